From an optimization exercise on the open Yosys and OpenROAD flow, aimed at small area; shortcuts taken in it are not production practice.
Where RTL was checked, it was by simulation tests only, not by an equivalence proof against the original.
Runs are listed by start time; runs that overlapped did not see each other's results, and the first one shown may already differ from the original design.
The series may have gaps, and a smaller design here may also do less where the tests do not look.
Function not checked in runs 1 to 3, 8 and 11: the RTL went through the layout flow alone.
No driver is modelled on the clock port, so clocking that relies on it looks cheaper here than on a real chip.
Power figures rest on the tool's default switching activity, not on a simulated workload.

==> design/flow/design.v <==
module bus_message_endpoint_fifo #(
  parameter int W     = 8,
  parameter int DEPTH = 4
) (
  input  logic         clk,
  input  logic         rst_n,
  input  logic         clear_i,
  input  logic         push_i,
  input  logic [W-1:0] wdata_i,
  input  logic         pop_i,
  output logic [W-1:0] rdata_o,
  output logic         full_o,
  output logic         empty_o
);
  localparam int AW = $clog2(DEPTH);
  localparam logic [AW:0] PTR_ONE = {{AW{1'b0}}, 1'b1};
  logic [W-1:0] mem_q [DEPTH];
  logic [AW:0]  wptr_q, wptr_d;
  logic [AW:0]  rptr_q, rptr_d;
  logic         push_ok, pop_ok;
  assign full_o  = (wptr_q[AW] != rptr_q[AW]) && (wptr_q[AW-1:0] == rptr_q[AW-1:0]);
  assign empty_o = (wptr_q == rptr_q);
  assign rdata_o = mem_q[rptr_q[AW-1:0]];
  assign push_ok = push_i & ~full_o & ~clear_i;
  assign pop_ok  = pop_i & ~empty_o & ~clear_i;
  always_comb begin
    wptr_d = wptr_q;
    rptr_d = rptr_q;
    if (clear_i) begin
      wptr_d = '0;
      rptr_d = '0;
    end else begin
      if (push_ok) wptr_d = wptr_q + PTR_ONE;
      if (pop_ok)  rptr_d = rptr_q + PTR_ONE;
    end
  end
  always_ff @(posedge clk or negedge rst_n) begin
    if (!rst_n) begin
      wptr_q <= '0;
      rptr_q <= '0;
      for (int i = 0; i < DEPTH; i++) mem_q[i] <= '0;
    end else begin
      wptr_q <= wptr_d;
      rptr_q <= rptr_d;
      if (push_ok) mem_q[wptr_q[AW-1:0]] <= wdata_i;
    end
  end
endmodule
module bus_message_endpoint #(
  parameter logic [31:0] NODE_ID  = 32'd5,
  parameter int          TX_DEPTH = 4,
  parameter int          RX_DEPTH = 4
) (
  input  logic        clk,
  input  logic        rst_n,
  input  logic        flush,
  input  logic        core_val_i,
  output logic        core_ack_o,
  input  logic [31:0] core_dst_i,
  input  logic [31:0] core_tag_i,
  input  logic [63:0] core_msg_i,
  output logic        core_val_o,
  input  logic        core_rdy_i,
  output logic [31:0] core_src_o,
  output logic [31:0] core_tag_o,
  output logic [63:0] core_msg_o,
  output logic        net_tx_val_o,
  input  logic        net_tx_rdy_i,
  output logic [31:0] net_tx_dst_o,
  output logic [31:0] net_tx_src_o,
  output logic [31:0] net_tx_tag_o,
  output logic [63:0] net_tx_msg_o,
  input  logic        net_rx_val_i,
  output logic        net_rx_rdy_o,
  input  logic [31:0] net_rx_dst_i,
  input  logic [31:0] net_rx_src_i,
  input  logic [31:0] net_rx_tag_i,
  input  logic [63:0] net_rx_msg_i,
  output logic [15:0] drop_count_o
);
  localparam int TXW = 160;
  localparam int RXW = 128;
  logic           active;
  logic           core_is_local, local_cand;
  logic           net_match, net_cand, contention;
  logic           local_grant, net_grant;
  logic           remote_ack, local_ack;
  logic           net_acc, net_drop;
  logic           tx_push, tx_pop, tx_full, tx_empty;
  logic           rx_push, rx_pop, rx_full, rx_empty;
  logic [TXW-1:0] tx_wdata, tx_head;
  logic [RXW-1:0] rx_wdata, rx_head;
  logic           last_local_q, last_local_d;
  logic [15:0]    drop_count_q, drop_count_d;
  assign active        = rst_n & ~flush;
  assign core_is_local = (core_dst_i == NODE_ID);
  assign local_cand    = core_val_i & core_is_local;
  assign net_match     = (net_rx_dst_i == NODE_ID);
  assign net_cand      = net_rx_val_i & net_match;
  assign contention    = local_cand & net_cand;
  assign local_grant = ~net_cand | ~last_local_q;
  assign net_grant   = ~local_cand | (net_cand & last_local_q);
  assign remote_ack = active & core_val_i & ~core_is_local & ~tx_full;
  assign local_ack  = active & local_cand & local_grant & ~rx_full;
  assign core_ack_o = remote_ack | local_ack;
  assign net_rx_rdy_o = active & (net_match ? (~rx_full & net_grant) : 1'b1);
  assign net_acc      = net_rx_val_i & net_rx_rdy_o & net_match;
  assign net_drop     = net_rx_val_i & net_rx_rdy_o & ~net_match;
  assign tx_push  = remote_ack;
  assign tx_wdata = {core_dst_i, NODE_ID, core_tag_i, core_msg_i};
  assign rx_push  = local_ack | net_acc;
  assign rx_wdata = local_ack ? {NODE_ID, core_tag_i, core_msg_i}
                              : {net_rx_src_i, net_rx_tag_i, net_rx_msg_i};
  assign core_val_o   = active & ~rx_empty;
  assign rx_pop       = core_val_o & core_rdy_i;
  assign net_tx_val_o = active & ~tx_empty;
  assign tx_pop       = net_tx_val_o & net_tx_rdy_i;
  assign {core_src_o, core_tag_o, core_msg_o}                 = rx_head;
  assign {net_tx_dst_o, net_tx_src_o, net_tx_tag_o, net_tx_msg_o} = tx_head;
  assign drop_count_o = drop_count_q;
  always_comb begin
    last_local_d = last_local_q;
    if (flush) begin
      last_local_d = 1'b0;
    end else if (contention && !rx_full) begin
      last_local_d = local_ack;
    end
  end
  always_comb begin
    drop_count_d = drop_count_q;
    if (net_drop && (drop_count_q != 16'hFFFF)) drop_count_d = drop_count_q + 16'd1;
  end
  always_ff @(posedge clk or negedge rst_n) begin
    if (!rst_n) begin
      last_local_q <= 1'b0;
      drop_count_q <= 16'd0;
    end else begin
      last_local_q <= last_local_d;
      drop_count_q <= drop_count_d;
    end
  end
  bus_message_endpoint_fifo #(.W(TXW), .DEPTH(TX_DEPTH)) u_tx_fifo (
    .clk     (clk),
    .rst_n   (rst_n),
    .clear_i (flush),
    .push_i  (tx_push),
    .wdata_i (tx_wdata),
    .pop_i   (tx_pop),
    .rdata_o (tx_head),
    .full_o  (tx_full),
    .empty_o (tx_empty)
  );
  bus_message_endpoint_fifo #(.W(RXW), .DEPTH(RX_DEPTH)) u_rx_fifo (
    .clk     (clk),
    .rst_n   (rst_n),
    .clear_i (flush),
    .push_i  (rx_push),
    .wdata_i (rx_wdata),
    .pop_i   (rx_pop),
    .rdata_o (rx_head),
    .full_o  (rx_full),
    .empty_o (rx_empty)
  );
endmodule
==> design/flow/run.sh <==
#!/bin/bash
# synth_recipe.tcl (not shown) runs the flow's synth.tcl, then flattens the netlist and writes it again
# the make line also repeats each setting of config.mk as NAME=value (left out here)
make -C /OpenROAD-flow-scripts/flow DESIGN_CONFIG=/design/flow/config.mk WORK_HOME=/design/flow/orfs CLKGATE_MAP_FILE= SYNTH_SCRIPT=/design/flow/synth_recipe.tcl finish
==> design/flow/config.mk <==
export PLATFORM = sky130hd
export DESIGN_NAME = bus_message_endpoint
export DESIGN_NICKNAME = bus_message_endpoint
export VERILOG_FILES = /design/flow/design.v
export SDC_FILE = /design/flow/constraint.sdc
export NUM_CORES = 4
export LEC_CHECK = 0
export CAP_MARGIN = 20
export CORE_MARGIN = 2
export CORE_UTILIZATION = 40
export SLEW_MARGIN = 20
==> design/flow/constraint.sdc <==
create_clock -name core_clock -period 8.0 [get_ports {clk}]
set_input_delay 1.6000 -clock core_clock [delete_from_list [all_inputs] [get_ports {clk}]]
set_output_delay 1.6000 -clock core_clock [all_outputs]
set_load 0.01 [all_outputs]
==> metrics.md, run 1 <==
| Metric | Value |
|---|---|
| Status | complete, no violations |
| Post CTS Setup Buffer Count | 0 |
| Buffers on Ports | roughly 570 |
| Uppermost layer routed | met5 |
| TNS Setup | 0 ps |
| Width of the die | around 350 um |
| Simple-gate share of the synthesized area | under 10% |
| Setup Skew | approximately 41 ps |
| Vias per cell | 5.36 |
| CP Class | in2out |
| Non-filler cells, final | approximately 6100 |
| Adder-cell area share of the yosys netlist | less than 1% |
| Slew margin rel. | 26.0% |
| Most common cell after layout, fill and taps aside | dfrtp_1 |
| Most frequent cells in the layout | 1057 x dfrtp_1, 571 x clkdlybuf4s50_1, 549 x nand2_1, 515 x mux2_2, 508 x o21ai_1 |
| # DRC | 0 |
| R2r endpoint | u_rx_fifo.mem_q[1][37] |
| Worst hold endpoint | u_tx_fifo.mem_q[0][98] |
| Post-CTS Resized | 0 |
| Setup Viol. Count Final | 0 |
| Later-pin clock latency in the skew report | about 700 ps |
| CTS H-tree depth | 3 |
| Multi-input gate area | 19000 um2 |
| Final HPWL DP | roughly 88000 um |
| Clock sinks | ~1100 |
| Synth Register Bits | around 1100 |
| Die Area | ~120000 um2 |
| Post-synthesis compound-gate area fraction | 10.9% |
| Initial Utilization | 40.4% |
| Cell Area, Synth | 47800 um2 |
| Seq/Total Area, Yosys | a little under three fifths |
| Pre-CTS WS | approximately 1400 ps |
| R2R setup slack | ~3400 ps |
| Hold buffers post-CTS | 0 |
| Hold_ws | 446 ps |
| CTS Buf Count | 116 |
| Clock slew at reported path FFs | about 60 ps |
| Final Max Slew Viols | 0 |
| Worst hold-check path type | reg2reg |
| Critical Path End Type | output pin |
| Top delay family on crit path | simple AND/OR/NAND/NOR gates |
| Worst setup slack after layout | around 1400 ps |
| Unrepaired setup endpoints after global routing | no |
| Fill cell count | about 11000 |
| Area Growth Syn to Fin | 23.0% |
| Number of global-route vias before repair | ~33000 |
| Tot GR Track Use | 22.8% |
| Crit-path max FO | 5 |
| Fin crit period | between 6000 and 7000 ps |
| Buf/Inv on CP | 2 |
| Fraction of layout instances using a drive strength above 1 | between 10% and 20% |
| Post-synthesis xor/xnor area fraction | less than 1% |
| Fmax | ~150 MHz |
| PwrDens | about 230 nW/um2 |
| Final ANT Viol Nets | 0 |
| Largest net degree at the start of global routing | 190 |
| Register area | between 20000 and 30000 um2 |
| Design Power | approximately 13 mW |
| Total routed wirelength | 141000 um |
| Cells after Synth | about 4000 |
| Core area | approximately 120000 um2 |
| Die height | around 350 um |
| Required @ worst endpoint | approximately 6400 ps |
| Hold Path Stages | 2 |
| Wire length on met1 | slightly above 60000 um |
| Most used cell, CP | clkdlybuf4s50_1 |
| Worst-case reg-to-reg path depth | 8 |
| CP max stage delay | between 600 and 700 ps |
| First DRT Iteration DRCs | about 3000 |
| Worst Setup Start Kind | input port |
| Hold Crit Start | u_tx_fifo.mem_q[0][98] |
| Gpl congestion | roughly 0.8 |
| Avg Inst Size Synth | roughly 12 um2 |
| CTS root buf | clkbuf_16 |
| Slew at the pin closest to its max-slew limit | ~1100 ps |
| Tcrit/Tclk final | between 80% and 90% |
| Grt total ovfl | 0 |
| Yosys Warn Count | 5 |
| Unique masters post-synth | 44 |
| Initial antenna violation count | 32 |
| I/O pin count | between 600 and 700 |
| Final #Nets | between 4000 and 5000 |
| Mux cell area share after synthesis | between 20% and 30% |
| Clk buf depth | 3 |
| Met3 WL | between 8000 and 9000 um |
| Final Hold Fails | 0 |
| Via count | 32965 |
| Met2 WL post-DR | a little under 70000 um |
| CP max stage cell | nor4b_1 |
| First-pass GRT wire length | roughly 210000 um |
| Largest family of logic cells by synthesized area | multiplexers |
| Placed cell count | between 5000 and 6000 |
| MaxCap Viol Count | 0 |
| CTS tree | done |
| Reg-to-reg startpoint | u_rx_fifo.rptr_q[1] |
| Row cnt | about 130 |
| Lkg Pwr | roughly 27 nW |
| Routed wire per std cell | about 23 um |
| CP Cell Sequence | clkdlybuf4s50_1 > nor4b_1 > nand4_1 > or2_0 > a2111o_2 > nand2b_1 > clkdlybuf4s50_1 |
| First-pass DRT Iterations | 9 |
| Maximum VDD drop | ~0.00019 V |
| WP data arrival | roughly 5000 ps |
==> flip-flops by register name, indices dropped and copies added (netlist names) <==
signal / cells
u_tx_fifo.mem_q: 516
drop_count_q: 16
u_tx_fifo.rptr_q: 3
u_tx_fifo.wptr_q: 3
u_rx_fifo.mem_q: 512
u_rx_fifo.rptr_q: 3
last_local_q: 1
u_rx_fifo.wptr_q: 3
==> per-layer routing <==
layer / vias up / GRT usage, %
met5: - / 0
met4: 32 / 6.18
met3: 189 / 4.92
met2: 857 / 37.4
met1: 16720 / 30.6
li1: 15167 / -
==> per-stage QoR <==
step / utilization, % / cell area, um2
3_5_place_dp: 46.3 / 54800
2_1_floorplan: - / 48000
4_1_cts: 49.7 / 58800
6_report: 49.7 / 58900
5_1_grt: 49.7 / 58800
3_3_place_gp: 46.3 / 54800
==> where the power goes <==
group          leakage [nW]  switching, mW  total, mW  internal, mW
clock network          2.00           2.23       5.58          3.35
registers              14.2          0.259       6.12          5.86
logic                  10.9          0.778       1.73         0.955
total                  27.1           3.26       13.4          10.2
==> how the worst max path moves through the flow <==
stage                        startpoint          to  slack [ps]  depth (start not counted)
after floorplan           core_dst_i[1]  core_ack_o        3160                          8
after global placement    core_dst_i[4]  core_ack_o        1330                          7
after detailed placement  core_dst_i[5]  core_ack_o        1360                          7
after CTS                 core_dst_i[5]  core_ack_o        1360                          7
after global routing      core_dst_i[5]  core_ack_o        1340                          7
final                     core_dst_i[4]  core_ack_o        1420                          7
==> cell families after synthesis <==
kind of cell               after synthesis
and+or+nand+nor                        639
AOI/OAI and AO/OA                      783
muxes                                  870
other                                    1
buffers and inverters                  596
xor gates and xnor gates                27
adders and majority gates               17
DFF                                   1057
==> worst reg2reg max path, stage by stage (launching register included) <==
cell	delay, ps
dfrtp_1	480
xor2_1	210
nor3_1	620
a2111o_2	190
buf_4	730
buf_4	780
buf_4	850
mux2i_4	460
o21ai_1	100
==> area by class of cell <==
type	instances	share of cell area [%]
antenna	18	0.0765
timing repair buffer	625	10.7
sequential	1057	44.9
tap	1600	3.40
multi-input combinational	2366	32.3
inverter	267	1.70
clock inverter	39	0.893
clock buffer	177	5.99
==> synth_stat cells (all sizes together) <==
library cell  count  area share, %
dfrtp          1057             55
nand2           562            4.5
mux2            515             12
o21ai           513            5.4
mux2i           355            9.8
inv             267            2.1
a222oi          257            5.4
clkbuf          206            1.6
buf             123            1.8
ha               17           0.44
nor2             17           0.13
xnor2            15           0.27
nor4             13           0.17
xor2             12           0.22
nand3            11           0.12
nand4             9           0.12
nor3              7           0.11
nand2b            6          0.078
a21oi             4          0.042
nor4b             4          0.073
o211ai            4          0.063
and3              3          0.039
and4              2          0.037
nor2b             2          0.026
a2111o            1          0.024
a2111oi           1          0.018
a21o              1          0.016
conb              1         0.0078
nand3b            1          0.016
o2111a            1          0.024
o31ai             1          0.016
or2               1          0.013
or3b              1          0.018
==> inputs of run 2 (changes only) <==
--- a/design/flow/design.v
+++ b/design/flow/design.v
@@ -22,3 +22,7 @@
   assign empty_o = (wptr_q == rptr_q);
-  assign rdata_o = mem_q[rptr_q[AW-1:0]];
+  always_comb begin
+    rdata_o = '0;
+    for (int i = 0; i < DEPTH; i++)
+      rdata_o = rdata_o | (mem_q[i] & {W{rptr_q[AW-1:0] == AW'(i)}});
+  end
   assign push_ok = push_i & ~full_o & ~clear_i;
@@ -40,3 +44,2 @@
       rptr_q <= '0;
-      for (int i = 0; i < DEPTH; i++) mem_q[i] <= '0;
     end else begin
@@ -44,4 +47,6 @@
       rptr_q <= rptr_d;
-      if (push_ok) mem_q[wptr_q[AW-1:0]] <= wdata_i;
     end
+  end
+  always_ff @(posedge clk) begin
+    if (push_ok) mem_q[wptr_q[AW-1:0]] <= wdata_i;
   end
@@ -80,3 +85,3 @@
 );
-  localparam int TXW = 160;
+  localparam int TXW = 128;
   localparam int RXW = 128;
@@ -109,3 +114,3 @@
   assign tx_push  = remote_ack;
-  assign tx_wdata = {core_dst_i, NODE_ID, core_tag_i, core_msg_i};
+  assign tx_wdata = {core_dst_i, core_tag_i, core_msg_i};
   assign rx_push  = local_ack | net_acc;
@@ -117,4 +122,5 @@
   assign tx_pop       = net_tx_val_o & net_tx_rdy_i;
-  assign {core_src_o, core_tag_o, core_msg_o}                 = rx_head;
-  assign {net_tx_dst_o, net_tx_src_o, net_tx_tag_o, net_tx_msg_o} = tx_head;
+  assign {core_src_o, core_tag_o, core_msg_o}   = rx_head;
+  assign {net_tx_dst_o, net_tx_tag_o, net_tx_msg_o} = tx_head;
+  assign net_tx_src_o = NODE_ID;
   assign drop_count_o = drop_count_q;
--- a/design/flow/config.mk
+++ b/design/flow/config.mk
@@ -9,3 +9,4 @@
 export CORE_MARGIN = 2
-export CORE_UTILIZATION = 40
+export CORE_UTILIZATION = 65
+export PLACE_DENSITY = 0.75
 export SLEW_MARGIN = 20
==> run 2 against run 1 <==
Effect of this change: still clean on timing, DRC and antenna; clock-buffer cell count down 46; clock skew down 17 ps; sequential share of layout area up 19 points; power down 17%; largest cell class unchanged.
==> metrics.md, run 2 <==
| Metric | Value |
|---|---|
| Status | complete, no violations |
| Fin crit period | 6270 ps (-309 ps) |
| Unrepaired setup endpoints after global routing | no |
| Post CTS Setup Buffer Count | 0 (unchanged) |
| I/O pin count | 603 (unchanged) |
| Hold buffers post-CTS | 0 (unchanged) |
| Critical Path End Type | output pin |
| Cell Area, Synth | 39900 um2 (-17%) |
| CP Cell Sequence | clkdlybuf4s50_1 > nor4b_1 > nand4_1 > nor3_2 > and3_4 > nand2b_1 > clkdlybuf4s50_1 |
| Slew at the pin closest to its max-slew limit | 1140 ps (+26.4 ps) |
| Crit-path max FO | 27 (+22) |
| Via count | 23700 (-28%) |
| Clock slew at reported path FFs | 60 ps (about the same) |
| Hold_ws | 499 ps (+53.1 ps) |
| Number of global-route vias before repair | 23058 (-31%) |
| Design Power | 11.1 mW (-17%) |
| Fill cell count | 3154 (-70%) |
| Initial antenna violation count | 29 (-9.4%) |
| Unique masters post-synth | 47 (+6.8%) |
| Core area | 60600 um2 (-49%) |
| # DRC | 0 (unchanged) |
| Clk buf depth | 3 (unchanged) |
| Final ANT Viol Nets | 0 (unchanged) |
| Post-synth ARST share | 2.75% (-97 points) |
| Tcrit/Tclk final | 78.4% (-3.9 points) |
| Worst Setup Start Kind | input port |
| Final #Nets | 3170 (-33%) |
| Buffers on Ports | 570 (-0.35%) |
| Routed wire per std cell | 27.9 um (+22%) |
| Most frequent cells in the layout | 1024 x edfxtp_1, 570 x clkdlybuf4s50_1, 512 x a22oi_1, 269 x nand2_1, 102 x clkbuf_16 |
| Later-pin clock latency in the skew report | 670 ps (-30 ps) |
| Cells after Synth | 2279 (-43%) |
| Final Max Slew Viols | 0 (unchanged) |
| Row cnt | 90 (-29%) |
| First DRT Iteration DRCs | 2457 (-19%) |
| Required @ worst endpoint | 6400 ps (about the same) |
| Worst hold-check path type | reg2reg |
| Count leader, synth | edfxtp_1 |
| Synth area leader | edfxtp_1 |
| Fraction of layout instances using a drive strength above 1 | 10.1% (-9.3 points) |
| WP data arrival | 4670 ps (-310 ps) |
| Grt total ovfl | 0 (unchanged) |
| Share of the synthesized area in the top cell type | 77.0% (+22 points) |
| Yosys Warn Count | 2 (-3) |
| PwrDens | 225 nW/um2 (-1.6%) |
| Placed Area | 46300 um2 (-15%) |
| Vias per cell | 6.34 (+18%) |
| EDFF count, synth | 1024 (+1024) |
| Die height | 252 um (-28%) |
| Setup Skew | 23.5 ps (-17.4 ps) |
| Area Growth Syn to Fin | 23.8% |
| Final Hold Fails | 0 (unchanged) |
| Largest net degree at the start of global routing | 102 (-46%) |
| First-pass GRT wire length | 149000 um (-31%) |
| Post-CTS Resized | 0 (unchanged) |
| First-pass DRT Iterations | 5 (-4) |
| Slew margin rel. | 24.2% (-1.8 points) |
| Initial Utilization | 65.9% (+25 points) |
| Most frequent cells after synthesis | 1024 x edfxtp_1, 512 x a22oi_1, 269 x nand2_1, 103 x clkbuf_1, 77 x mux2_4 |
| MaxCap Viol Count | 0 (unchanged) |
| Die Area | 63400 um2 (-48%) |
| Tot GR Track Use | 32.0% (+9.2 points) |
| Maximum VDD drop | 0.000188 V (-1.2%) |
| Most used cell, CP | clkdlybuf4s50_1 |
| CP max stage delay | 600 ps (-60 ps) |
| CTS root buf | clkbuf_16 |
| Design area | 49400 um2 (-16%) |
| Util after Layout | 81.6% (+32 points) |
| Gpl congestion | 0.807 (+2.5%) |
| Fmax | 160 MHz (+4.9%) |
| Clock sinks | 1053 (-0.38%) |
| CP max stage cell | and3_4 |
| CTS H-tree depth | 3 (unchanged) |
| Avg Inst Size Synth | 17.5 um2 (+46%) |
| Width of the die | 252 um (-28%) |
| CP Class | in2out |
| Setup Viol. Count Final | 0 (unchanged) |
| Synth top area cells | edfxtp_1 77%, a22oi_1 9.6%, mux2_4 2.9% |
| Total routed wirelength | 104000 um (-26%) |
| CTS Buf Count | 100 (-14%) |
| Most common cell after layout, fill and taps aside | edfxtp_1 |
| CTS tree | done |
| Seq/Total Area, Yosys | 78.8% (+24 points) |
| Lkg Pwr | 16.6 nW (-39%) |
| Final HPWL DP | 63000 um (-29%) |
| Synth Flop Type | edfxtp_1 |
| Synth Register Bits | 1053 (-0.38%) |
| TNS Setup | 0 ps (unchanged) |
## run 2: cell count changes after synthesis, sizes merged, moves of 103 or more
cell	change
mux2i	-355
dfrtp	-1028
mux2	-415
edfxtp	+1024
o21ai	-510
inv	-253
a222oi	-257
nand2	-293
a22oi	+512
clkbuf	-103
## run 2: critical path, delay by kind of cell
family        cells  cell delay [ps]
simple gates      5             1970
buf+inv           2             1100
## run 2: cell type report
class,instances,area [um2],share of cell area [%]
tap,782,978,1.98
sequential,1053,31500,63.7
antenna,19,47.5,0.0962
clock buffer,131,2690,5.45
inverter,14,52.6,0.106
clock inverter,51,355,0.719
timing repair buffer,607,6020,12.2
multi-input combinational,1082,7790,15.8
## run 2: logic make-up after synthesis
group | Yosys count | share of synthesized area [%]
AOI/OAI and AO/OA | 524 | 9.83
xor gates and xnor gates | 26 | 0.570
adders and majority gates | 17 | 0.533
buffers and inverters | 174 | 2.34
DFF | 1053 | 78.8
muxes | 100 | 3.54
other | 2 | 0.0188
and+or+nand+nor | 383 | 4.32
## run 2: metrics by stage
step                worst slack, ps  instances
floorplan                      -718       2309
global placement               1830       3538
detailed placement             1760       3538
CTS                            1770       3720
global route                   1650       3728
finish                         1730       3739
## run 2: per-layer routing
layer	share of wire, %	global-route usage (%)
met5	0.18	0
met4	3.3	10.8
met3	10	9.31
met1	37	42.6
met2	49	51.6
## run 2: power breakdown
part / leakage (nW) / switching (mW) / internal, mW
combinational: 5.46 / 0.249 / 0.278
clock: 1.50 / 1.95 / 2.49
sequential: 9.62 / 0.0252 / 6.10
total: 16.6 / 2.23 / 8.87
## run 2: path summary, 6_finish.rpt
path,from,endpoint,slack (ps),cells past startpoint
min in group asynchronous,rst_n,drop_count_q[8],1340,2
min reg2reg,drop_count_q[4],drop_count_q[4],500,1
min,drop_count_q[4],drop_count_q[4],500,1
max,core_dst_i[5],core_ack_o,1730,7
max in group asynchronous,rst_n,u_rx_fifo.wptr_q[2],6380,2
max reg2reg,u_tx_fifo.rptr_q[0],u_tx_fifo.mem_q[3][63],4470,5
==> inputs of run 3 (changes only) <==
==> design/flow/flow/run.sh (new file) <==
#!/bin/bash
# Standard layout, with two changes to how it is built: the port buffers are the
# smallest buffer cell, and clock tree synthesis inserts no dummy loads.
set -euo pipefail
bash standard.sh \
  "BUFFER_PORTS_ARGS=-buffer_cell sky130_fd_sc_hd__buf_1" \
  "CTS_ARGS=-sink_clustering_enable -repair_clock_nets -dont_use_dummy_load" \
  finish > standard.log 2>&1
==> design/flow/standard.sh (new file) <==
#!/bin/bash
# synth_recipe.tcl (not shown) runs the flow's synth.tcl, then flattens the netlist and writes it again
# the make line also repeats each setting of config.mk as NAME=value (left out here)
make -C /OpenROAD-flow-scripts/flow DESIGN_CONFIG=/design/flow/config.mk WORK_HOME=/design/flow/orfs CLKGATE_MAP_FILE= SYNTH_SCRIPT=/design/flow/synth_recipe.tcl "${@:-finish}"
removed: design/flow/run.sh
==> run 3 against run 2 <==
Effect of this change: worst setup slack improved by 680 ps; synthesized cell count unchanged; non-clock buffer count decreased by 15; critical endpoint unchanged; sequential cell count unchanged; design area decreased by 8.4%; sequential power about the same; maximum frequency increased by 12%; sequential share of layout area increased by 5.9 points; clock skew increased by 17 ps.
==> metrics.md, run 3 <==
| Metric | Value |
|---|---|
| Worst Setup Start Kind | input port |
| Area Growth Syn to Fin | 13.3% |
| EDFF count, synth | 1024 (unchanged) |
| Synth Register Bits | 1053 (unchanged) |
| Hold_ws | 496 ps (-2.87 ps) |
| Fin crit period | 5590 ps (-682 ps) |
| Placed Area | 42700 um2 (-7.8%) |
| MaxCap Viol Count | 0 (unchanged) |
| Most common cell after layout, fill and taps aside | edfxtp_1 |
| Top delay family on crit path | simple AND/OR/NAND/NOR gates |
| WP data arrival | 3990 ps (-680 ps) |
| Largest net degree at the start of global routing | 129 (+26%) |
| Status | complete, no violations |
| I/O pin count | 603 (unchanged) |
| Required @ worst endpoint | 6400 ps (about the same) |
| Clock slew at reported path FFs | 50 ps (about the same) |
| Buffers on Ports | 570 (unchanged) |
| Final Hold Fails | 0 (unchanged) |
| Row cnt | 90 (unchanged) |
| Slew at the pin closest to its max-slew limit | 1190 ps (+50.1 ps) |
| Post-CTS Resized | 0 (unchanged) |
| CTS Buf Count | 100 (unchanged) |
| Reg-to-reg startpoint | u_rx_fifo.rptr_q[0] |
| CTS tree | done |
| Vias per cell | 6.43 (+1.4%) |
| Gpl congestion | 0.842 (+4.4%) |
| Cells after Synth | 2279 (unchanged) |
| Maximum VDD drop | 0.000228 V (+21%) |
| Final #Nets | 3155 (-0.47%) |
| Clock sinks | 1053 (unchanged) |
| CP Class | in2out |
| Setup Skew | 40.9 ps (+17.4 ps) |
| Synth Flop Type | edfxtp_1 |
| Setup Viol. Count Final | 0 (unchanged) |
| Hold buffers post-CTS | 0 (unchanged) |
| Grt total ovfl | 0 (unchanged) |
| Count leader, synth | edfxtp_1 |
| Util after Layout | 74.7% (-6.9 points) |
| Post-synth ARST share | 2.75% (unchanged) |
| First DRT Iteration DRCs | 2562 (+4.3%) |
| Seq/Total Area, Yosys | 78.8% (unchanged) |
| CP max stage cell | and3_4 |
| Fraction of layout instances using a drive strength above 1 | 8.76% (-1.3 points) |
| Clk buf depth | 3 (unchanged) |
| Most used cell, CP | buf_1 |
| Critical Path End Type | output pin |
| Lkg Pwr | 14.7 nW (-11%) |
| First-pass DRT Iterations | 6 (+1) |
| Tot GR Track Use | 30.4% (-1.7 points) |
| Number of global-route vias before repair | 23070 (+0.052%) |
| Cell Area, Synth | 39900 um2 (unchanged) |
| Die Area | 63400 um2 (unchanged) |
| Unique masters post-synth | 47 (unchanged) |
| Total routed wirelength | 99000 um (-5.1%) |
| CTS H-tree depth | 3 (unchanged) |
| Design area | 45200 um2 (-8.4%) |
| Buf/Inv on CP | 2 (unchanged) |
| Later-pin clock latency in the skew report | 650 ps (-20 ps) |
| Routed wire per std cell | 27.2 um (-2.6%) |
| Width of the die | 252 um (unchanged) |
| Initial antenna violation count | 31 (+6.9%) |
| Most frequent cells in the layout | 1024 x edfxtp_1, 570 x buf_1, 512 x a22oi_1, 269 x nand2_1, 100 x clkbuf_16 |
| Via count | 23419 (-1.2%) |
| Crit path from | core_dst_i[2] |
| Die height | 252 um (unchanged) |
| Avg Inst Size Synth | 17.5 um2 (unchanged) |
| Post CTS Setup Buffer Count | 0 (unchanged) |
| Synth top area cells | edfxtp_1 77%, a22oi_1 9.6%, mux2_4 2.9% |
| Initial Utilization | 65.9% (unchanged) |
| # DRC | 0 (unchanged) |
| CTS root buf | clkbuf_16 |
| Final Max Slew Viols | 0 (unchanged) |
| Design Power | 10.4 mW (-6.0%) |
| Fmax | 179 MHz (+12%) |
| PwrDens | 230 nW/um2 (+2.6%) |
| Yosys Warn Count | 2 (unchanged) |
| Hold Crit Start | drop_count_q[12] |
| Worst hold-check path type | reg2reg |
| CP max stage delay | 770 ps (+170 ps) |
| Share of the synthesized area in the top cell type | 77.0% (unchanged) |
| Unrepaired setup endpoints after global routing | no |
| First-pass GRT wire length | 142000 um (-4.5%) |
| Tcrit/Tclk final | 69.8% (-8.5 points) |
| Core area | 60600 um2 (unchanged) |
| Most frequent cells after synthesis | 1024 x edfxtp_1, 512 x a22oi_1, 269 x nand2_1, 103 x clkbuf_1, 77 x mux2_4 |
| Synth area leader | edfxtp_1 |
| Final HPWL DP | 57200 um (-9.2%) |
| Final ANT Viol Nets | 0 (unchanged) |
| CP Cell Sequence | buf_1 > nor4b_1 > nand4_1 > nor3_2 > and3_4 > nand2b_1 > buf_1 |
| Fill cell count | 3584 (+14%) |
| Crit-path max FO | 36 (+33%) |
| Slew margin rel. | 20.9% (-3.3 points) |
## run 3: power breakdown
part | internal, mW | total (mW) | switching (mW) | leakage, nW
sequential | 6.10 | 6.13 | 0.0245 | 9.62
combinational | 0.125 | 0.369 | 0.244 | 3.84
clock | 2.18 | 3.93 | 1.75 | 1.23
## run 3: kinds of logic (layout without fill, tap and decap cells)
group	after synthesis	in the layout	share of synthesized area, %
other cells	2	53	0.0188
compound gates	524	524	9.83
xor+xnor	26	26	0.570
simple gates	383	383	4.32
mux	100	100	3.54
buf+inv	174	706	2.34
flops	1053	1053	78.8
fa+ha+maj	17	17	0.533
## run 3: through the flow
| step | instances | setup TNS [ps] | setup WS (ps) |
|---|---|---|---|
| final | 3644 | 0 | 2410 |
| after global placement | 3523 | 0 | 2480 |
| after global routing | 3634 | 0 | 2230 |
| after floorplan | 2309 | -275820 | -718 |
| after detailed placement | 3523 | 0 | 2450 |
| after CTS | 3623 | 0 | 2450 |
## run 3: path summary, 6_finish.rpt
path                                           to  slack (ps)  cells past startpoint
max                                    core_ack_o        2410                      7
min                              drop_count_q[12]         500                      1
max reg2reg                u_rx_fifo.mem_q[0][10]        4510                      5
min reg2reg                      drop_count_q[12]         500                      1
max in group asynchronous     u_tx_fifo.rptr_q[0]        6740                      2
min in group asynchronous        drop_count_q[12]         980                      2
## run 3: metal layers
metal	wire length (um)	global-route usage (%)	vias up
li1	-	-	10101
met4	3050	11.3	28
met1	36600	39.8	11846
met2	49000	49.3	1242
met5	181	0	-
met3	10200	8.47	202
## run 3: cell type report
class	instances	area, um2	area share (%)
sequential	1053	31500	69.6
clock buffer	100	2500	5.53
tap	782	978	2.16
antenna	21	52.6	0.116
timing repair buffer	592	2390	5.29
multi-input combinational	1082	7790	17.2
inverter	14	52.6	0.116
## run 3: worst register-to-register path, stage by stage (launching register included)
cell	delay, ps
dfrtp_1	480
xnor2_1	230
a31oi_1	300
and3_4	790
buf_4	870
mux2_2	560
==> inputs of run 4 (changes only) <==
--- a/design/flow/design.v
+++ b/design/flow/design.v
@@ -22,6 +22,7 @@
   assign empty_o = (wptr_q == rptr_q);
+  logic [DEPTH-1:0] rsel_n_q;
   always_comb begin
-    rdata_o = '0;
+    rdata_o = '1;
     for (int i = 0; i < DEPTH; i++)
-      rdata_o = rdata_o | (mem_q[i] & {W{rptr_q[AW-1:0] == AW'(i)}});
+      rdata_o = rdata_o & (mem_q[i] | {W{rsel_n_q[i]}});
   end
@@ -48,2 +49,5 @@
     end
+  end
+  always_ff @(posedge clk) begin
+    for (int i = 0; i < DEPTH; i++) rsel_n_q[i] <= (rptr_d[AW-1:0] != AW'(i));
   end
==> design/flow/flow/run.sh (replaced) <==
#!/bin/bash
# Standard layout (standard.sh, standard synthesis unchanged), built with:
#  - the smallest buffer cell as the port buffers;
#  - a clock tree of clkbuf_4 cells over clusters of up to 10 flip-flops, with no
#    dummy loads;
#  - an area recovery step after clock tree synthesis (flow/post_cts.tcl).
set -euo pipefail
here=$(pwd)
bash standard.sh \
  "BUFFER_PORTS_ARGS=-buffer_cell sky130_fd_sc_hd__buf_1" \
  "CTS_ARGS=-sink_clustering_enable -repair_clock_nets -dont_use_dummy_load -buf_list sky130_fd_sc_hd__clkbuf_4 -sink_clustering_size 10 -sink_clustering_max_diameter 60" \
  "POST_CTS_TCL=$here/flow/post_cts.tcl" \
  finish > "$here/standard.log" 2>&1
==> design/flow/flow/post_cts.tcl (new file) <==
# Area recovery after clock tree synthesis: downsize cells off the critical
# paths (any footprint), then legalize again.
estimate_parasitics -placement
repair_timing -recover_power 100 -verbose
detailed_placement
check_placement -verbose
estimate_parasitics -placement
report_worst_slack -max
report_worst_slack -min
==> run 4 against run 3 <==
Effect of this change: still clean on timing, DRC and antenna; clock skew rose by 72 ps; design area is 4.3% lower; hold slack better by 8.9 ps; wire length shrank 2.5%; critical endpoint unchanged; largest power group unchanged.
==> metrics.md, run 4 <==
| Metric | Value |
|---|---|
| Status | complete, no violations |
| Maximum VDD drop | 0.000170 V (-26%) |
| Comb pwr share | 4.0% (+0.5 points) |
| # DRC | 0 (unchanged) |
| EDFF count, synth | 1024 (unchanged) |
| Final #Nets | 3219 (+2.0%) |
| Internal cell power | 6.91 mW (-18%) |
| WP data arrival | 4390 ps (+400 ps) |
| Required @ worst endpoint | 6400 ps (about the same) |
| Initial antenna violation count | 26 (-16%) |
| Slew at the pin closest to its max-slew limit | 1140 ps (-44.6 ps) |
| Non-filler cells, final | 3712 (+1.9%) |
| Tot GR Track Use | 29.9% (-0.45 points) |
| Hold Path Stages | 1 (unchanged) |
| Buffers on Ports | 570 (unchanged) |
| Synth area leader | edfxtp_1 |
| Post-synth ARST share | 2.73% (-0.021 points) |
| Total routed wirelength | 96600 um (-2.5%) |
| Design Power | 8.72 mW (-16%) |
| MaxCap Viol Count | 0 (unchanged) |
| First-pass GRT wire length | 140000 um (-1.2%) |
| CP Class | in2out |
| Synth top area cells | edfxtp_1 78%, o22ai_1 8.1%, mux2_4 2.9% |
| Worst-case reg-to-reg path depth | 7 (+2) |
| Final ANT Viol Nets | 0 (unchanged) |
| Cells after Synth | 2317 (+1.7%) |
| Most common cell after layout, fill and taps aside | edfxtp_1 |
| Die height | 251 um (-0.33%) |
| Routed wire per std cell | 26.0 um (-4.3%) |
| Most frequent cells after synthesis | 1024 x edfxtp_1, 512 x o22ai_1, 270 x nor2_1, 103 x clkbuf_1, 77 x mux2_4 |
| Lkg Pwr | 13.4 nW (-8.8%) |
| Row cnt | 90 (unchanged) |
| Tcrit/Tclk final | 74.9% (+5.1 points) |
| Via count | 23691 (+1.2%) |
| Fraction of layout instances using a drive strength above 1 | 6.32% (-2.4 points) |
| Avg Inst Size Synth | 17.1 um2 (-2.3%) |
| Core area | 60400 um2 (-0.37%) |
| I/O pin count | 603 (unchanged) |
| Reg power frac | 70.7% (+12 points) |
| Initial Utilization | 65.7% (-0.20 points) |
| Yosys Warn Count | 2 (unchanged) |
| Clock share of power | 25.3% (-12 points) |
| Switching share of total power | 20.8% (+1.4 points) |
| Grt total ovfl | 0 (unchanged) |
| PwrDens | 202 nW/um2 (-13%) |
| Unique masters post-synth | 56 (+19%) |
| Unrepaired setup endpoints after global routing | no |
| Final Max Slew Viols | 0 (unchanged) |
| CTS tree | done |
| Largest net degree at the start of global routing | 129 (unchanged) |
| Seq/Total Area, Yosys | 79.8% (+0.94 points) |
| Number of global-route vias before repair | 23027 (-0.19%) |
| Cell Area, Synth | 39700 um2 (-0.67%) |
| Most frequent cells in the layout | 1024 x edfxtp_1, 540 x buf_1, 512 x o22ai_1, 270 x nor2_1, 118 x clkbuf_4 |
| Placed cell count | 3561 (+1.1%) |
| Crit-path max FO | 18 (-50%) |
| Hold_ws | 505 ps (+8.88 ps) |
| Worst hold-check path type | reg2reg |
| Final HPWL DP | 56800 um (-0.75%) |
| Count leader, synth | edfxtp_1 |
| Clock sinks | 1061 (+0.76%) |
| Slew margin rel. | 23.8% (+2.9 points) |
| Fmax | 167 MHz (-6.8%) |
| Final Hold Fails | 0 (unchanged) |
| Gpl congestion | 0.820 (-2.6%) |
| Util after Layout | 71.7% (-3.0 points) |
| Setup Skew | 113 ps (+71.8 ps) |
| Fin crit period | 5990 ps (+405 ps) |
| Vias per cell | 6.38 (-0.69%) |
| First-pass DRT Iterations | 5 (-1) |
| Synth Register Bits | 1061 (+0.76%) |
| Die Area | 63000 um2 (-0.66%) |
| Clock slew at reported path FFs | 100 ps (+50 ps) |
| Area Growth Syn to Fin | 9.13% |
| Later-pin clock latency in the skew report | 960 ps (+310 ps) |
| Synth Flop Type | edfxtp_1 |
| Setup Viol. Count Final | 0 (unchanged) |
| Width of the die | 251 um (-0.33%) |
| Share of the synthesized area in the top cell type | 77.5% (+0.52 points) |
| Switch Pwr | 1.81 mW (-10%) |
| First DRT Iteration DRCs | 2042 (-20%) |
| Worst Setup Start Kind | input port |
| Critical Path End Type | output pin |
## run 4: cells by family (layout without fill, tap and decap cells)
| logic type | count (synthesis) | count (layout) | share of synthesized area [%] |
|---|---|---|---|
| simple gates | 409 | 409 | 4.78 |
| mux | 104 | 104 | 3.67 |
| fa+ha+maj | 11 | 11 | 0.347 |
| flops | 1061 | 1061 | 79.8 |
| buf+inv | 171 | 735 | 2.34 |
| compound gates | 532 | 532 | 8.45 |
| other cells | 2 | 51 | 0.0189 |
| xor+xnor | 27 | 27 | 0.615 |
## run 4: cell type report
| cell class | instances | area [um2] |
|---|---|---|
| multi-input combinational | 1115 | 6950 |
| tap | 782 | 978 |
| clock buffer | 116 | 871 |
| fill | 3879 | 17100 |
| timing repair buffer | 613 | 2740 |
| antenna | 19 | 47.5 |
| sequential | 1061 | 31700 |
| inverter | 6 | 22.5 |
## run 4: power groups by stage
| stage | Sequential (mW) | Combinational (mW) | Clock [mW] |
|---|---|---|---|
| 6_report | 6.16 | 0.351 | 2.21 |
| 3_3_place_gp | 6.29 | 0.346 | 0 |
| 2_1_floorplan | 6.29 | 0.183 | 0 |
| 5_1_grt | 6.17 | 0.380 | 2.45 |
| 3_5_place_dp | 6.29 | 0.361 | 0 |
## run 4: path summary, 6_finish.rpt
| path | slack [ps] | startpoint | to |
|---|---|---|---|
| max in group asynchronous | 7070 | rst_n | u_tx_fifo.wptr_q[2] |
| worst max register to register | 4620 | u_rx_fifo.rptr_q[1] | u_rx_fifo.mem_q[2][104] |
| worst max-delay path | 2010 | core_dst_i[0] | core_ack_o |
| worst min-delay path | 500 | drop_count_q[9] | drop_count_q[9] |
| min in group asynchronous | 700 | rst_n | u_rx_fifo.wptr_q[2] |
| worst min register to register | 500 | drop_count_q[9] | drop_count_q[9] |
## run 4: per-stage QoR
step	area [um2]	setup TNS (ps)	setup WS [ps]
3_3_place_gp	42300	0	2540
6_report	43300	0	2010
2_1_floorplan	39800	-307720	-801
5_1_grt	43300	0	1880
3_5_place_dp	42300	0	2480
## run 4: worst max-delay path: stages
cell and delay, ps:
clkbuf_1 260, nor4b_1 500, nand4_1 360, nor3_4 320, and4b_1 950, or2_1 210, buf_1 180
## run 4: metal layers
layer | wire length [um] | track usage (%) | vias to the layer above
met5 | 139 | 0 | -
met4 | 3840 | 12.0 | 22
met3 | 10100 | 8.18 | 223
met2 | 47400 | 48.6 | 1313
met1 | 35200 | 39.0 | 11774
li1 | - | - | 10359
==> inputs of run 5 (changes only) <==
==> design/flow/flow/run.sh (replaced) <==
#!/bin/bash
# Standard layout (standard.sh, standard synthesis unchanged), built with:
#  - the smallest buffer cell as the port buffers;
#  - a clock tree of clkbuf_4 cells over clusters of up to 9 flip-flops (50 um across), with no
#    dummy loads;
#  - an area recovery step after clock tree synthesis (flow/post_cts.tcl).
set -euo pipefail
here=$(pwd)
bash standard.sh \
  "BUFFER_PORTS_ARGS=-buffer_cell sky130_fd_sc_hd__buf_1" \
  "CTS_ARGS=-sink_clustering_enable -repair_clock_nets -dont_use_dummy_load -buf_list sky130_fd_sc_hd__clkbuf_4 -sink_clustering_size 9 -sink_clustering_max_diameter 50" \
  "POST_CTS_TCL=$here/flow/post_cts.tcl" \
  finish > "$here/standard.log" 2>&1
==> run 5 against run 4 <==
Effect of this change: worst setup slack better by 11 ps; die area unchanged; final cell count rose by 0.65%; critical path type unchanged; global-route usage up 0.33 points; largest cell class unchanged; still clean on timing, DRC and antenna; core utilization up 0.31 points.
==> metrics.md, run 5 <==
| Metric | Value |
|---|---|
| Critical Path End Type | output pin |
| Post-synthesis compound-gate area fraction | 8.45% (unchanged) |
| Die height | 251 um (unchanged) |
| Switching share of total power | 20.8% (+0.024 points) |
| Slew margin rel. | 23.8% (about the same) |
| Fmax | 167 MHz (+0.19%) |
| Final Hold Fails | 0 (unchanged) |
| CP max stage delay | 950 ps (about the same) |
| Crit-path max FO | 18 (unchanged) |
| Most frequent cells after synthesis | 1024 x edfxtp_1, 512 x o22ai_1, 270 x nor2_1, 103 x clkbuf_1, 77 x mux2_4 |
| Required @ worst endpoint | 6400 ps (about the same) |
| WP data arrival | 4380 ps (about the same) |
| Worst hold endpoint | drop_count_q[9] |
| Non-filler cells, final | 3736 (+0.65%) |
| Crit path from | core_dst_i[0] |
| EDFF count, synth | 1024 (unchanged) |
| Buf/Inv on CP | 2 (unchanged) |
| Tot GR Track Use | 30.3% (+0.33 points) |
| # DRC | 0 (unchanged) |
| I/O pin count | 603 (unchanged) |
| Final Max Slew Viols | 0 (unchanged) |
| R2R setup slack | 4590 ps (-30 ps) |
| Reg-to-reg startpoint | u_rx_fifo.rptr_q[1] |
| Routed wire per std cell | 25.9 um (-0.32%) |
| Placed cell count | 3561 (unchanged) |
| Width of the die | 251 um (unchanged) |
| Largest net degree at the start of global routing | 129 (unchanged) |
| Worst Setup Start Kind | input port |
| Lkg Pwr | 13.5 nW (+0.85%) |
| WP depth | 7 (unchanged) |
| Clock sinks | 1061 (unchanged) |
| Seq/Total Area, Yosys | 79.8% (unchanged) |
| Unique masters post-synth | 56 (unchanged) |
| Die Area | 63000 um2 (unchanged) |
| CP Cell Sequence | clkbuf_1 > nor4b_1 > nand4_1 > nor3_4 > and4b_1 > or2_1 > buf_1 |
| Post-synth ARST share | 2.73% (unchanged) |
| Gpl congestion | 0.820 (unchanged) |
| TNS Setup | 0 ps (unchanged) |
| Tcrit/Tclk final | 74.8% (-0.14 points) |
| Buffers on Ports | 570 (unchanged) |
| Vias per cell | 6.35 (-0.55%) |
| Maximum VDD drop | 0.000161 V (-5.0%) |
| Clock share of power | 26.8% (+1.5 points) |
| Placed Area | 42300 um2 (unchanged) |
| Internal cell power | 7.04 mW (+1.9%) |
| Comb pwr share | 3.9% (about the same) |
| Setup Skew | 111 ps (-2.08 ps) |
| Status | complete, no violations |
| Design area | 43500 um2 (+0.43%) |
| Adder-cell area share of the yosys netlist | 0.347% (unchanged) |
| Hold_ws | 499 ps (-5.96 ps) |
| Avg Inst Size Synth | 17.1 um2 (unchanged) |
| Row cnt | 90 (unchanged) |
| Synth area leader | edfxtp_1 |
| Fin crit period | 5980 ps (-11.5 ps) |
| Final ANT Viol Nets | 0 (unchanged) |
| Fraction of layout instances using a drive strength above 1 | 7.06% (+0.73 points) |
| Largest family of logic cells by synthesized area | compound AO/OA/AOI/OAI gates |
| Pre-CTS WS | 2480 ps (unchanged) |
| Later-pin clock latency in the skew report | 990 ps (+30 ps) |
| Count leader, synth | edfxtp_1 |
| First-pass DRT Iterations | 5 (unchanged) |
| CP max stage cell | and4b_1 |
| Mux cell area share after synthesis | 3.67% (unchanged) |
| Synth Register Bits | 1061 (unchanged) |
| Total routed wirelength | 96900 um (+0.33%) |
| Core area | 60400 um2 (unchanged) |
| Post-synthesis xor/xnor area fraction | 0.615% (unchanged) |
| Reg power frac | 69.3% (-1.4 points) |
| CP Class | in2out |
| Slew at the pin closest to its max-slew limit | 1140 ps (-0.0529 ps) |
| Synth Flop Type | edfxtp_1 |
| Yosys Warn Count | 2 (unchanged) |
| Switch Pwr | 1.85 mW (+2.1%) |
| Simple-gate share of the synthesized area | 4.78% (unchanged) |
| Final #Nets | 3242 (+0.71%) |
| MaxCap Viol Count | 0 (unchanged) |
| Number of global-route vias before repair | 23242 (+0.93%) |
| Worst hold-check path type | reg2reg |
| Unrepaired setup endpoints after global routing | no |
| Grt total ovfl | 0 (unchanged) |
| PwrDens | 205 nW/um2 (+1.5%) |
| Top delay family on crit path | simple AND/OR/NAND/NOR gates |
| Cells after Synth | 2317 (unchanged) |
| Cell Area, Synth | 39700 um2 (unchanged) |
| Share of the synthesized area in the top cell type | 77.5% (unchanged) |
| Most frequent cells in the layout | 1024 x edfxtp_1, 540 x buf_1, 512 x o22ai_1, 270 x nor2_1, 140 x clkbuf_4 |
| Most common cell after layout, fill and taps aside | edfxtp_1 |
| Worst-case reg-to-reg path depth | 7 (unchanged) |
| Area Growth Syn to Fin | 9.60% |
| Hold Crit Start | drop_count_q[9] |
| Setup Viol. Count Final | 0 (unchanged) |
| CTS tree | done |
| R2r endpoint | u_rx_fifo.mem_q[2][23] |
| Hold Path Stages | 1 (unchanged) |
| Worst setup slack after layout | 2020 ps (+11.5 ps) |
| First DRT Iteration DRCs | 2365 (+16%) |
| Initial antenna violation count | 27 (+3.8%) |
| First-pass GRT wire length | 141000 um (+0.49%) |
| Final HPWL DP | 56800 um (unchanged) |
| Synth top area cells | edfxtp_1 78%, o22ai_1 8.1%, mux2_4 2.9% |
| Clock slew at reported path FFs | 70 ps (-30 ps) |
| Initial Utilization | 65.7% (unchanged) |
| Via count | 23713 (+0.093%) |
| Fill cell count | 3855 (-0.62%) |
run 5: worst reg2reg max path, delay by kind of cell (launching register included):
| family | cells | cell delay [ps] |
|---|---|---|
| AO/OA/AOI/OAI | 1 | 670 |
| XOR/XNOR | 1 | 300 |
| buffers and inverters | 2 | 1000 |
| flip-flops | 1 | 470 |
| AND/OR/NAND/NOR | 3 | 550 |
run 5: per-layer routing:
metal | track usage (%) | wire length [um] | part of all wire, % | vias up
li1 | - | - | - | 10421
met1 | 39.1 | 36000 | 37 | 11862
met2 | 48.5 | 47500 | 49 | 1205
met3 | 9.17 | 9790 | 10 | 203
met4 | 12.7 | 3420 | 3.5 | 22
met5 | 0 | 146 | 0.15 | -
run 5: final cells by class:
type                            count  area, um2  area share [%]
Multi-Input combinational cell   1115       6950            16.0
Antenna cell                       20       50.0           0.115
Tap cell                          782        978            2.25
Inverter                            6       22.5          0.0518
Sequential cell                  1061      31700            72.8
Clock buffer                      138       1040            2.38
Timing Repair Buffer              614       2760            6.36
run 5: power groups by stage:
| stage | clock network (mW) | logic (mW) | registers, mW |
|---|---|---|---|
| floorplan | 0 | 0.183 | 6.29 |
| global placement | 0 | 0.346 | 6.29 |
| detailed placement | 0 | 0.361 | 6.29 |
| global route | 2.64 | 0.379 | 6.17 |
| finish | 2.38 | 0.350 | 6.16 |
run 5: worst max-delay path by stage:
stage and to:
2_1_floorplan u_rx_fifo.mem_q[0][0], 3_3_place_gp core_ack_o, 3_5_place_dp core_ack_o, 5_1_grt core_ack_o
6_report core_ack_o
run 5: cells by family after synthesis:
kind of cell	count (synthesis)
simple gates	409
compound gates	532
xor+xnor	27
other cells	2
buf+inv	171
mux	104
fa+ha+maj	11
flops	1061
run 5: through the flow:
stage	utilization, %	total power [mW]
2_1_floorplan	-	6.47
3_3_place_gp	70.1	6.63
3_5_place_dp	70.1	6.65
5_1_grt	72.0	9.19
6_report	72.0	8.89
==> inputs of run 6 (changes only) <==
--- a/design/flow/config.mk
+++ b/design/flow/config.mk
@@ -9,4 +9,4 @@
 export CORE_MARGIN = 2
-export CORE_UTILIZATION = 65
-export PLACE_DENSITY = 0.75
+export CORE_UTILIZATION = 78
+export PLACE_DENSITY = 0.88
 export SLEW_MARGIN = 20
==> run 6 against run 5 <==
Effect of this change: sequential share of layout area is 0.32 points higher; critical endpoint unchanged; largest power group unchanged; clock-buffer cell count is 3 lower; sequential cell count stayed put; synthesized cell count stayed put; die area is 16% lower; combinational power is 4% higher; critical path depth stayed put.
==> metrics.md, run 6 <==
| Metric | Value |
|---|---|
| Worst hold-check path type | reg2reg |
| Setup Viol. Count Final | 0 (unchanged) |
| Clock sinks | 1061 (unchanged) |
| R2r endpoint | u_rx_fifo.mem_q[0][36] |
| First DRT Iteration DRCs | 3461 (+46%) |
| Post-synth ARST share | 2.73% (unchanged) |
| Gpl congestion | 0.842 (+2.7%) |
| Hold Path Stages | 1 (unchanged) |
| Initial Utilization | 79.0% (+13 points) |
| Buf/Inv on CP | 2 (unchanged) |
| Final Max Slew Viols | 0 (unchanged) |
| Lkg Pwr | 13.5 nW (-0.19%) |
| Most frequent cells in the layout | 1024 x edfxtp_1, 537 x buf_1, 512 x o22ai_1, 270 x nor2_1, 137 x clkbuf_4 |
| Die height | 229 um (-8.6%) |
| Slew margin rel. | 23.5% (-0.25 points) |
| Area Growth Syn to Fin | 9.13% |
| Initial antenna violation count | 26 (-3.7%) |
| Required @ worst endpoint | 6400 ps (about the same) |
| Hold_ws | 501 ps (+2.01 ps) |
| First-pass GRT wire length | 146000 um (+3.8%) |
| Share of the synthesized area in the top cell type | 77.5% (unchanged) |
| Critical Path End Type | output pin |
| Clock share of power | 26.4% (-0.4 points) |
| Crit-path max FO | 15 (-3) |
| Maximum VDD drop | 0.000158 V (-2.1%) |
| Buffers on Ports | 570 (unchanged) |
| Synth Flop Type | edfxtp_1 |
| Grt total ovfl | 0 (unchanged) |
| Switching share of total power | 20.9% (+0.073 points) |
| WP data arrival | 4490 ps (+110 ps) |
| Row cnt | 82 (-8.9%) |
| Count leader, synth | edfxtp_1 |
| Top delay family on crit path | simple AND/OR/NAND/NOR gates |
| Fraction of layout instances using a drive strength above 1 | 6.96% (-0.095 points) |
| Routed wire per std cell | 28.0 um (+7.9%) |
| Largest net degree at the start of global routing | 129 (unchanged) |
| WP depth | 7 (unchanged) |
| Final HPWL DP | 60800 um (+7.1%) |
| Number of global-route vias before repair | 24140 (+3.9%) |
| Unique masters post-synth | 56 (unchanged) |
| Cells after Synth | 2317 (unchanged) |
| Tot GR Track Use | 38.1% (+7.9 points) |
| Fmax | 164 MHz (-1.7%) |
| CP max stage delay | 870 ps (-80 ps) |
| Fill cell count | 2181 (-43%) |
| Placed Area | 42200 um2 (-0.33%) |
| Width of the die | 229 um (-8.6%) |
| Fin crit period | 6090 ps (+105 ps) |
| Final #Nets | 3239 (-0.093%) |
| Final ANT Viol Nets | 0 (unchanged) |
| Via count | 24864 (+4.9%) |
| Design area | 43300 um2 (-0.43%) |
| CP max stage cell | and4b_1 |
| Vias per cell | 6.86 (+8.1%) |
| Hold Crit Start | drop_count_q[9] |
| Worst hold endpoint | drop_count_q[9] |
| Most frequent cells after synthesis | 1024 x edfxtp_1, 512 x o22ai_1, 270 x nor2_1, 103 x clkbuf_1, 77 x mux2_4 |
| Seq/Total Area, Yosys | 79.8% (unchanged) |
| CP Cell Sequence | buf_1 > nor4b_1 > nand4_1 > nor3_4 > and4b_1 > or2_0 > buf_1 |
| CP Class | in2out |
| I/O pin count | 603 (unchanged) |
| CTS tree | done |
| First-pass DRT Iterations | 8 (+3) |
| Die Area | 52700 um2 (-16%) |
| Multi-input gate area | 6940 um2 (-0.13%) |
| Worst-case reg-to-reg path depth | 5 (-2) |
| Reg power frac | 69.5% (+0.2 points) |
| Reg-to-reg startpoint | u_rx_fifo.rptr_q[0] |
| MaxCap Viol Count | 0 (unchanged) |
| Register area | 31700 um2 (about the same) |
| Switch Pwr | 1.86 mW (+0.21%) |
| Core area | 50200 um2 (-17%) |
| # DRC | 0 (unchanged) |
| Setup Skew | 92.7 ps (-17.9 ps) |
| R2R setup slack | 4620 ps (+30 ps) |
| Avg Inst Size Synth | 17.1 um2 (unchanged) |
| Slew at the pin closest to its max-slew limit | 1150 ps (+5.31 ps) |
| Clock slew at reported path FFs | 100 ps (+30 ps) |
| PwrDens | 205 nW/um2 (+0.29%) |
| Cell Area, Synth | 39700 um2 (unchanged) |
| Internal cell power | 7.02 mW (-0.23%) |
| Tcrit/Tclk final | 76.1% (+1.3 points) |
| Unrepaired setup endpoints after global routing | no |
| Most common cell after layout, fill and taps aside | edfxtp_1 |
| Comb pwr share | 4.1% (+0.2 points) |
| Synth area leader | edfxtp_1 |
| Later-pin clock latency in the skew report | 1030 ps (+40 ps) |
| Status | complete, no violations |
| Synth Register Bits | 1061 (unchanged) |
| Total routed wirelength | 101000 um (+4.6%) |
| Synth top area cells | edfxtp_1 78%, o22ai_1 8.1%, mux2_4 2.9% |
| Final Hold Fails | 0 (unchanged) |
| Yosys Warn Count | 2 (unchanged) |
| EDFF count, synth | 1024 (unchanged) |
| Most used cell, CP | buf_1 |
| Worst Setup Start Kind | input port |
==> run 6: routing by layer <==
metal	share of wire [%]	vias up	wire length, um	track usage (%)
li1	-	10412	-	-
met1	33	12022	33100	49.4
met2	49	2062	49600	60.6
met3	13	356	13300	10.8
met4	5.3	12	5360	18.6
met5	0.079	-	80	0
==> run 6: power groups by stage <==
stage          Sequential (mW)  Combinational, mW  Clock, mW
6_report                  6.17              0.364       2.35
5_1_grt                   6.17              0.391       2.56
3_5_place_dp              6.29              0.369          0
3_3_place_gp              6.29              0.342          0
2_1_floorplan             6.29              0.183          0
==> run 6: final cells by class <==
| type | instances | share of cell area, % |
|---|---|---|
| flip-flops and latches | 1061 | 73.2 |
| multi-input cells | 1115 | 16.0 |
| repair buffers | 614 | 6.33 |
| clock buffers | 135 | 2.34 |
| well taps | 672 | 1.94 |
| diodes | 21 | 0.121 |
| inverters | 6 | 0.0520 |
==> run 6: worst reg2reg max path, stage by stage (launching register included) <==
cell and delay, ps:
dfrtp_1 530, xnor2_2 220, nand3_2 170, and4b_1 840
buf_4 770, mux2_1 510
==> run 6: worst max-delay path by stage <==
stage                                        to      startpoint  slack, ps
final                                core_ack_o   core_dst_i[4]       1910
after global placement               core_ack_o   core_dst_i[2]       2470
after detailed placement             core_ack_o   core_dst_i[2]       2400
after floorplan           u_rx_fifo.mem_q[0][0]  core_dst_i[16]       -800
after global routing                 core_ack_o           rst_n       1780
==> run 6: cell families (layout without fill, tap and decap cells) <==
logic type      count (synthesis)  count (layout)  share of synthesized area [%]
flops                        1061            1061                           79.8
compound gates                532             532                           8.45
simple gates                  409             409                           4.78
other cells                     2              53                         0.0189
fa+ha+maj                      11              11                          0.347
mux                           104             104                           3.67
xor+xnor                       27              27                          0.615
buf+inv                       171             755                           2.34
==> run 6: through the flow <==
| stage | setup TNS, ps | power [mW] | cells | utilization (%) | worst slack (ps) |
|---|---|---|---|---|---|
| after floorplan | -307720 | 6.47 | 2347 | - | -801 |
| after global placement | 0 | 6.63 | 3451 | 84.1 | 2470 |
| after detailed placement | 0 | 6.66 | 3451 | 84.1 | 2400 |
| after global routing | 0 | 9.12 | 3620 | 86.2 | 1780 |
| final | 0 | 8.88 | 3624 | 86.3 | 1910 |
==> inputs of run 7 (changes only) <==
--- a/design/flow/design.v
+++ b/design/flow/design.v
@@ -14,11 +14,9 @@
 );
-  localparam int AW = $clog2(DEPTH);
-  localparam logic [AW:0] PTR_ONE = {{AW{1'b0}}, 1'b1};
-  logic [W-1:0] mem_q [DEPTH];
-  logic [AW:0]  wptr_q, wptr_d;
-  logic [AW:0]  rptr_q, rptr_d;
-  logic         push_ok, pop_ok;
-  assign full_o  = (wptr_q[AW] != rptr_q[AW]) && (wptr_q[AW-1:0] == rptr_q[AW-1:0]);
-  assign empty_o = (wptr_q == rptr_q);
+  localparam int CW = $clog2(DEPTH + 1);
+  logic [W-1:0]     mem_q [DEPTH];
+  logic [CW-1:0]    count_q, count_d;
+  logic             push_ok, pop_ok;
   logic [DEPTH-1:0] rsel_n_q;
+  assign full_o  = (count_q == CW'(DEPTH));
+  assign empty_o = (count_q == '0);
   always_comb begin
@@ -31,26 +29,19 @@
   always_comb begin
-    wptr_d = wptr_q;
-    rptr_d = rptr_q;
-    if (clear_i) begin
-      wptr_d = '0;
-      rptr_d = '0;
-    end else begin
-      if (push_ok) wptr_d = wptr_q + PTR_ONE;
-      if (pop_ok)  rptr_d = rptr_q + PTR_ONE;
-    end
+    count_d = count_q;
+    if (clear_i)               count_d = '0;
+    else if (push_ok & ~pop_ok) count_d = count_q + CW'(1);
+    else if (pop_ok & ~push_ok) count_d = count_q - CW'(1);
   end
   always_ff @(posedge clk or negedge rst_n) begin
-    if (!rst_n) begin
-      wptr_q <= '0;
-      rptr_q <= '0;
-    end else begin
-      wptr_q <= wptr_d;
-      rptr_q <= rptr_d;
-    end
+    if (!rst_n) count_q <= '0;
+    else        count_q <= count_d;
   end
   always_ff @(posedge clk) begin
-    for (int i = 0; i < DEPTH; i++) rsel_n_q[i] <= (rptr_d[AW-1:0] != AW'(i));
+    for (int i = 0; i < DEPTH; i++) rsel_n_q[i] <= (count_d != CW'(i + 1));
   end
   always_ff @(posedge clk) begin
-    if (push_ok) mem_q[wptr_q[AW-1:0]] <= wdata_i;
+    if (push_ok) begin
+      mem_q[0] <= wdata_i;
+      for (int i = 1; i < DEPTH; i++) mem_q[i] <= mem_q[i-1];
+    end
   end
@@ -120,4 +111,4 @@
   assign rx_push  = local_ack | net_acc;
-  assign rx_wdata = local_ack ? {NODE_ID, core_tag_i, core_msg_i}
-                              : {net_rx_src_i, net_rx_tag_i, net_rx_msg_i};
+  assign rx_wdata = (local_cand & local_grant) ? {NODE_ID, core_tag_i, core_msg_i}
+                                               : {net_rx_src_i, net_rx_tag_i, net_rx_msg_i};
   assign core_val_o   = active & ~rx_empty;
@@ -126,3 +117,3 @@
   assign tx_pop       = net_tx_val_o & net_tx_rdy_i;
-  assign {core_src_o, core_tag_o, core_msg_o}   = rx_head;
+  assign {core_src_o, core_tag_o, core_msg_o}       = rx_head;
   assign {net_tx_dst_o, net_tx_tag_o, net_tx_msg_o} = tx_head;
--- a/design/flow/config.mk
+++ b/design/flow/config.mk
@@ -9,4 +9,4 @@
 export CORE_MARGIN = 2
-export CORE_UTILIZATION = 78
-export PLACE_DENSITY = 0.88
+export CORE_UTILIZATION = 65
+export PLACE_DENSITY = 0.75
 export SLEW_MARGIN = 20
==> run 7 against run 6 <==
Effect of this change: combinational power is about 20% higher; hold slack got worse by 87 ps; power is 1.7% higher; clock power up 3%; largest power group unchanged; via count decreased by 5.0%; critical path depth increased by 1; die area up 17%.
==> metrics.md, run 7 <==
| Metric | Value |
|---|---|
| Critical Path End Type | output pin |
| Count leader, synth | edfxtp_1 |
| Fin crit period | 5520 ps (-566 ps) |
| Comb pwr share | 4.8% (+0.7 points) |
| Clock share of power | 26.9% (+0.5 points) |
| Maximum VDD drop | 0.000139 V (-12%) |
| Slew margin rel. | 26.6% (+3.1 points) |
| Via count | 23624 (-5.0%) |
| CP max stage delay | 600 ps (-270 ps) |
| Setup Skew | 85.3 ps (-7.34 ps) |
| Core area | 59000 um2 (+18%) |
| Fmax | 181 MHz (+10%) |
| Tcrit/Tclk final | 69.0% (-7.1 points) |
| # DRC | 0 (unchanged) |
| Width of the die | 248 um (+8.2%) |
| Slew at the pin closest to its max-slew limit | 1100 ps (-46.0 ps) |
| Crit-path max FO | 15 (unchanged) |
| First-pass DRT Iterations | 5 (-3) |
| Post-synth ARST share | 2.18% (-0.55 points) |
| Synth Register Bits | 1055 (-0.57%) |
| EDFF count, synth | 1024 (unchanged) |
| Synth top area cells | edfxtp_1 79%, o22ai_1 8.3%, mux2_2 2.8% |
| Most frequent cells in the layout | 1024 x edfxtp_1, 567 x buf_1, 512 x o22ai_1, 266 x nor2_1, 140 x clkbuf_4 |
| Switch Pwr | 1.99 mW (+7.3%) |
| Synth Flop Type | edfxtp_1 |
| Later-pin clock latency in the skew report | 1010 ps (-20 ps) |
| Top delay family on crit path | simple AND/OR/NAND/NOR gates |
| WP data arrival | 3920 ps (-570 ps) |
| Avg Inst Size Synth | 17.0 um2 (-0.52%) |
| Routed wire per std cell | 25.3 um (-9.7%) |
| Most common cell after layout, fill and taps aside | edfxtp_1 |
| PwrDens | 211 nW/um2 (+2.8%) |
| First DRT Iteration DRCs | 2290 (-34%) |
| Final Hold Fails | 0 (unchanged) |
| Area Growth Syn to Fin | 10.3% |
| Grt total ovfl | 0 (unchanged) |
| Switching share of total power | 22.1% (+1.2 points) |
| Number of global-route vias before repair | 22847 (-5.4%) |
| Unrepaired setup endpoints after global routing | no |
| Worst Setup Start Kind | input port |
| Buffers on Ports | 570 (unchanged) |
| Cell Area, Synth | 38800 um2 (-2.1%) |
| Die Area | 61700 um2 (+17%) |
| Gpl congestion | 0.840 (-0.31%) |
| CP Class | in2out |
| Util after Layout | 72.6% (-14 points) |
| Final #Nets | 3187 (-1.6%) |
| CP Cell Sequence | buf_1 > nor4b_1 > nand4_2 > nor3_1 > a21boi_4 > nand2_1 > nand2_1 > buf_1 |
| Setup Viol. Count Final | 0 (unchanged) |
| Buf/Inv on CP | 2 (unchanged) |
| Clock sinks | 1055 (-0.57%) |
| Worst hold-check path type | reg2reg |
| Fill cell count | 3778 (+73%) |
| Internal cell power | 7.04 mW (+0.20%) |
| Cells after Synth | 2280 (-1.6%) |
| Vias per cell | 6.43 (-6.3%) |
| Final ANT Viol Nets | 0 (unchanged) |
| Required @ worst endpoint | 6400 ps (about the same) |
| Tot GR Track Use | 29.3% (-8.8 points) |
| Die height | 248 um (+8.2%) |
| Clock slew at reported path FFs | 100 ps (about the same) |
| Lkg Pwr | 13.1 nW (-3.2%) |
| Synth area leader | edfxtp_1 |
| Total routed wirelength | 92800 um (-8.4%) |
| Fraction of layout instances using a drive strength above 1 | 9.85% (+2.9 points) |
| Row cnt | 89 (+8.5%) |
| CP max stage cell | a21boi_4 |
| First-pass GRT wire length | 135000 um (-7.8%) |
| Final HPWL DP | 57700 um (-5.1%) |
| Most frequent cells after synthesis | 1024 x edfxtp_1, 512 x o22ai_1, 267 x nor2_1, 102 x clkbuf_1, 98 x mux2_2 |
| Initial antenna violation count | 16 (-38%) |
| MaxCap Viol Count | 0 (unchanged) |
| Final Max Slew Viols | 0 (unchanged) |
| I/O pin count | 603 (unchanged) |
| Unique masters post-synth | 48 (-14%) |
| Status | complete, no violations |
| Seq/Total Area, Yosys | 81.1% (+1.3 points) |
| Reg power frac | 68.3% (-1.2 points) |
| Share of the synthesized area in the top cell type | 79.2% (+1.7 points) |
| TNS Setup | 0 ps (unchanged) |
| Largest net degree at the start of global routing | 136 (+5.4%) |
| Initial Utilization | 65.8% (-13 points) |
| CTS tree | done |
| Yosys Warn Count | 3 (+1) |
## run 7: changes by cell type after synthesis, sizes merged, moves of 3 or more
cell | previous run | this run
and3b | 3 | 0
xor2 | 22 | 11
inv | 6 | 16
xnor2 | 5 | 8
mux2 | 101 | 98
o211ai | 1 | 5
nor2b | 37 | 32
ha | 11 | 7
and3 | 6 | 2
o21a | 0 | 3
o21bai | 3 | 0
nor3b | 6 | 1
nor2 | 270 | 267
dfrtp | 29 | 23
## run 7: cell families after synthesis
family | share of synthesized area (%)
flip-flops | 81.1
AO/OA/AOI/OAI | 8.70
AND/OR/NAND/NOR | 4.45
buffers and inverters | 2.15
multiplexers | 2.92
XOR/XNOR | 0.429
adder cells (fa/ha/maj) | 0.226
other | 0.0193
## run 7: per-layer routing
metal,global-route usage (%),routed length (um),vias to the layer above
li1,-,-,10266
met1,39.5,35300,11939
met2,45.7,45000,1209
met3,8.79,9370,194
met4,11.4,3020,16
met5,0,115,-
## run 7: final cells by class
type,count,area (um2),share of cell area [%]
clock buffers,136,1020,2.38
diodes,20,50.0,0.117
inverters,16,63.8,0.149
multi-input cells,1075,6660,15.5
flip-flops and latches,1055,31500,73.6
repair buffers,601,2550,5.95
well taps,773,967,2.26
## run 7: final timing paths
kind	start	to	slack [ps]	cells after the start
max	core_dst_i[5]	core_ack_o	2480	8
min	u_tx_fifo.mem_q[2][67]	u_tx_fifo.mem_q[3][67]	410	0
max reg2reg	u_tx_fifo.count_q[1]	u_tx_fifo.mem_q[3][125]	4740	6
min reg2reg	u_tx_fifo.mem_q[2][67]	u_tx_fifo.mem_q[3][67]	410	0
max in group asynchronous	rst_n	u_tx_fifo.count_q[2]	6810	2
min in group asynchronous	rst_n	drop_count_q[10]	670	2
## run 7: power groups by stage
stage	registers, mW	logic, mW	clock network [mW]
after global routing	6.18	0.468	2.69
final	6.17	0.435	2.42
after detailed placement	6.30	0.425	0
after global placement	6.29	0.414	0
after floorplan	6.30	0.242	0
## run 7: per-stage QoR
step | instance area, um2 | hold WS (ps) | setup WS (ps) | std cells | total power, mW
after floorplan | 39000 | 427 | -2610 | 2310 | 6.54
after global placement | 41600 | 429 | 2640 | 3514 | 6.71
after detailed placement | 41600 | 432 | 2600 | 3514 | 6.73
after global routing | 42800 | 415 | 2290 | 3661 | 9.34
final | 42800 | 414 | 2480 | 3676 | 9.03
==> inputs of run 8 (changes only) <==
--- a/design/flow/design.v
+++ b/design/flow/design.v
@@ -1 +1,24 @@
+module bus_message_endpoint_store #(
+  parameter int W     = 8,
+  parameter int DEPTH = 4
+) (
+  input  logic             clk,
+  input  logic             hold_i,
+  input  logic             load_i,
+  input  logic [W-1:0]     wdata_i,
+  input  logic [DEPTH-1:0] rsel_n_i,
+  output logic [W-1:0]     rdata_o
+);
+  logic [W-1:0] mem_q [DEPTH];
+  always_ff @(posedge clk) begin
+    mem_q[0] <= (mem_q[0] & {W{hold_i}}) | (wdata_i & {W{load_i}});
+    for (int i = 1; i < DEPTH; i++)
+      mem_q[i] <= (mem_q[i] & {W{hold_i}}) | (mem_q[i-1] & {W{load_i}});
+  end
+  always_comb begin
+    rdata_o = '1;
+    for (int i = 0; i < DEPTH; i++)
+      rdata_o = rdata_o & (mem_q[i] | {W{rsel_n_i[i]}});
+  end
+endmodule
 module bus_message_endpoint_fifo #(
@@ -15,3 +38,2 @@
   localparam int CW = $clog2(DEPTH + 1);
-  logic [W-1:0]     mem_q [DEPTH];
   logic [CW-1:0]    count_q, count_d;
@@ -21,7 +43,2 @@
   assign empty_o = (count_q == '0);
-  always_comb begin
-    rdata_o = '1;
-    for (int i = 0; i < DEPTH; i++)
-      rdata_o = rdata_o & (mem_q[i] | {W{rsel_n_q[i]}});
-  end
   assign push_ok = push_i & ~full_o & ~clear_i;
@@ -41,8 +58,10 @@
   end
-  always_ff @(posedge clk) begin
-    if (push_ok) begin
-      mem_q[0] <= wdata_i;
-      for (int i = 1; i < DEPTH; i++) mem_q[i] <= mem_q[i-1];
-    end
-  end
+  bus_message_endpoint_store #(.W(W), .DEPTH(DEPTH)) u_store (
+    .clk      (clk),
+    .hold_i   (~push_ok),
+    .load_i   (push_ok),
+    .wdata_i  (wdata_i),
+    .rsel_n_i (rsel_n_q),
+    .rdata_o  (rdata_o)
+  );
 endmodule
--- a/design/flow/config.mk
+++ b/design/flow/config.mk
@@ -12 +12,2 @@
 export SLEW_MARGIN = 20
+export SYNTH_HIERARCHICAL = 1
==> run 8 against run 7 <==
Effect of this change: highest routed layer unchanged; sequential share of layout area shrank 23 points; still clean; via count grew 34%; worst setup slack lost 260 ps; core utilization shrank 3.4 points.
==> metrics.md, run 8 <==
| Metric | Value |
|---|---|
| Critical Path End Type | output pin |
| Total routed wirelength | 109000 um (+18%) |
| Final Max Slew Viols | 0 (unchanged) |
| R2R setup slack | 3920 ps (-820 ps) |
| Avg Inst Size Synth | 11.3 um2 (-34%) |
| First-pass DRT Iterations | 6 (+1) |
| Clock sinks | 1055 (unchanged) |
| # DRC | 0 (unchanged) |
| Unique masters post-synth | 50 (+4.2%) |
| R2r endpoint | u_tx_fifo.u_store.mem_q[0][60] |
| Lkg Pwr | 16.2 nW (+24%) |
| Design Power | 9.72 mW (+7.7%) |
| Worst hold endpoint | u_tx_fifo.u_store.mem_q[1][119] |
| Grt total ovfl | 0 (unchanged) |
| Switch Pwr | 2.49 mW (+25%) |
| Worst Setup Start Kind | input port |
| I/O pin count | 603 (unchanged) |
| Yosys Warn Count | 10 (+7) |
| Synth Flop Type | dfxtp_1 |
| Fraction of layout instances using a drive strength above 1 | 7.12% (-2.7 points) |
| Cells after Synth | 3527 (+55%) |
| Share of the synthesized area in the top cell type | 51.9% (-27 points) |
| Row cnt | 90 (+1.1%) |
| CP max stage delay | 730 ps (+130 ps) |
| Tot GR Track Use | 32.7% (+3.4 points) |
| Reg power frac | 65.3% (-3.0 points) |
| Setup Viol. Count Final | 0 (unchanged) |
| Synth area leader | dfxtp_1 |
| Die Area | 63300 um2 (+2.6%) |
| Number of global-route vias before repair | 29397 (+29%) |
| Tcrit/Tclk final | 72.2% (+3.2 points) |
| Seq/Total Area, Yosys | 53.3% (-28 points) |
| Area Growth Syn to Fin | 4.99% |
| Initial Utilization | 65.9% (+0.099 points) |
| Top delay family on crit path | simple AND/OR/NAND/NOR gates |
| Cell Area, Synth | 39800 um2 (+2.6%) |
| Core area | 60500 um2 (+2.5%) |
| Synth Register Bits | 1055 (unchanged) |
| First DRT Iteration DRCs | 3379 (+48%) |
| Die height | 252 um (+1.3%) |
| Clock share of power | 25.1% (-1.8 points) |
| Status | complete, no violations |
| Internal cell power | 7.24 mW (+2.8%) |
| Worst-case reg-to-reg path depth | 11 (+5) |
| EDFF count, synth | 0 (-100%) |
| Buffers on Ports | 570 (unchanged) |
| Final ANT Viol Nets | 0 (unchanged) |
| Buf/Inv on CP | 2 (unchanged) |
| Final HPWL DP | 66800 um (+16%) |
| TNS Setup | 0 ps (unchanged) |
| Reg-to-reg startpoint | u_tx_fifo.count_q[1] |
| Largest net degree at the start of global routing | 289 (+110%) |
| First-pass GRT wire length | 165000 um (+23%) |
| Post-synth ARST share | 2.18% (unchanged) |
| Final #Nets | 4209 (+32%) |
| CP max stage cell | o21a_4 |
| Crit-path max FO | 38 (+23) |
| CP Class | in2out |
| CP Cell Sequence | buf_1 > nor4_1 > nand4_1 > nor3_1 > o21a_4 > a21o_1 > buf_1 |
| Width of the die | 252 um (+1.3%) |
| Most frequent cells in the layout | 1024 x a22o_1, 1024 x dfxtp_1, 558 x buf_1, 512 x o22ai_1, 273 x nor2_1 |
| Slew at the pin closest to its max-slew limit | 1080 ps (-17.1 ps) |
| Via count | 31722 (+34%) |
| Initial antenna violation count | 14 (-2) |
| Switching share of total power | 25.6% (+3.5 points) |
| Unrepaired setup endpoints after global routing | no |
| MaxCap Viol Count | 0 (unchanged) |
| CTS tree | done |
| Required @ worst endpoint | 6400 ps (about the same) |
| Routed wire per std cell | 23.3 um (-7.9%) |
| Later-pin clock latency in the skew report | 1040 ps (+30 ps) |
| WP data arrival | 4180 ps (+260 ps) |
| Most frequent cells after synthesis | 1032 x dfxtp_1, 1024 x a22o_1, 512 x o22ai_1, 273 x nor2_1, 234 x buf_2 |
| Setup Skew | 54.2 ps (-31.2 ps) |
| Final Hold Fails | 0 (unchanged) |
| Clock slew at reported path FFs | 90 ps (about the same) |
| Synth top area cells | dfxtp_1 52%, a22o_1 23%, o22ai_1 8.0% |
| Hold_ws | 472 ps (+57.9 ps) |
| Gpl congestion | 0.892 (+6.2%) |
| Fin crit period | 5780 ps (+256 ps) |
| Most used cell, CP | buf_1 |
| Hold Path Stages | 1 (+1) |
| Fmax | 173 MHz (-4.4%) |
| Vias per cell | 6.75 (+5.0%) |
| Slew margin rel. | 27.7% (+1.1 points) |
| Maximum VDD drop | 0.000160 V (+15%) |
| Count leader, synth | dfxtp_1 |
| WP depth | 7 (-1) |
| PwrDens | 233 nW/um2 (+10%) |
| Comb pwr share | 9.6% (+4.8 points) |
| Hold Crit Start | u_tx_fifo.u_store.mem_q[0][119] |
| Worst hold-check path type | reg2reg |
-- run 8: cell count changes in the layout (fill, tap and decap cells not counted), moves of 7 or more --
cell / before / now
dfxtp_1: 0 / 1024
mux2_2: 94 / 20
clkbuf_1: 4 / 12
a22o_1: 1 / 1024
buf_1: 567 / 558
edfxtp_1: 1024 / 0
nor2_1: 266 / 273
mux2_4: 0 / 77
-- run 8: through the flow --
stage               util (%)  setup WS, ps  std cells  cell area [um2]
floorplan                  -          3420       3557            39900
global placement        67.1          2330       4543            40600
detailed placement      67.1          2370       4543            40600
global route            69.1          2130       4696            41800
finish                  69.2          2220       4703            41800
-- run 8: power groups by stage --
| stage | combinational (mW) | sequential (mW) | clock (mW) |
|---|---|---|---|
| final | 0.931 | 6.35 | 2.44 |
| after global routing | 1.01 | 6.42 | 2.71 |
| after detailed placement | 0.924 | 6.44 | 0 |
| after global placement | 0.881 | 6.39 | 0 |
| after floorplan | 0.715 | 6.32 | 0 |
-- run 8: cells by family (layout without fill, tap and decap cells) --
| family | after synthesis | in the layout | synth area share [%] |
|---|---|---|---|
| AOI/OAI and AO/OA | 1553 | 1553 | 30.9 |
| xor gates and xnor gates | 15 | 15 | 0.399 |
| adders and majority gates | 7 | 7 | 0.220 |
| buffers and inverters | 400 | 748 | 7.02 |
| DFF | 1055 | 1055 | 53.3 |
| muxes | 105 | 105 | 3.72 |
| other | 2 | 48 | 0.0189 |
| and+or+nand+nor | 390 | 390 | 4.45 |
-- run 8: worst register-to-register path, delay by kind of cell, from the launching register on --
| family | cells | cell delay (ps) |
|---|---|---|
| buffers and inverters | 6 | 1540 |
| and+or+nand+nor | 3 | 1290 |
| AOI/OAI and AO/OA | 1 | 480 |
| DFF | 1 | 390 |
| adders and majority gates | 1 | 240 |
-- run 8: worst max path at each step --
stage,startpoint,endpoint,slack (ps)
after global routing,core_dst_i[13],core_ack_o,2130
after floorplan,net_rx_dst_i[1],core_ack_o,3420
after detailed placement,core_dst_i[13],u_rx_fifo.u_store.mem_q[3][90],2370
final,core_dst_i[13],core_ack_o,2220
after global placement,core_dst_i[13],core_ack_o,2330
-- run 8: final cells by class --
cell class | count | area [um2]
flip-flops and latches | 1055 | 21300
fillers | 4689 | 18600
multi-input cells | 2102 | 15900
repair buffers | 597 | 2530
clock buffers | 137 | 1030
well taps | 782 | 978
inverters | 14 | 76.3
diodes | 16 | 40.0
-- run 8: per-layer routing --
layer	share of wire, %	vias up	track usage [%]	wire length [um]
met5	0.043	-	0	47
met4	5.6	8	18.9	6080
met3	7.9	312	8.14	8660
met2	46	1301	50.2	50300
met1	40	15692	42.1	44200
li1	-	14409	-	-
==> inputs of run 9 (changes only) <==
--- a/design/flow/design.v
+++ b/design/flow/design.v
@@ -1,4 +1,7 @@
 module bus_message_endpoint_store #(
-  parameter int W     = 8,
-  parameter int DEPTH = 4
+  parameter int          W       = 8,
+  parameter int          DEPTH   = 4,
+  parameter bit          TWO_SRC = 1'b0,
+  parameter int          NW      = 0,
+  parameter logic [31:0] CONST_A = '0
 ) (
@@ -7,3 +10,6 @@
   input  logic             load_i,
-  input  logic [W-1:0]     wdata_i,
+  input  logic             load_a_i,
+  input  logic             load_b_i,
+  input  logic [W-NW-1:0]  wdata_a_i,
+  input  logic [W-1:0]     wdata_b_i,
   input  logic [DEPTH-1:0] rsel_n_i,
@@ -12,4 +18,14 @@
   logic [W-1:0] mem_q [DEPTH];
+  logic [W-1:0] wdata_a;
+  if (NW > 0) begin : g_const
+    assign wdata_a = {CONST_A[NW-1:0], wdata_a_i};
+  end else begin : g_noconst
+    assign wdata_a = wdata_a_i;
+  end
   always_ff @(posedge clk) begin
-    mem_q[0] <= (mem_q[0] & {W{hold_i}}) | (wdata_i & {W{load_i}});
+    if (TWO_SRC)
+      mem_q[0] <= (mem_q[0] & {W{hold_i}}) | (wdata_a & {W{load_a_i}})
+                | (wdata_b_i & {W{load_b_i}});
+    else
+      mem_q[0] <= (mem_q[0] & {W{hold_i}}) | (wdata_a & {W{load_a_i}});
     for (int i = 1; i < DEPTH; i++)
@@ -24,14 +40,19 @@
 module bus_message_endpoint_fifo #(
-  parameter int W     = 8,
-  parameter int DEPTH = 4
+  parameter int          W       = 8,
+  parameter int          DEPTH   = 4,
+  parameter bit          TWO_SRC = 1'b0,
+  parameter int          NW      = 0,
+  parameter logic [31:0] CONST_A = '0
 ) (
-  input  logic         clk,
-  input  logic         rst_n,
-  input  logic         clear_i,
-  input  logic         push_i,
-  input  logic [W-1:0] wdata_i,
-  input  logic         pop_i,
-  output logic [W-1:0] rdata_o,
-  output logic         full_o,
-  output logic         empty_o
+  input  logic            clk,
+  input  logic            rst_n,
+  input  logic            clear_i,
+  input  logic            push_i,
+  input  logic            sel_a_i,
+  input  logic [W-NW-1:0] wdata_a_i,
+  input  logic [W-1:0]    wdata_b_i,
+  input  logic            pop_i,
+  output logic [W-1:0]    rdata_o,
+  output logic            full_o,
+  output logic            empty_o
 );
@@ -40,2 +61,3 @@
   logic             push_ok, pop_ok;
+  logic             load_a, load_b;
   logic [DEPTH-1:0] rsel_n_q;
@@ -45,5 +67,7 @@
   assign pop_ok  = pop_i & ~empty_o & ~clear_i;
+  assign load_a  = TWO_SRC ? (push_ok & sel_a_i) : push_ok;
+  assign load_b  = TWO_SRC ? (push_ok & ~sel_a_i) : 1'b0;
   always_comb begin
     count_d = count_q;
-    if (clear_i)               count_d = '0;
+    if (clear_i)                count_d = '0;
     else if (push_ok & ~pop_ok) count_d = count_q + CW'(1);
@@ -58,9 +82,14 @@
   end
-  bus_message_endpoint_store #(.W(W), .DEPTH(DEPTH)) u_store (
-    .clk      (clk),
-    .hold_i   (~push_ok),
-    .load_i   (push_ok),
-    .wdata_i  (wdata_i),
-    .rsel_n_i (rsel_n_q),
-    .rdata_o  (rdata_o)
+  bus_message_endpoint_store #(
+    .W(W), .DEPTH(DEPTH), .TWO_SRC(TWO_SRC), .NW(NW), .CONST_A(CONST_A)
+  ) u_store (
+    .clk       (clk),
+    .hold_i    (~push_ok),
+    .load_i    (push_ok),
+    .load_a_i  (load_a),
+    .load_b_i  (load_b),
+    .wdata_a_i (wdata_a_i),
+    .wdata_b_i (wdata_b_i),
+    .rsel_n_i  (rsel_n_q),
+    .rdata_o   (rdata_o)
   );
@@ -109,4 +138,4 @@
   logic           rx_push, rx_pop, rx_full, rx_empty;
-  logic [TXW-1:0] tx_wdata, tx_head;
-  logic [RXW-1:0] rx_wdata, rx_head;
+  logic [TXW-1:0] tx_head;
+  logic [RXW-1:0] rx_head;
   logic           last_local_q, last_local_d;
@@ -127,7 +156,4 @@
   assign net_drop     = net_rx_val_i & net_rx_rdy_o & ~net_match;
-  assign tx_push  = remote_ack;
-  assign tx_wdata = {core_dst_i, core_tag_i, core_msg_i};
-  assign rx_push  = local_ack | net_acc;
-  assign rx_wdata = (local_cand & local_grant) ? {NODE_ID, core_tag_i, core_msg_i}
-                                               : {net_rx_src_i, net_rx_tag_i, net_rx_msg_i};
+  assign tx_push = remote_ack;
+  assign rx_push = local_ack | net_acc;
   assign core_val_o   = active & ~rx_empty;
@@ -162,22 +188,28 @@
   bus_message_endpoint_fifo #(.W(TXW), .DEPTH(TX_DEPTH)) u_tx_fifo (
-    .clk     (clk),
-    .rst_n   (rst_n),
-    .clear_i (flush),
-    .push_i  (tx_push),
-    .wdata_i (tx_wdata),
-    .pop_i   (tx_pop),
-    .rdata_o (tx_head),
-    .full_o  (tx_full),
-    .empty_o (tx_empty)
+    .clk       (clk),
+    .rst_n     (rst_n),
+    .clear_i   (flush),
+    .push_i    (tx_push),
+    .sel_a_i   (1'b1),
+    .wdata_a_i ({core_dst_i, core_tag_i, core_msg_i}),
+    .wdata_b_i ('0),
+    .pop_i     (tx_pop),
+    .rdata_o   (tx_head),
+    .full_o    (tx_full),
+    .empty_o   (tx_empty)
   );
-  bus_message_endpoint_fifo #(.W(RXW), .DEPTH(RX_DEPTH)) u_rx_fifo (
-    .clk     (clk),
-    .rst_n   (rst_n),
-    .clear_i (flush),
-    .push_i  (rx_push),
-    .wdata_i (rx_wdata),
-    .pop_i   (rx_pop),
-    .rdata_o (rx_head),
-    .full_o  (rx_full),
-    .empty_o (rx_empty)
+  bus_message_endpoint_fifo #(
+    .W(RXW), .DEPTH(RX_DEPTH), .TWO_SRC(1'b1), .NW(32), .CONST_A(NODE_ID)
+  ) u_rx_fifo (
+    .clk       (clk),
+    .rst_n     (rst_n),
+    .clear_i   (flush),
+    .push_i    (rx_push),
+    .sel_a_i   (local_cand & local_grant),
+    .wdata_a_i ({core_tag_i, core_msg_i}),
+    .wdata_b_i ({net_rx_src_i, net_rx_tag_i, net_rx_msg_i}),
+    .pop_i     (rx_pop),
+    .rdata_o   (rx_head),
+    .full_o    (rx_full),
+    .empty_o   (rx_empty)
   );
==> run 9 against run 8 <==
Effect of this change: sequential cell count unchanged; wire length increased by 2.4%; via count barely moved; critical path type unchanged; power is 0.66% lower; design area down 2.1%; largest cell class unchanged; clock skew grew 12 ps; highest routed layer unchanged; register-to-register slack worse by 250 ps; die area decreased by 3.3%; non-clock buffer count is 7 higher.
==> metrics.md, run 9 <==
| Metric | Value |
|---|---|
| Status | complete, no violations |
| Fmax | 184 MHz (+6.0%) |
| Comb pwr share | 8.9% (-0.7 points) |
| Cells after Synth | 3507 (-0.57%) |
| Final Hold Fails | 0 (unchanged) |
| Tcrit/Tclk final | 68.1% (-4.1 points) |
| Worst-case reg-to-reg path depth | 11 (unchanged) |
| Util after Layout | 69.7% (+0.51 points) |
| Cell Area, Synth | 38500 um2 (-3.3%) |
| Most common cell after layout, fill and taps aside | dfxtp_1 |
| Later-pin clock latency in the skew report | 1050 ps (about the same) |
| CP Class | in2out |
| Slew margin rel. | 20.3% (-7.5 points) |
| First-pass GRT wire length | 165000 um (about the same) |
| Critical path endpoint | core_ack_o |
| Internal cell power | 7.20 mW (-0.50%) |
| Crit path from | core_dst_i[1] |
| Core area | 58800 um2 (-2.8%) |
| Buffers on Ports | 570 (unchanged) |
| CTS tree | done |
| Maximum VDD drop | 0.000185 V (+16%) |
| Final #Nets | 4198 (-0.26%) |
| Clock slew at reported path FFs | 100 ps (about the same) |
| Clock share of power | 25.5% (+0.4 points) |
| Die height | 247 um (-1.6%) |
| Yosys Warn Count | 13 (+3) |
| MaxCap Viol Count | 0 (unchanged) |
| WP data arrival | 3850 ps (-330 ps) |
| Lkg Pwr | 16.5 nW (+1.4%) |
| Routed wire per std cell | 23.8 um (+2.5%) |
| Switch Pwr | 2.46 mW (-1.1%) |
| Initial Utilization | 65.5% (-0.37 points) |
| Slew at the pin closest to its max-slew limit | 1200 ps (+112 ps) |
| R2R setup slack | 3670 ps (-250 ps) |
| Area Growth Syn to Fin | 6.36% |
| Clock sinks | 1055 (unchanged) |
| Design area | 41000 um2 (-2.1%) |
| Initial antenna violation count | 27 (+13) |
| Tot GR Track Use | 34.4% (+1.7 points) |
| First DRT Iteration DRCs | 3753 (+11%) |
| R2r endpoint | u_rx_fifo.u_store.mem_q[1][94] |
| Worst hold-check path type | reg2reg |
| Die Area | 61200 um2 (-3.3%) |
| TNS Setup | 0 ps (unchanged) |
| Unrepaired setup endpoints after global routing | no |
| Most frequent cells in the layout | 1024 x dfxtp_1, 926 x a22o_1, 563 x buf_1, 513 x o22ai_1, 268 x nor2_1 |
| # DRC | 0 (unchanged) |
| Reg-to-reg startpoint | u_rx_fifo.count_q[0] |
| Via count | 31720 (-0.0063%) |
| Vias per cell | 6.75 (about the same) |
| Hold Crit Start | u_rx_fifo.u_store.mem_q[2][67] |
| Final ANT Viol Nets | 0 (unchanged) |
| Worst Setup Start Kind | input port |
| Switching share of total power | 25.5% (-0.12 points) |
| Gpl congestion | 0.906 (+1.6%) |
| Required @ worst endpoint | 6400 ps (about the same) |
| Total routed wirelength | 112000 um (+2.4%) |
| Avg Inst Size Synth | 11.0 um2 (-2.8%) |
| Final Max Slew Viols | 0 (unchanged) |
| Setup Viol. Count Final | 0 (unchanged) |
| Width of the die | 247 um (-1.6%) |
| PwrDens | 236 nW/um2 (+1.4%) |
| First-pass DRT Iterations | 10 (+4) |
| Crit-path max FO | 5 (-87%) |
| Fin crit period | 5450 ps (-329 ps) |
| I/O pin count | 603 (unchanged) |
| Hold_ws | 479 ps (+7.28 ps) |
| Grt total ovfl | 0 (unchanged) |
| Placed Area | 39700 um2 (-2.1%) |
| Number of global-route vias before repair | 29058 (-1.2%) |
| Critical Path End Type | output pin |
| Row cnt | 89 (-1.1%) |
| Largest net degree at the start of global routing | 243 (-16%) |
| Fill cell count | 4554 (-2.9%) |
| Reg power frac | 65.6% (+0.3 points) |
| Fraction of layout instances using a drive strength above 1 | 5.08% (-2.0 points) |
| Setup Skew | 66.4 ps (+12.3 ps) |
| Final HPWL DP | 69400 um (+4.0%) |
-- run 9: layer usage --
layer	global-route usage [%]	wire length (um)
met1	45.3	44900
met2	50.7	49800
met3	9.95	11300
met4	19.9	5950
met5	0	71
-- run 9: metrics by stage --
step	worst slack (ps)	instances	power, mW
6_report	2550	4700	9.66
5_1_grt	2550	4692	10.1
3_5_place_dp	2110	4520	7.28
3_3_place_gp	2370	4520	7.19
2_1_floorplan	3400	3537	6.99
-- run 9: area by class of cell --
type	instances	area [um2]	share of cell area, %
inverter	108	429	1.05
sequential	1055	21300	51.9
timing repair buffer	604	2590	6.31
tap	773	967	2.36
antenna	33	82.6	0.202
clock buffer	137	1030	2.51
multi-input combinational	1990	14600	35.7
-- run 9: how the worst min path moves through the flow --
stage | end | slack [ps] | depth (start not counted)
after floorplan | u_rx_fifo.u_store.mem_q[3][127] | 440 | 1
after global placement | u_rx_fifo.u_store.mem_q[3][127] | 450 | 1
after detailed placement | u_rx_fifo.u_store.mem_q[3][127] | 450 | 1
after global routing | u_rx_fifo.u_store.mem_q[3][127] | 500 | 1
final | u_rx_fifo.u_store.mem_q[3][67] | 480 | 1
-- run 9: power by group through the flow --
stage                     sequential, mW  clock, mW  combinational, mW
after global placement              6.39          0              0.808
after floorplan                     6.32          0              0.672
final                               6.34       2.46              0.864
after global routing                6.40       2.72              0.936
after detailed placement            6.43          0              0.853
-- run 9: critical path, cell delays in order --
cell      delay, ps
buf_1            90
nor4b_1         630
and4_1          570
nand3_1         260
or2_2           350
o21bai_1        130
buf_1           220
==> inputs of run 10 (changes only) <==
==> design/flow/flow/run.sh (replaced) <==
#!/bin/bash
# Standard layout (standard.sh, standard synthesis unchanged), built with:
#  - the smallest buffer cell as the port buffers;
#  - a clock tree of clkbuf_4 cells over clusters of up to 10 flip-flops (55 um across), with no
#    dummy loads;
#  - an area recovery step after clock tree synthesis (flow/post_cts.tcl).
set -euo pipefail
here=$(pwd)
bash standard.sh \
  "BUFFER_PORTS_ARGS=-buffer_cell sky130_fd_sc_hd__buf_1" \
  "CTS_ARGS=-sink_clustering_enable -repair_clock_nets -dont_use_dummy_load -buf_list sky130_fd_sc_hd__clkbuf_4 -sink_clustering_size 10 -sink_clustering_max_diameter 55" \
  "POST_CTS_TCL=$here/flow/post_cts.tcl" \
  finish > "$here/standard.log" 2>&1
--- a/design/flow/config.mk
+++ b/design/flow/config.mk
@@ -7,3 +7,3 @@
 export LEC_CHECK = 0
-export CAP_MARGIN = 20
+export CAP_MARGIN = 10
 export CORE_MARGIN = 2
@@ -11,3 +11,3 @@
 export PLACE_DENSITY = 0.75
-export SLEW_MARGIN = 20
+export SLEW_MARGIN = 10
 export SYNTH_HIERARCHICAL = 1
==> run 10 against run 9 <==
Effect of this change: still clean on timing, DRC and antenna; hold slack worse by 39 ps; combinational power down 0.7%; sequential share of layout area up 0.30 points; area after synthesis unchanged; clock skew up 25 ps; die area unchanged; final cell count down 0.57%; global-route usage down 0.44 points; clock power down 7%; synthesized cell count unchanged; wire length down 0.75%; design area down 0.57%; critical path type unchanged; highest routed layer unchanged.
==> metrics.md, run 10 <==
| Metric | Value |
|---|---|
| Final ANT Viol Nets | 0 (unchanged) |
| Grt total ovfl | 0 (unchanged) |
| Worst hold-check path type | reg2reg |
| Clock slew at reported path FFs | 110 ps (about the same) |
| TNS Setup | 0 ps (unchanged) |
| Most frequent cells in the layout | 1024 x dfxtp_1, 926 x a22o_1, 563 x buf_1, 513 x o22ai_1, 268 x nor2_1 |
| Vias per cell | 6.77 (+0.38%) |
| Die height | 247 um (unchanged) |
| Die Area | 61200 um2 (unchanged) |
| Final HPWL DP | 69400 um (unchanged) |
| Via count | 31659 (-0.19%) |
| Internal cell power | 7.07 mW (-1.8%) |
| Setup Viol. Count Final | 0 (unchanged) |
| Status | complete, no violations |
| Hold_ws | 441 ps (-38.6 ps) |
| Met3 Usage GRT | 9.18% (-0.77 points) |
| Fmax | 179 MHz (-2.7%) |
| Final Hold Fails | 0 (unchanged) |
| Reg-to-reg startpoint | u_tx_fifo.count_q[1] |
| Setup Skew | 91.5 ps (+25.1 ps) |
| Initial antenna violation count | 30 (+11%) |
| Switch Pwr | 2.41 mW (-2.0%) |
| R2R setup slack | 3720 ps (+50 ps) |
| Reg power frac | 66.8% (+1.2 points) |
| Core area | 58800 um2 (unchanged) |
| Worst-case reg-to-reg path depth | 10 (-1) |
| Slew at the pin closest to its max-slew limit | 1290 ps (+93.9 ps) |
| Clock share of power | 24.1% (-1.4 points) |
| Width of the die | 247 um (unchanged) |
| Cell Area, Synth | 38500 um2 (unchanged) |
| Worst Setup Start Kind | input port |
| Initial Utilization | 65.5% (unchanged) |
| CTS tree | done |
| Final Max Slew Viols | 0 (unchanged) |
| Number of global-route vias before repair | 28792 (-0.92%) |
| # DRC | 0 (unchanged) |
| Fin crit period | 5600 ps (+153 ps) |
| PwrDens | 233 nW/um2 (-1.3%) |
| Hold Crit Start | u_tx_fifo.u_store.mem_q[1][12] |
| Fill cell count | 4571 (+0.37%) |
| Tcrit/Tclk final | 70.0% (+1.9 points) |
| Critical Path End Type | output pin |
| Maximum VDD drop | 0.000193 V (+4.3%) |
| WP data arrival | 4000 ps (+150 ps) |
| Area Growth Syn to Fin | 5.75% |
| R2r endpoint | u_tx_fifo.rsel_n_q[1] |
| Worst hold endpoint | u_tx_fifo.u_store.mem_q[2][12] |
| Unrepaired setup endpoints after global routing | no |
| Clock sinks | 1055 (unchanged) |
| Buffers on Ports | 570 (unchanged) |
| Met2 Usage GRT | 49.7% (-0.94 points) |
| Later-pin clock latency in the skew report | 950 ps (-100 ps) |
| Total routed wirelength | 111000 um (-0.75%) |
| Most common cell after layout, fill and taps aside | dfxtp_1 |
| Hold Path Stages | 1 (unchanged) |
| Required @ worst endpoint | 6400 ps (about the same) |
| Gpl congestion | 0.906 (unchanged) |
| Row cnt | 89 (unchanged) |
| Comb pwr share | 9.0% (about the same) |
| Switching share of total power | 25.4% (-0.033 points) |
| MaxCap Viol Count | 0 (unchanged) |
| First-pass GRT wire length | 164000 um (-0.68%) |
| Slew margin rel. | 14.0% (-6.3 points) |
| Tot GR Track Use | 34.0% (-0.44 points) |
| I/O pin count | 603 (unchanged) |
| Yosys Warn Count | 13 (unchanged) |
| First-pass DRT Iterations | 9 (-1) |
| First DRT Iteration DRCs | 3560 (-5.1%) |
| Cells after Synth | 3507 (unchanged) |
| Worst setup slack after layout | 2400 ps (-153 ps) |
| Largest net degree at the start of global routing | 243 (unchanged) |
| CP Class | in2out |
| Avg Inst Size Synth | 11.0 um2 (unchanged) |
| GRT Max-Usage Layer | met2 |
| Design Power | 9.48 mW (-1.8%) |
| Routed wire per std cell | 23.8 um (-0.18%) |
| Crit-path max FO | 24 (+19) |
| Fraction of layout instances using a drive strength above 1 | 4.47% (-0.61 points) |
| Lkg Pwr | 16.3 nW (-0.81%) |
| Pre-CTS WS | 2110 ps (unchanged) |
| Final #Nets | 4173 (-0.60%) |
| Met1 Use GR | 45.5% (+0.15 points) |
## run 10: changes by cell type in the layout (fill, tap and decap cells not counted)
cell	change
buf_12	-1
buf_4	-1
buf_16	-1
diode_2	-2
clkbuf_2	+1
buf_8	-1
clkbuf_4	-22
## run 10: power by group through the flow
stage,Clock [mW],Sequential (mW),Combinational (mW)
floorplan,0,6.32,0.672
global placement,0,6.39,0.808
detailed placement,0,6.43,0.853
global route,2.53,6.40,0.930
finish,2.29,6.34,0.858
## run 10: how the worst max path moves through the flow
stage / startpoint / endpoint / cells past startpoint
global placement: flush / u_tx_fifo.u_store.mem_q[1][111] / 7
global route: rst_n / core_ack_o / 6
floorplan: core_dst_i[2] / core_ack_o / 4
finish: rst_n / core_ack_o / 6
detailed placement: flush / u_tx_fifo.u_store.mem_q[2][30] / 7
## run 10: through the flow
stage,cell area [um2],utilization [%],cells
floorplan,38600,-,3537
global placement,39700,67.6,4520
detailed placement,39700,67.6,4520
global route,40700,69.2,4664
finish,40700,69.3,4673
## run 10: layout make-up
type / instances / area, um2 / share of cell area, %
timing repair buffer: 600 / 2510 / 6.17
sequential: 1055 / 21300 / 52.2
antenna: 31 / 77.6 / 0.190
tap: 773 / 967 / 2.37
multi-input combinational: 1990 / 14600 / 35.9
inverter: 108 / 429 / 1.05
clock buffer: 116 / 871 / 2.14
## run 10: per-layer routing
layer | wire length [um] | share of wire, % | up-vias
met3 | 10900 | 9.8 | 296
met2 | 48700 | 44 | 1444
met1 | 45000 | 41 | 15580
li1 | - | - | 14329
met5 | 66 | 0.059 | -
met4 | 6460 | 5.8 | 10
## run 10: worst max-delay path, cell delays in order
cell       delay [ps]
buf_1              60
clkbuf_2          500
or2b_1            390
a2111oi_1         990
o21bai_1          230
buf_1             210
==> inputs of run 11 (changes only) <==
--- a/design/flow/design.v
+++ b/design/flow/design.v
@@ -94,2 +94,73 @@
     .rdata_o   (rdata_o)
+  );
+endmodule
+module bus_message_endpoint_txstore #(
+  parameter int W     = 8,
+  parameter int DEPTH = 4
+) (
+  input  logic             clk,
+  input  logic [DEPTH-1:0] hold_i,
+  input  logic [DEPTH-1:0] load_i,
+  input  logic [DEPTH-2:0] shift_i,
+  input  logic [W-1:0]     wdata_i,
+  output logic [W-1:0]     rdata_o
+);
+  logic [W-1:0] mem_q [DEPTH];
+  always_ff @(posedge clk) begin
+    for (int i = 0; i < DEPTH - 1; i++)
+      mem_q[i] <= (mem_q[i] & {W{hold_i[i]}}) | (mem_q[i+1] & {W{shift_i[i]}})
+                | (wdata_i & {W{load_i[i]}});
+    mem_q[DEPTH-1] <= (mem_q[DEPTH-1] & {W{hold_i[DEPTH-1]}})
+                    | (wdata_i & {W{load_i[DEPTH-1]}});
+  end
+  assign rdata_o = mem_q[0];
+endmodule
+module bus_message_endpoint_txq #(
+  parameter int W     = 8,
+  parameter int DEPTH = 4
+) (
+  input  logic         clk,
+  input  logic         rst_n,
+  input  logic         clear_i,
+  input  logic         push_i,
+  input  logic [W-1:0] wdata_i,
+  input  logic         pop_i,
+  output logic [W-1:0] rdata_o,
+  output logic         full_o,
+  output logic         empty_o
+);
+  localparam int CW = $clog2(DEPTH + 1);
+  logic [CW-1:0]    count_q, count_d, widx;
+  logic             push_ok, pop_ok;
+  logic [DEPTH-1:0] hold, load;
+  logic [DEPTH-2:0] shift;
+  assign full_o  = (count_q == CW'(DEPTH));
+  assign empty_o = (count_q == '0);
+  assign push_ok = push_i & ~full_o & ~clear_i;
+  assign pop_ok  = pop_i & ~empty_o & ~clear_i;
+  assign widx    = pop_ok ? count_q - CW'(1) : count_q;
+  always_comb begin
+    for (int i = 0; i < DEPTH; i++) begin
+      load[i] = push_ok & (widx == CW'(i));
+      hold[i] = ~pop_ok & ~load[i];
+    end
+    for (int i = 0; i < DEPTH - 1; i++) shift[i] = pop_ok & ~load[i];
+  end
+  always_comb begin
+    count_d = count_q;
+    if (clear_i)                count_d = '0;
+    else if (push_ok & ~pop_ok) count_d = count_q + CW'(1);
+    else if (pop_ok & ~push_ok) count_d = count_q - CW'(1);
+  end
+  always_ff @(posedge clk or negedge rst_n) begin
+    if (!rst_n) count_q <= '0;
+    else        count_q <= count_d;
+  end
+  bus_message_endpoint_txstore #(.W(W), .DEPTH(DEPTH)) u_store (
+    .clk     (clk),
+    .hold_i  (hold),
+    .load_i  (load),
+    .shift_i (shift),
+    .wdata_i (wdata_i),
+    .rdata_o (rdata_o)
   );
@@ -187,14 +258,12 @@
   end
-  bus_message_endpoint_fifo #(.W(TXW), .DEPTH(TX_DEPTH)) u_tx_fifo (
-    .clk       (clk),
-    .rst_n     (rst_n),
-    .clear_i   (flush),
-    .push_i    (tx_push),
-    .sel_a_i   (1'b1),
-    .wdata_a_i ({core_dst_i, core_tag_i, core_msg_i}),
-    .wdata_b_i ('0),
-    .pop_i     (tx_pop),
-    .rdata_o   (tx_head),
-    .full_o    (tx_full),
-    .empty_o   (tx_empty)
+  bus_message_endpoint_txq #(.W(TXW), .DEPTH(TX_DEPTH)) u_tx_fifo (
+    .clk     (clk),
+    .rst_n   (rst_n),
+    .clear_i (flush),
+    .push_i  (tx_push),
+    .wdata_i ({core_dst_i, core_tag_i, core_msg_i}),
+    .pop_i   (tx_pop),
+    .rdata_o (tx_head),
+    .full_o  (tx_full),
+    .empty_o (tx_empty)
   );
==> design/flow/flow/run.sh (replaced) <==
#!/bin/bash
# Standard layout (standard.sh, standard synthesis unchanged), built with:
#  - the smallest buffer cell as the port buffers;
#  - a clock tree of clkbuf_4 cells over clusters of up to 10 flip-flops (50 um across), with no
#    dummy loads;
#  - an area recovery step after clock tree synthesis (flow/post_cts.tcl).
set -euo pipefail
here=$(pwd)
bash standard.sh \
  "BUFFER_PORTS_ARGS=-buffer_cell sky130_fd_sc_hd__buf_1" \
  "CTS_ARGS=-sink_clustering_enable -repair_clock_nets -dont_use_dummy_load -buf_list sky130_fd_sc_hd__clkbuf_4 -sink_clustering_size 10 -sink_clustering_max_diameter 50" \
  "POST_CTS_TCL=$here/flow/post_cts.tcl" \
  finish > "$here/standard.log" 2>&1
==> run 11 against run 10 <==
Effect of this change: still clean on timing, DRC and antenna; clock-buffer cell count fell by 1; sequential share of layout area decreased by 0.14 points; non-clock buffer count rose by 10; power grew 11%; critical endpoint is now u_tx_fifo.u_store.mem_q[0][110].
==> metrics.md, run 11 <==
| Metric | Value |
|---|---|
| Seq/Total Area, Yosys | a little under three fifths |
| Later-pin clock latency in the skew report | 920 ps (-30 ps) |
| Initial Utilization | 66.0% (+0.49 points) |
| Grt total ovfl | 0 (unchanged) |
| Vias per cell | 6.90 (+1.8%) |
| Synth Register Bits | 1051 |
| Final ANT Viol Nets | 0 (unchanged) |
| Post-synth ARST share | ~2.2% |
| Non-filler cells, final | 4663 (-0.21%) |
| Lkg Pwr | 18.3 nW (+12%) |
| CTS tree | done |
| Comb pwr share | 17.2% (+8.2 points) |
| Final Hold Fails | 0 (unchanged) |
| Worst hold-check path type | reg2reg |
| Buffers on Ports | 570 (unchanged) |
| Reg power frac | 61.5% (-5.3 points) |
| GRT Max-Usage Layer | met2 |
| Final HPWL DP | 68900 um (-0.81%) |
| Avg Inst Size Synth | 10.9 um2 (-0.79%) |
| Tot GR Track Use | 35.2% (+1.3 points) |
| Worst setup slack after layout | 2220 ps (-182 ps) |
| Met2 Usage GRT | 54.5% (+4.8 points) |
| Cell Area, Synth | 38200 um2 (-0.76%) |
| Share of the synthesized area in the top cell type | a little over half |
| Switching share of total power | 29.7% (+4.3 points) |
| First DRT Iteration DRCs | 5644 (+59%) |
| Total routed wirelength | 113000 um (+1.7%) |
| EDFF count, synth | 0 |
| MaxCap Viol Count | 0 (unchanged) |
| Hold Crit Start | u_rx_fifo.u_store.mem_q[2][3] |
| Final Max Slew Viols | 0 (unchanged) |
| Most common cell after layout, fill and taps aside | dfxtp_1 |
| Synth top area cells | dfxtp_1 54%, a222oi_1 13%, a22o_1 12% |
| Switch Pwr | 3.13 mW (+30%) |
| Cells after Synth | 3508 (+0.029%) |
| Status | complete, no violations |
| Tcrit/Tclk final | 72.3% (+2.3 points) |
| Count leader, synth | dfxtp_1 |
| Clock slew at reported path FFs | 100 ps (about the same) |
| Most frequent cells in the layout | 1024 x dfxtp_1, 556 x buf_1, 542 x a22o_1, 489 x inv_1, 480 x a222oi_1 |
| R2R setup slack | 2220 ps (-1500 ps) |
| Die height | 246 um (-0.37%) |
| Met3 Usage GRT | 10.1% (+0.96 points) |
| Met1 Use GR | 46.2% (+0.79 points) |
| # DRC | 0 (unchanged) |
| Placed cell count | 4537 (+0.38%) |
| Number of global-route vias before repair | 30286 (+5.2%) |
| Internal cell power | 7.41 mW (+4.8%) |
| Unique masters post-synth | 72 |
| Fill cell count | 4448 (-2.7%) |
| Slew margin rel. | 11.0% (-3.0 points) |
| CP Class | reg2reg |
| Hold Path Stages | 1 (unchanged) |
| Critical Path End Type | flop |
| Synth Flop Type | dfxtp_1 |
| First-pass GRT wire length | 171000 um (+4.1%) |
| Setup Skew | 71.5 ps (-20.0 ps) |
| Final #Nets | 4197 (+0.58%) |
| Area Growth Syn to Fin | 6.38% |
| R2r endpoint | u_tx_fifo.u_store.mem_q[0][110] |
| Reg-to-reg startpoint | u_tx_fifo.count_q[0] |
| TNS Setup | 0 ps (unchanged) |
| Pre-CTS WS | 1930 ps (-176 ps) |
| I/O pin count | 603 (unchanged) |
| Worst hold endpoint | u_rx_fifo.u_store.mem_q[3][3] |
| Worst Setup Start Kind | flop |
| Die Area | 60800 um2 (-0.75%) |
| Fmax | 173 MHz (-3.1%) |
| Largest net degree at the start of global routing | 225 (-7.4%) |
| Most frequent cells after synthesis | 1028 x dfxtp_1, 542 x a22o_1, 490 x inv_1, 480 x a222oi_1, 257 x o22ai_1 |
| Width of the die | 246 um (-0.37%) |
| First-pass DRT Iterations | 13 (+4) |
| Setup Viol. Count Final | 0 (unchanged) |
| PwrDens | 259 nW/um2 (+11%) |
| Fraction of layout instances using a drive strength above 1 | 4.85% (+0.38 points) |
| Initial antenna violation count | 10 (-67%) |
| Routed wire per std cell | 24.2 um (+1.9%) |
| Yosys Warn Count | 13 (unchanged) |
| Worst-case reg-to-reg path depth | 12 (+2) |
| Clock share of power | 21.3% (-2.8 points) |
| Core area | 57900 um2 (-1.5%) |
| Synth area leader | dfxtp_1 |
| Maximum VDD drop | 0.000228 V (+18%) |
| Clock sinks | 1051 (-0.38%) |
| Row cnt | 88 (-1.1%) |
| Unrepaired setup endpoints after global routing | no |
| Via count | 32153 (+1.6%) |
| Slew at the pin closest to its max-slew limit | 1340 ps (+45.3 ps) |
| Crit-path max FO | 59 (+150%) |
| Required @ worst endpoint | 8770 ps (+2370 ps) |
| WP data arrival | 6550 ps (+2550 ps) |
| Fin crit period | 5780 ps (+182 ps) |
| Gpl congestion | 0.910 (+0.40%) |
## run 11: cell types whose count changed in the layout (fill, tap and decap cells not counted), moves of 6 or more
cell      before  now
buf_4         13   29
diode_2       31    5
a222oi_1      96  480
clkbuf_1       7   14
a31oi_4        0    6
buf_1        563  556
nor2_1       268  137
buf_12         7    1
o22ai_1      513  257
inv_1        106  489
a22o_1       926  542
## run 11: final cells by class
type                    count  area (um2)  share of cell area (%)
repair buffers            610        2580                    6.35
multi-input cells        1625       13200                    32.5
diodes                      5        12.5                  0.0308
clock buffers             115         863                    2.12
inverters                 492        1860                    4.57
flip-flops and latches   1051       21200                    52.1
well taps                 765         957                    2.35
## run 11: logic make-up after synthesis
family | Yosys count | share of synthesized area, %
xor gates and xnor gates | 18 | 0.412
DFF | 1051 | 55.3
adders and majority gates | 7 | 0.229
and+or+nand+nor | 249 | 3.37
AOI/OAI and AO/OA | 1316 | 30.0
buffers and inverters | 862 | 10.6
muxes | 3 | 0.0949
other | 2 | 0.0196
## run 11: worst max path at each step
stage | startpoint | endpoint | slack (ps) | cells past startpoint
final | u_tx_fifo.count_q[0] | u_tx_fifo.u_store.mem_q[0][110] | 2220 | 12
after global routing | u_tx_fifo.count_q[0] | u_tx_fifo.u_store.mem_q[0][110] | 1920 | 12
after detailed placement | rst_n | u_tx_fifo.u_store.mem_q[0][115] | 1930 | 11
after global placement | core_dst_i[5] | u_tx_fifo.u_store.mem_q[0][126] | 2110 | 11
after floorplan | core_dst_i[5] | core_ack_o | 3690 | 5
## run 11: worst max-delay path: stages, from the launching register on
cell       delay [ps]
dfrtp_1           700
clkinv_1          500
ha_1              420
nand2_1           190
inv_1              70
a2111oi_0         690
nor2b_1           380
and2_0            750
a31oi_4           490
buf_4             490
buf_4             430
a222oi_1          440
inv_1             100
## run 11: metrics by stage
stage	area [um2]	power (mW)	hold slack (ps)	utilization (%)
floorplan	38300	7.56	432	-
global placement	39700	8.25	441	68.6
finish	40700	10.5	471	70.2
global route	40700	11.0	458	70.2
detailed placement	39700	8.37	448	68.6
## run 11: power by group through the flow
stage,Sequential (mW),Combinational (mW),Clock (mW)
floorplan,6.62,0.944,0
global placement,6.54,1.72,0
detailed placement,6.57,1.80,0
global route,6.55,1.98,2.49
finish,6.48,1.81,2.24
## run 11: layer usage
| metal | wire [um] | vias to the layer above |
|---|---|---|
| met5 | 51 | - |
| met4 | 4560 | 10 |
| met3 | 13400 | 275 |
| met2 | 51500 | 1873 |
| met1 | 43400 | 15721 |
| li1 | - | 14274 |
==> inputs of run 12 (changes only) <==
==> design/flow/design.v: back to that of run 9 <==
==> run 12 against run 11 <==
Effect of this change: sequential cell count is 4 higher; highest routed layer unchanged; hold slack got worse by 36 ps; still clean on timing, DRC and antenna; die area increased by 0.75%.
==> metrics.md, run 12 <==
| Metric | Value |
|---|---|
| Status | complete, no violations |
| Critical Path End Type | output pin |
| Clock slew at reported path FFs | 110 ps (about the same) |
| Fmax | 177 MHz (+2.2%) |
| Gpl congestion | 0.906 (-0.40%) |
| Fraction of layout instances using a drive strength above 1 | 4.57% (-0.28 points) |
| CTS tree | done |
| Crit-path max FO | 24 (-59%) |
| Vias per cell | 6.77 (-1.8%) |
| Routed wire per std cell | 23.7 um (-2.0%) |
| Row cnt | 89 (+1.1%) |
| Setup Skew | 102 ps (+30.0 ps) |
| Placed Area | 39700 um2 (about the same) |
| Cell Area, Synth | 38500 um2 (+0.76%) |
| First-pass GRT wire length | 164000 um (-4.0%) |
| Design area | 40800 um2 (+0.29%) |
| Clock sinks | 1055 (+0.38%) |
| Final ANT Viol Nets | 0 (unchanged) |
| Tot GR Track Use | 34.0% (-1.3 points) |
| Later-pin clock latency in the skew report | 970 ps (+50 ps) |
| TNS Setup | 0 ps (unchanged) |
| Final #Nets | 4177 (-0.48%) |
| Final HPWL DP | 69400 um (+0.82%) |
| Setup Viol. Count Final | 0 (unchanged) |
| Slew at the pin closest to its max-slew limit | 1260 ps (-76.4 ps) |
| Via count | 31683 (-1.5%) |
| Most common cell after layout, fill and taps aside | dfxtp_1 |
| Maximum VDD drop | 0.000167 V (-27%) |
| Yosys Warn Count | 13 (unchanged) |
| Final Max Slew Viols | 0 (unchanged) |
| Final Hold Fails | 0 (unchanged) |
| Width of the die | 247 um (+0.38%) |
| Worst Setup Start Kind | input port |
| Die height | 247 um (+0.38%) |
| MaxCap Viol Count | 0 (unchanged) |
| Util after Layout | 69.4% (-0.85 points) |
| # DRC | 0 (unchanged) |
| Fin crit period | 5660 ps (-127 ps) |
| WP data arrival | 4060 ps (-2490 ps) |
| Die Area | 61200 um2 (+0.75%) |
| First DRT Iteration DRCs | 3673 (-35%) |
| Unrepaired setup endpoints after global routing | no |
| Non-filler cells, final | 4679 (+0.34%) |
| Placed cell count | 4520 (-0.37%) |
| Initial antenna violation count | 28 (+18) |
| Hold_ws | 434 ps (-36.3 ps) |
| Required @ worst endpoint | 6400 ps (-2370 ps) |
| CP Class | in2out |
| Area Growth Syn to Fin | 5.88% |
| Cells after Synth | 3507 (-0.029%) |
| Slew margin rel. | 16.1% (+5.1 points) |
| Core area | 58800 um2 (+1.5%) |
| PwrDens | 233 nW/um2 (-10%) |
| Lkg Pwr | 16.4 nW (-11%) |
| First-pass DRT Iterations | 8 (-5) |
| Buffers on Ports | 570 (unchanged) |
| Most frequent cells in the layout | 1024 x dfxtp_1, 926 x a22o_1, 563 x buf_1, 513 x o22ai_1, 268 x nor2_1 |
| Grt total ovfl | 0 (unchanged) |
| Largest net degree at the start of global routing | 243 (+8.0%) |
| Total routed wirelength | 111000 um (-1.7%) |
| I/O pin count | 603 (unchanged) |
| Initial Utilization | 65.5% (-0.49 points) |
| Avg Inst Size Synth | 11.0 um2 (+0.79%) |
| Tcrit/Tclk final | 70.7% (-1.6 points) |
| Worst hold-check path type | reg2reg |
| Number of global-route vias before repair | 28906 (-4.6%) |
==> run 12: worst paths after layout <==
| check | from | end | slack (ps) | cells after the start |
|---|---|---|---|---|
| worst max-delay path | rst_n | core_ack_o | 2340 | 6 |
| min in group asynchronous | rst_n | drop_count_q[7] | 790 | 2 |
| worst min-delay path | u_tx_fifo.u_store.mem_q[0][11] | u_tx_fifo.u_store.mem_q[1][11] | 430 | 1 |
| worst min register to register | u_tx_fifo.u_store.mem_q[0][11] | u_tx_fifo.u_store.mem_q[1][11] | 430 | 1 |
| worst max register to register | u_tx_fifo.count_q[1] | u_tx_fifo.u_store.mem_q[1][103] | 3580 | 10 |
| max in group asynchronous | rst_n | u_rx_fifo.count_q[1] | 6780 | 2 |
==> run 12: report_power, final <==
part	total, mW	internal, mW	switching (mW)	leakage (nW)
clock network	2.30	0.679	1.62	0.548
logic	0.857	0.540	0.317	7.07
registers	6.34	5.87	0.471	8.74
==> run 12: routing by layer <==
| metal | vias up | GRT usage [%] | part of all wire (%) |
|---|---|---|---|
| met5 | - | 0 | 0.051 |
| met4 | 8 | 19.4 | 5.5 |
| li1 | 14328 | - | - |
| met1 | 15637 | 45.0 | 40 |
| met2 | 1430 | 49.8 | 44 |
| met3 | 280 | 9.79 | 9.8 |
==> run 12: per-stage QoR <==
stage	setup slack (ps)	total power, mW
after floorplan	3400	6.99
after global placement	2370	7.19
after detailed placement	2110	7.28
after global routing	2250	9.88
final	2340	9.50
==> run 12: worst max-delay path: stages <==
cell	delay (ps)
buf_1	60
clkbuf_2	500
or2b_1	390
a2111oi_1	1040
o21bai_1	230
buf_1	220
==> run 12: layout make-up <==
cell class | instances | area, um2
tap | 773 | 967
timing repair buffer | 601 | 2540
antenna | 33 | 82.6
sequential | 1055 | 21300
inverter | 108 | 429
clock buffer | 119 | 893
multi-input combinational | 1990 | 14600
fill | 4545 | 18000
==> inputs of run 13 (changes only) <==
--- a/design/flow/config.mk
+++ b/design/flow/config.mk
@@ -7,7 +7,7 @@
 export LEC_CHECK = 0
-export CAP_MARGIN = 10
+export CAP_MARGIN = 5
 export CORE_MARGIN = 2
-export CORE_UTILIZATION = 65
-export PLACE_DENSITY = 0.75
-export SLEW_MARGIN = 10
+export CORE_UTILIZATION = 75
+export PLACE_DENSITY = 0.85
+export SLEW_MARGIN = 5
 export SYNTH_HIERARCHICAL = 1
==> run 13 against run 12 <==
Effect of this change: critical path depth is 6 higher; register-to-register slack got worse by 260 ps; sequential power hardly changed; wire length fell by 2.4%; non-clock buffer count down 4; largest power group unchanged; sequential share of layout area is 0.34 points higher; still clean on timing, DRC and antenna; worst setup slack better by 30 ps; critical endpoint is now u_rx_fifo.u_store.mem_q[0][91].
==> metrics.md, run 13 <==
| Metric | Value |
|---|---|
| Hold Crit Start | u_tx_fifo.u_store.mem_q[0][94] |
| Final #Nets | 4169 (-0.19%) |
| Largest net degree at the start of global routing | 301 (+24%) |
| R2r endpoint | u_rx_fifo.u_store.mem_q[0][91] |
| R2R setup slack | 3320 ps (-260 ps) |
| PwrDens | 233 nW/um2 (+0.17%) |
| Hold Path Stages | 1 (unchanged) |
| Initial antenna violation count | 30 (+7.1%) |
| Final HPWL DP | 68900 um (-0.75%) |
| Tcrit/Tclk final | 70.3% (-0.38 points) |
| Core area | 51000 um2 (-13%) |
| MaxCap Viol Count | 0 (unchanged) |
| Pre-CTS WS | 1910 ps (-193 ps) |
| Via count | 32160 (+1.5%) |
| First-pass GRT wire length | 163000 um (-0.67%) |
| Fin crit period | 5620 ps (-30.3 ps) |
| Area Growth Syn to Fin | 5.20% |
| Reg-to-reg startpoint | u_rx_fifo.count_q[0] |
| Fmax | 178 MHz (+0.54%) |
| Final Hold Fails | 0 (unchanged) |
| Design Power | 9.45 mW (-0.47%) |
| Total routed wirelength | 108000 um (-2.4%) |
| Required @ worst endpoint | 8800 ps (+2400 ps) |
| Status | complete, no violations |
| Cells after Synth | 3507 (unchanged) |
| Die height | 231 um (-6.8%) |
| First-pass DRT Iterations | 9 (+1) |
| Critical Path End Type | flop |
| Setup Viol. Count Final | 0 (unchanged) |
| Most common cell after layout, fill and taps aside | dfxtp_1 |
| CTS tree | done |
| Worst hold endpoint | u_tx_fifo.u_store.mem_q[1][94] |
| Buffers on Ports | 570 (unchanged) |
| Initial Utilization | 75.5% (+10 points) |
| Worst setup slack after layout | 2380 ps (+30.3 ps) |
| Die Area | 53200 um2 (-13%) |
| CP Class | in2reg |
| Worst-case reg-to-reg path depth | 13 (+3) |
| Unrepaired setup endpoints after global routing | no |
| Yosys Warn Count | 13 (unchanged) |
| Crit-path max FO | 259 (+980%) |
| Tot GR Track Use | 38.3% (+4.4 points) |
| Gpl congestion | 0.923 (+1.9%) |
| # DRC | 0 (unchanged) |
| TNS Setup | 0 ps (unchanged) |
| Later-pin clock latency in the skew report | 930 ps (-40 ps) |
| WP data arrival | 6420 ps (+2360 ps) |
| Slew at the pin closest to its max-slew limit | 1300 ps (+41.5 ps) |
| Row cnt | 83 (-6.7%) |
| Cell Area, Synth | 38500 um2 (unchanged) |
| Vias per cell | 7.04 (+4.0%) |
| Setup Skew | 49.5 ps (-52.1 ps) |
| Lkg Pwr | 16.3 nW (-0.37%) |
| Final ANT Viol Nets | 0 (unchanged) |
| Fraction of layout instances using a drive strength above 1 | 4.42% (-0.15 points) |
| Worst hold-check path type | reg2reg |
| Clock slew at reported path FFs | 100 ps (about the same) |
| Maximum VDD drop | 0.000156 V (-6.6%) |
| I/O pin count | 603 (unchanged) |
| Clock sinks | 1055 (unchanged) |
| First DRT Iteration DRCs | 4038 (+9.9%) |
| Slew margin rel. | 13.3% (-2.8 points) |
| Most frequent cells in the layout | 1024 x dfxtp_1, 926 x a22o_1, 558 x buf_1, 513 x o22ai_1, 268 x nor2_1 |
| Number of global-route vias before repair | 29114 (+0.72%) |
| Fill cell count | 3393 (-25%) |
| Routed wire per std cell | 23.7 um (about the same) |
| Avg Inst Size Synth | 11.0 um2 (unchanged) |
| Final Max Slew Viols | 0 (unchanged) |
| Width of the die | 231 um (-6.8%) |
| Grt total ovfl | 0 (unchanged) |
| Worst Setup Start Kind | input port |
## run 13: worst max-delay path, stage by stage
cell      delay (ps)
buf_1            160
nor4b_1          620
and4_1           540
nand3_1          250
a21oi_1          520
nand2b_1         140
nor2_1           340
inv_8            340
buf_12           510
buf_4            560
a222oi_1         480
inv_1             80
## run 13: worst max path at each step
stage / cells past startpoint / slack, ps / end / startpoint
2_1_floorplan: 4 / 3400 / core_ack_o / core_dst_i[2]
3_3_place_gp: 10 / 2120 / u_rx_fifo.u_store.mem_q[2][127] / core_dst_i[0]
3_5_place_dp: 10 / 1910 / u_rx_fifo.u_store.mem_q[3][117] / core_dst_i[0]
5_1_grt: 6 / 2230 / core_ack_o / rst_n
6_report: 12 / 2380 / u_rx_fifo.u_store.mem_q[0][91] / core_dst_i[0]
## run 13: area by class of cell
cell class,count,area [um2],area share (%)
sequential,1055,21300,52.5
multi-input combinational,1990,14600,36.1
timing repair buffer,597,2440,6.03
clock buffer,115,863,2.13
tap,680,851,2.10
inverter,108,429,1.06
antenna,22,55.1,0.136
## run 13: metrics by stage
step / hold slack (ps) / cell area [um2] / util, % / cells
global route: 504 / 40500 / 79.4 / 4562
floorplan: 440 / 38600 / - / 3537
detailed placement: 464 / 39600 / 77.6 / 4426
global placement: 453 / 39600 / 77.6 / 4426
finish: 479 / 40500 / 79.5 / 4567
## run 13: power by group
part | internal [mW] | switching (mW)
registers | 5.87 | 0.478
logic | 0.541 | 0.324
clock network | 0.657 | 1.58
total | 7.07 | 2.39
## run 13: routing by layer
layer,up-vias,wire length [um],track usage (%)
met5,-,138,0
met3,303,11800,10.7
met1,15699,42600,51.2
li1,14323,-,-
met4,22,5800,20.1
met2,1813,48100,57.0
==> inputs of run 14 (changes only) <==
==> design/flow/flow/run.sh (replaced) <==
#!/bin/bash
# Standard layout (standard.sh, standard synthesis unchanged), built with:
#  - the smallest buffer cell as the port buffers;
#  - a clock tree of clkbuf_4 cells over clusters of up to 9 flip-flops (50 um across), with no
#    dummy loads;
#  - an area recovery step after clock tree synthesis (flow/post_cts.tcl).
set -euo pipefail
here=$(pwd)
bash standard.sh \
  "BUFFER_PORTS_ARGS=-buffer_cell sky130_fd_sc_hd__buf_1" \
  "CTS_ARGS=-sink_clustering_enable -repair_clock_nets -dont_use_dummy_load -buf_list sky130_fd_sc_hd__clkbuf_4 -sink_clustering_size 9 -sink_clustering_max_diameter 50" \
  "POST_CTS_TCL=$here/flow/post_cts.tcl" \
  finish > "$here/standard.log" 2>&1
--- a/design/flow/config.mk
+++ b/design/flow/config.mk
@@ -7,3 +7,3 @@
 export LEC_CHECK = 0
-export CAP_MARGIN = 5
+export CAP_MARGIN = 10
 export CORE_MARGIN = 2
@@ -11,3 +11,3 @@
 export PLACE_DENSITY = 0.85
-export SLEW_MARGIN = 5
+export SLEW_MARGIN = 10
 export SYNTH_HIERARCHICAL = 1
==> run 14 against run 13 <==
Effect of this change: largest power group unchanged; critical path type is now in2out; register-to-register slack improved by 50 ps; sequential share of layout area fell by 0.14 points; hold slack improved by 2.6 ps; via count rose by 0.21%; clock skew fell by 4.2 ps; area after synthesis did not move; first-iteration DRC count rose by 2.6%; combinational power barely moved.
==> metrics.md, run 14 <==
| Metric | Value |
|---|---|
| Worst setup slack after layout | 2530 ps (+157 ps) |
| Grt total ovfl | 0 (unchanged) |
| Final Hold Fails | 0 (unchanged) |
| Fin crit period | 5470 ps (-157 ps) |
| Required @ worst endpoint | 6400 ps (-2400 ps) |
| Core area | 51000 um2 (unchanged) |
| Setup Skew | 45.3 ps (-4.20 ps) |
| Unrepaired setup endpoints after global routing | no |
| Largest net degree at the start of global routing | 301 (unchanged) |
| Vias per cell | 7.03 (-0.16%) |
| Final HPWL DP | 68900 um (unchanged) |
| CP Cell Sequence | buf_1 > clkbuf_2 > or2b_1 > a2111oi_1 > o21bai_1 > buf_1 |
| Cells after Synth | 3507 (unchanged) |
| Most frequent cells in the layout | 1024 x dfxtp_1, 926 x a22o_1, 558 x buf_1, 513 x o22ai_1, 268 x nor2_1 |
| # DRC | 0 (unchanged) |
| Slew at the pin closest to its max-slew limit | 1220 ps (-85.0 ps) |
| Tcrit/Tclk final | 68.4% (-2.0 points) |
| WP data arrival | 3870 ps (-2550 ps) |
| Critical Path End Type | output pin |
| Routed wire per std cell | 23.8 um (+0.34%) |
| Cell Area, Synth | 38500 um2 (unchanged) |
| Most used cell, CP | buf_1 |
| First-pass DRT Iterations | 10 (+1) |
| Worst Setup Start Kind | input port |
| Crit-path max FO | 24 (-91%) |
| Worst hold-check path type | reg2reg |
| Area Growth Syn to Fin | 5.48% |
| Status | complete, no violations |
| Fill cell count | 3384 (-0.27%) |
| Total routed wirelength | 109000 um (+0.71%) |
| Most common cell after layout, fill and taps aside | dfxtp_1 |
| Width of the die | 231 um (unchanged) |
| Fraction of layout instances using a drive strength above 1 | 4.81% (+0.39 points) |
| PwrDens | 237 nW/um2 (+1.7%) |
| Maximum VDD drop | 0.000153 V (-1.7%) |
| Design area | 40600 um2 (+0.27%) |
| Number of global-route vias before repair | 29219 (+0.36%) |
| Die Area | 53200 um2 (unchanged) |
| Row cnt | 83 (unchanged) |
| Initial Utilization | 75.5% (unchanged) |
| Later-pin clock latency in the skew report | 1020 ps (+90 ps) |
| First-pass GRT wire length | 164000 um (+0.65%) |
| I/O pin count | 603 (unchanged) |
| Setup Viol. Count Final | 0 (unchanged) |
| Clock sinks | 1055 (unchanged) |
| MaxCap Viol Count | 0 (unchanged) |
| Via count | 32227 (+0.21%) |
| CP max stage cell | a2111oi_1 |
| CP Class | in2out |
| Buffers on Ports | 570 (unchanged) |
| First DRT Iteration DRCs | 4143 (+2.6%) |
| Final #Nets | 4188 (+0.46%) |
| CTS tree | done |
| Tot GR Track Use | 39.0% (+0.62 points) |
| Avg Inst Size Synth | 11.0 um2 (unchanged) |
| Placed Area | 39600 um2 (unchanged) |
| Clock slew at reported path FFs | 90 ps (about the same) |
| Gpl congestion | 0.923 (unchanged) |
| Slew margin rel. | 19.0% (+5.7 points) |
| TNS Setup | 0 ps (unchanged) |
| Die height | 231 um (unchanged) |
| Initial antenna violation count | 29 (-3.3%) |
| Final ANT Viol Nets | 0 (unchanged) |
| Design Power | 9.64 mW (+2.0%) |
| Final Max Slew Viols | 0 (unchanged) |
| Yosys Warn Count | 13 (unchanged) |
| Pre-CTS WS | 1910 ps (unchanged) |
| CP max stage delay | 880 ps (+260 ps) |
| Fmax | 183 MHz (+2.9%) |
| Lkg Pwr | 16.4 nW (+0.47%) |
==> run 14: critical path: cells and delay by family <==
family                 cells  cell delay, ps
buffers and inverters      3             770
AO/OA/AOI/OAI              2            1100
AND/OR/NAND/NOR            1             390
==> run 14: cell type report <==
cell class	instances	area (um2)	area share, %
diodes	20	50.0	0.123
clock buffers	135	1010	2.49
inverters	108	429	1.06
multi-input cells	1990	14600	35.9
flip-flops and latches	1055	21300	52.3
well taps	680	851	2.09
repair buffers	596	2410	5.94
==> run 14: final timing paths <==
| path | start | to | slack (ps) | cells past startpoint |
|---|---|---|---|---|
| max | rst_n | core_ack_o | 2530 | 6 |
| min | u_tx_fifo.u_store.mem_q[1][4] | u_tx_fifo.u_store.mem_q[2][4] | 480 | 1 |
| max reg2reg | u_rx_fifo.count_q[0] | u_rx_fifo.u_store.mem_q[0][84] | 3370 | 13 |
| min reg2reg | u_tx_fifo.u_store.mem_q[1][4] | u_tx_fifo.u_store.mem_q[2][4] | 480 | 1 |
| max in group asynchronous | rst_n | drop_count_q[11] | 6900 | 2 |
| min in group asynchronous | rst_n | u_tx_fifo.count_q[2] | 660 | 2 |
==> run 14: report_power, final <==
part | total [mW] | leakage, nW | switching, mW | internal (mW)
clock network | 2.43 | 0.621 | 1.65 | 0.780
registers | 6.35 | 8.74 | 0.481 | 5.87
logic | 0.862 | 7.02 | 0.324 | 0.538
==> run 14: layer usage <==
| layer | routed length (um) | vias to the layer above | track usage [%] |
|---|---|---|---|
| met5 | 138 | - | 0 |
| met4 | 5260 | 22 | 19.8 |
| met3 | 12300 | 329 | 12.5 |
| met2 | 49200 | 1814 | 57.8 |
| met1 | 42400 | 15709 | 51.3 |
| li1 | - | 14353 | - |
==> run 14: metrics by stage <==
| step | cells | utilization, % | hold WS (ps) |
|---|---|---|---|
| after global routing | 4580 | 79.7 | 502 |
| final | 4584 | 79.7 | 482 |
| after floorplan | 3537 | - | 440 |
| after global placement | 4426 | 77.6 | 453 |
| after detailed placement | 4426 | 77.6 | 464 |
==> inputs of run 15 (changes only) <==
--- a/design/flow/config.mk
+++ b/design/flow/config.mk
@@ -7,3 +7,3 @@
 export LEC_CHECK = 0
-export CAP_MARGIN = 10
+export CAP_MARGIN = 5
 export CORE_MARGIN = 2
@@ -11,3 +11,3 @@
 export PLACE_DENSITY = 0.85
-export SLEW_MARGIN = 10
+export SLEW_MARGIN = 5
 export SYNTH_HIERARCHICAL = 1
==> run 15 against run 14 <==
Effect of this change: core utilization rose by 0.081 points; maximum frequency fell by 1.7%; final cell count about the same; still clean; non-clock buffer count increased by 2; wire length barely moved; clock-buffer cell count unchanged; sequential share of layout area down 0.059 points; critical endpoint is now u_rx_fifo.u_store.mem_q[3][127].
==> metrics.md, run 15 <==
| Metric | Value |
|---|---|
| Largest net degree at the start of global routing | 301 (unchanged) |
| Unrepaired setup endpoints after global routing | no |
| Die Area | 53200 um2 (unchanged) |
| I/O pin count | 603 (unchanged) |
| Later-pin clock latency in the skew report | 1020 ps (about the same) |
| Cell Area, Synth | 38500 um2 (unchanged) |
| Slew margin rel. | 4.14% (-15 points) |
| Fill cell count | 3380 (-0.12%) |
| Crit-path max FO | 290 (+1100%) |
| Multi-input gate area | 14600 um2 (about the same) |
| Final Max Slew Viols | 0 (unchanged) |
| Buf/Inv on CP | 3 (unchanged) |
| Tot GR Track Use | 39.0% (unchanged) |
| Comb pwr share | 9.0% (about the same) |
| Reg power frac | 65.9% (about the same) |
| Yosys Warn Count | 13 (unchanged) |
| Switch Pwr | 2.45 mW (+0.11%) |
| WP data arrival | 6500 ps (+2630 ps) |
| First-pass DRT Iterations | 10 (unchanged) |
| Grt total ovfl | 0 (unchanged) |
| Required @ worst endpoint | 8940 ps (+2540 ps) |
| Worst Setup Start Kind | input port |
| Internal cell power | 7.19 mW (about the same) |
| CTS tree | done |
| Most common cell after layout, fill and taps aside | dfxtp_1 |
| Initial Utilization | 75.5% (unchanged) |
| CP max stage delay | 850 ps (-30 ps) |
| Worst hold-check path type | reg2reg |
| Util after Layout | 79.8% (+0.081 points) |
| CP max stage cell | buf_4 |
| Fraction of layout instances using a drive strength above 1 | 4.86% (+0.049 points) |
| Register area | 21300 um2 (about the same) |
| Clock share of power | 25.2% (about the same) |
| CP Cell Sequence | buf_1 > nor4b_1 > and4_1 > nand3_1 > a21oi_1 > nand2b_1 > nor2_1 > buf_4 > buf_12 > a22o_1 |
| Die height | 231 um (unchanged) |
| Avg Inst Size Synth | 11.0 um2 (unchanged) |
| Vias per cell | 7.04 (about the same) |
| Final HPWL DP | 68900 um (unchanged) |
| Most frequent cells in the layout | 1024 x dfxtp_1, 926 x a22o_1, 558 x buf_1, 513 x o22ai_1, 268 x nor2_1 |
| Clock slew at reported path FFs | 90 ps (about the same) |
| Routed wire per std cell | 23.8 um (-0.10%) |
| Final #Nets | 4190 (+0.048%) |
| Maximum VDD drop | 0.000153 V (about the same) |
| Switching share of total power | 25.5% (about the same) |
| CP Class | in2reg |
| Lkg Pwr | 16.4 nW (+0.15%) |
| Final ANT Viol Nets | 0 (unchanged) |
| Top delay family on crit path | simple AND/OR/NAND/NOR gates |
| Fin crit period | 5560 ps (+91.9 ps) |
| TNS Setup | 0 ps (unchanged) |
| MaxCap Viol Count | 0 (unchanged) |
| Buffers on Ports | 570 (unchanged) |
| PwrDens | 237 nW/um2 (about the same) |
| Slew at the pin closest to its max-slew limit | 1440 ps (+222 ps) |
| Cells after Synth | 3507 (unchanged) |
| Clock sinks | 1055 (unchanged) |
| Via count | 32263 (+0.11%) |
| Critical Path End Type | flop |
| Placed Area | 39600 um2 (unchanged) |
| Status | complete, no violations |
| Design area | 40700 um2 (+0.10%) |
| Width of the die | 231 um (unchanged) |
| First-pass GRT wire length | 164000 um (unchanged) |
| Tcrit/Tclk final | 69.5% (+1.1 points) |
| Area Growth Syn to Fin | 5.59% |
| Core area | 51000 um2 (unchanged) |
| Initial antenna violation count | 29 (unchanged) |
| Setup Viol. Count Final | 0 (unchanged) |
| First DRT Iteration DRCs | 4221 (+1.9%) |
| Final Hold Fails | 0 (unchanged) |
| Total routed wirelength | 109000 um (about the same) |
| Design Power | 9.64 mW (about the same) |
| Number of global-route vias before repair | 29219 (unchanged) |
| # DRC | 0 (unchanged) |
| Gpl congestion | 0.923 (unchanged) |
| Fmax | 180 MHz (-1.7%) |
| Row cnt | 83 (unchanged) |
| Setup Skew | 51.6 ps (+6.36 ps) |
-- run 15: path summary, 6_finish.rpt --
path	startpoint	to	slack [ps]	cells after the start
worst min register to register	u_tx_fifo.u_store.mem_q[1][4]	u_tx_fifo.u_store.mem_q[2][4]	480	1
worst max register to register	u_rx_fifo.count_q[0]	u_rx_fifo.u_store.mem_q[3][127]	3300	11
worst min-delay path	u_tx_fifo.u_store.mem_q[1][4]	u_tx_fifo.u_store.mem_q[2][4]	480	1
min in group asynchronous	rst_n	u_tx_fifo.count_q[2]	660	2
max in group asynchronous	rst_n	drop_count_q[11]	6900	2
worst max-delay path	core_dst_i[0]	u_rx_fifo.u_store.mem_q[3][127]	2440	10
-- run 15: final cells by class --
type                            count  share of cell area (%)
Multi-Input combinational cell   1990                    35.9
Inverter                          108                    1.06
Clock buffer                      135                    2.49
Sequential cell                  1055                    52.3
Timing Repair Buffer              598                    6.05
Tap cell                          680                    2.09
Antenna cell                       20                   0.123
-- run 15: metrics by stage --
step / worst slack (ps) / instances / hold WS, ps
after floorplan: 3400 / 3537 / 440
after global placement: 2120 / 4426 / 453
after detailed placement: 1910 / 4426 / 464
after global routing: 2270 / 4582 / 502
final: 2440 / 4586 / 478
-- run 15: metal layers --
metal	vias up	GRT usage, %	share of wire [%]
li1	14370	-	-
met1	15760	51.3	39
met2	1798	57.8	45
met3	313	12.5	11
met4	22	19.8	4.9
met5	-	0	0.13
-- run 15: power by group through the flow --
stage	Sequential (mW)	Combinational, mW	Clock, mW
after floorplan	6.32	0.672	0
final	6.35	0.863	2.43
after global placement	6.38	0.812	0
after global routing	6.41	0.935	2.66
after detailed placement	6.44	0.855	0

## afterwards: timing with drivers on the ports
How much do the figures lean on ideal ports? The routed layouts below were timed once more, with nothing changed but the port constraints. Step 1 (the two cells are an assumption about what drives the block):
set clk [get_ports {clk}]
set_driving_cell -lib_cell sky130_fd_sc_hd__clkbuf_16 $clk
set_driving_cell -lib_cell sky130_fd_sc_hd__buf_2 [delete_from_list [all_inputs] $clk]
Step 2 adds t to the input delays and takes it off the output delays; t is the mean of the earliest and latest rising clock arrival at the registers after step 1. Input paths then give back, and output paths get back, about the clock's delay inside the block. Slacks: no drivers / after step 1 / after step 2; pairs: no drivers / after step 1.
run	shift t [ns]	setup WS [ns]	worst setup path after step 2	latest minus earliest clock arrival (ns)
run 1	0.758	1.422 / 1.400 / 1.400	input to output	0.052 / 0.052
run 2	0.710	1.731 / 1.705 / 1.705	input to output	0.039 / 0.039
run 3	0.695	2.413 / 2.382 / 2.382	input to output	0.047 / 0.047
run 4	0.958	2.008 / 1.986 / 1.986	input to output	0.113 / 0.113
run 5	0.992	2.019 / 1.997 / 1.997	input to output	0.114 / 0.114
run 6	1.047	1.914 / 1.887 / 1.887	input to output	0.093 / 0.093
run 7	1.033	2.480 / 2.455 / 2.455	input to output	0.085 / 0.086
run 8	1.066	2.224 / 2.200 / 2.100	input to register	0.070 / 0.071
run 9	1.080	2.553 / 2.527 / 1.781	input to register	0.072 / 0.072
run 10	0.973	2.400 / 2.372 / 1.902	input to register	0.092 / 0.092
run 11	0.947	2.218 / 2.218 / 1.445	input to register	0.072 / 0.072
run 12	0.980	2.345 / 2.316 / 1.772	input to register	0.101 / 0.102
run 13	0.966	2.375 / 2.411 / 1.445	input to register	0.057 / 0.056
run 14	1.067	2.532 / 2.505 / 1.529	input to register	0.065 / 0.064
run 15	1.066	2.440 / 2.478 / 1.412	input to register	0.061 / 0.061
After both steps every run listed still meets setup and hold. The setup slack of run 15, which loses most, moves by +0.038 ns with the drivers and by -1.028 ns with both steps.
